This is an optimization exercise on Yosys and OpenROAD, whose aim is small area, not a production implementation.
The RTL was checked by simulation tests, not by an equivalence proof against the original design.
The runs stand in the order in which they began. Some may have run side by side, so a run need not build on the results above it, and the first need not be the original design.
Some runs may be left out. An edit can pass the tests and still lose a function that they never use.
Power figures rest on the tool's default switching activity, not on a simulated workload. The flow treats the clock pin as an ideal source, which a real chip does not have.

===== flow/config.mk =====
export PLATFORM = sky130hd
export DESIGN_NAME = regfile_mp
export DESIGN_NICKNAME = regfile_mp
export VERILOG_FILES = /design/flow/design.v
export SDC_FILE = /design/flow/constraint.sdc
export NUM_CORES = 4
export LEC_CHECK = 0
export CAP_MARGIN = 20
export CORE_MARGIN = 2
export CORE_UTILIZATION = 30
export SLEW_MARGIN = 20

===== flow/constraint.sdc =====
create_clock -name core_clock -period 8.0 [get_ports {clk}]
set_input_delay 1.6000 -clock core_clock [delete_from_list [all_inputs] [get_ports {clk}]]
set_output_delay 1.6000 -clock core_clock [all_outputs]
set_load 0.01 [all_outputs]

===== flow/design.v =====
module regfile_mp #(
  parameter int XLEN     = 32,
  parameter int NREG     = 32,
  parameter int NRP      = 2,
  parameter int BYPASS   = 1,
  parameter int ZERO_REG = 1,
  localparam int AW      = $clog2(NREG)
) (
  input  logic                clk,
  input  logic                rst,
  input  logic [NRP*AW-1:0]   ra,
  output logic [NRP*XLEN-1:0] rd,
  input  logic                we,
  input  logic [AW-1:0]       wa,
  input  logic [XLEN-1:0]     wd,
  input  logic                iss_v,
  input  logic [AW-1:0]       iss_rd,
  output logic [NRP-1:0]      busy,
  output logic [AW:0]         pend_cnt
);
  logic [XLEN-1:0] x_reg [NREG];
  logic [NREG-1:0] pending_reg;
  logic [NREG-1:0] pending_next;
  logic [AW:0]     pend_cnt_reg;
  logic [AW:0]     pend_cnt_next;
  logic wr_ok;
  logic iss_ok;
  assign wr_ok  = we    && ((ZERO_REG == 0) || (wa     != '0));
  assign iss_ok = iss_v && ((ZERO_REG == 0) || (iss_rd != '0));
  always_ff @(posedge clk or posedge rst) begin
    if (rst) begin
      for (int r = 0; r < NREG; r++) begin
        x_reg[r] <= '0;
      end
    end else if (wr_ok) begin
      x_reg[wa] <= wd;
    end
  end
  genvar gi;
  generate
    for (gi = 0; gi < NREG; gi++) begin : g_sb
      logic sb_set;
      logic sb_clr;
      assign sb_set = iss_ok && (iss_rd == AW'(gi));
      assign sb_clr = wr_ok  && (wa     == AW'(gi));
      assign pending_next[gi] = sb_set || (pending_reg[gi] && !sb_clr);
    end
  endgenerate
  always_comb begin
    pend_cnt_next = '0;
    for (int r = 0; r < NREG; r++) begin
      pend_cnt_next = pend_cnt_next + (AW+1)'(pending_next[r]);
    end
  end
  always_ff @(posedge clk or posedge rst) begin
    if (rst) begin
      pending_reg  <= '0;
      pend_cnt_reg <= '0;
    end else begin
      pending_reg  <= pending_next;
      pend_cnt_reg <= pend_cnt_next;
    end
  end
  assign pend_cnt = pend_cnt_reg;
  generate
    for (gi = 0; gi < NRP; gi++) begin : g_rp
      logic [AW-1:0] ra_i;
      logic          zero_hit;
      logic          byp_hit;
      assign ra_i     = ra[gi*AW +: AW];
      assign zero_hit = (ZERO_REG != 0) && (ra_i == '0);
      assign byp_hit  = (BYPASS != 0) && wr_ok && (wa == ra_i);
      assign rd[gi*XLEN +: XLEN] = zero_hit ? '0 :
                                   byp_hit  ? wd : x_reg[ra_i];
      assign busy[gi] = !zero_hit && pending_reg[ra_i] && !byp_hit;
    end
  endgenerate
endmodule

===== flow/run.sh =====
#!/bin/bash
# synth_recipe.tcl (not shown) runs the flow's synth.tcl, then flattens the netlist and writes it again
# the make line also repeats each setting of config.mk as NAME=value (left out here)
make -C /OpenROAD-flow-scripts/flow DESIGN_CONFIG=/design/flow/config.mk WORK_HOME=/design/flow/orfs CLKGATE_MAP_FILE= SYNTH_SCRIPT=/design/flow/synth_recipe.tcl finish

==> results of run 1 <==
synthesized netlist by cell type, types with 8 or more instances:
| cell | count | area [µm²] |
|---|---|---|
| a2111oi_0 | 93 | 815 |
| inv_1 | 60 | 225 |
| mux2_2 | 924 | 10400 |
| a31oi_1 | 11 | 68.8 |
| nand2b_1 | 15 | 93.8 |
| o21ai_1 | 18 | 90.1 |
| nor2_2 | 33 | 206 |
| buf_1 | 8 | 30.0 |
| and3_1 | 329 | 2060 |
| o21ai_0 | 132 | 661 |
| a22o_1 | 25 | 219 |
| nand3_1 | 109 | 546 |
| a21oi_1 | 41 | 205 |
| fa_1 | 24 | 480 |
| a32oi_1 | 11 | 96.3 |
| nor2_1 | 92 | 345 |
| mux2i_1 | 9 | 90.1 |
| a221oi_1 | 29 | 254 |
| clkbuf_1 | 253 | 950 |
| buf_4 | 13 | 97.6 |
| and3b_1 | 9 | 78.8 |
| dfrtp_1 | 1030 | 25800 |
| mux4_2 | 20 | 450 |
| a31o_2 | 13 | 114 |
| xnor2_1 | 11 | 96.3 |
| nor3_1 | 17 | 85.1 |
| buf_2 | 174 | 871 |
| nand3b_1 | 8 | 60.1 |
| buf_6 | 13 | 146 |
| a211oi_1 | 11 | 82.6 |
| o31ai_1 | 33 | 248 |
| nor2b_1 | 15 | 93.8 |
| nor4_1 | 59 | 369 |
| or3_1 | 8 | 50.1 |
| a22oi_1 | 628 | 4710 |
| nand4_1 | 130 | 813 |
| nand2_1 | 240 | 901 |
| nor3b_1 | 14 | 105 |
final cells by class:
class	count	area (µm²)
timing repair buffer	428	3800
clock buffer	152	3240
antenna	29	72.6
inverter	61	233
fill	17800	115000
tap	2355	2950
multi-input combinational	3221	26600
clock inverter	49	659
sequential	1030	25800
cell usage in the layout (no fill, tap or decap), drive strengths merged, types with 20 or more instances in the layout:
| cell type | Yosys | routed |
|---|---|---|
| buf | 208 | 322 |
| a21oi | 41 | 41 |
| a22oi | 628 | 628 |
| mux2 | 924 | 924 |
| nor2 | 128 | 128 |
| nand4 | 130 | 130 |
| diode | 0 | 29 |
| o31ai | 33 | 33 |
| inv | 61 | 63 |
| a221oi | 29 | 29 |
| fa | 24 | 24 |
| clkinv | 0 | 26 |
| dfrtp | 1030 | 1030 |
| clkbuf | 255 | 153 |
| nand3 | 110 | 110 |
| mux4 | 20 | 20 |
| nand2 | 241 | 241 |
| o21ai | 150 | 150 |
| clkdlybuf4s50 | 0 | 105 |
| a2111oi | 103 | 103 |
| and3 | 330 | 330 |
| nor4 | 61 | 61 |
| a22o | 25 | 25 |
per-stage QoR:
| stage | hold slack (ns) | instance area, µm² | TNS (ns) | total power, mW |
|---|---|---|---|---|
| floorplan | 0.459 | 54100 | -8031.80 | 9.77 |
| global placement | 0.427 | 59300 | 0 | 11.3 |
| detailed placement | 0.445 | 59400 | 0 | 11.3 |
| CTS | 0.459 | 63300 | 0 | 16.9 |
| global route | 0.463 | 63300 | 0 | 17.7 |
| finish | 0.463 | 63300 | 0 | 17.0 |
cell families (layout without fill, tap and decap cells):
logic type               after synthesis  after routing
multiplexers                         953            953
XOR/XNOR                              13             13
AO/OA/AOI/OAI                       1093           1093
buffers and inverters                524            690
other                                  0             29
AND/OR/NAND/NOR                     1131           1131
adder cells (fa/ha/maj)               31             31
flip-flops                          1030           1030
worst max path at each step:
stage	from	endpoint	slack, ns
3_3_place_gp	wa[1]	pend_cnt_reg[4]	0.45
6_report	ra[6]	rd[39]	0.46
2_1_floorplan	rst	pend_cnt_reg[0]	-7.80
3_5_place_dp	wa[1]	pend_cnt_reg[4]	0.48
5_1_grt	ra[8]	rd[39]	0.59
4_1_cts	ra[8]	rd[39]	0.78
critical path, stage by stage:
cell and delay [ns]:
buf_2 0.65, nand3_2 0.38, nor2_4 1.08, buf_4 0.43, a22oi_1 0.14, nand4_1 0.13
nor4_1 0.06, a221oi_1 0.69, buf_4 0.22, clkdlybuf4s50_1 0.52
power groups by stage:
stage               logic [mW]  clock network, mW  registers [mW]
floorplan                 2.84                  0            6.93
global placement          4.02                  0            7.25
detailed placement        4.03                  0            7.28
CTS                       4.06               5.61            7.20
global route              4.50               5.81            7.34
finish                    4.08               5.62            7.28
per-layer routing:
metal | track usage [%] | share of wire, % | vias to the layer above
met5 | 0 | 0.050 | -
met4 | 23.9 | 9.5 | 24
met3 | 12.7 | 15 | 1654
met2 | 43.4 | 40 | 4975
met1 | 38.5 | 36 | 25300
li1 | - | - | 18400
==> impl_metrics.yaml, run 1 <==
synthesis:
  synthArstFlopShare_pct: 100
  syn_area_um2: 54100
  synth_compound_area_share_pct: 14.9
  synth_adder_area_share_pct: 1.05
  syn_nets: 4862
  syn_avg_cell_area_um2: 11.3
  ys_warn_count: 2
  ys.flop_type: "dfrtp_1"
  ys_seq_area_share_pct: 47.7
  netlist_instances: 4775
  synthXorXnorAreaFrac_pct: 0.211
  synth_cell_types: 84
  synth_comb_area_leader: "multiplexers"
  synth_edf_count: 0
  synth.area.mux_share_pct: 20.2
  ys_ff_latch: 1030
  yosys.area_share.simple_pct: 11.6
critical_path:
  required_ns: 6.40
  end_kind: "output pin"
  worstPathArrival_ns: 5.94
  worstReg2RegStart: "pending_reg[23]"
  worstRegToRegCells: 19
  cp_max_fo: 30
  startpoint_type: "input port"
  criticalPathCategory: "in -> out"
  r2r_slack_ns: 2.96
  timing.rr.end: "pend_cnt_reg[4]"
clocking:
  cts_resized: 0
  clock_path_buffers: 3
  clk_pin_slew_ns: 0.06
  clock_latency_ns: 0.76
  cts_tree: "built"
  cts_hold_buf: 0
  htreeDepth: 3
  post_cts_buffers: 0
  cts_root_buf: "clkbuf_16"
  clock_sinks: 1030
  cts_inserted_buffers: 111
global_routing:
  grt_max_degree: 131
  antenna_found_initial: 42
  grt_usage_pct: 31.3
  gr-total-overflow: 0
  grt_pass1_vias: 47900
  grt_pass1_wl_um: 404000
sta:
  rsz0062_at_grt: "false"
  hold_viol_final: 0
  setup_viol: 0
  fin_crit_ns: 7.54
  maxSlewHeadroom_pct: 12.1
  maxSlewViolCount: 0
  tightest_slew_ns: 1.32
  max_freq_mhz: 133
  finalWorstSetupSlack_ns: 0.462
  fin_skew_ns: 0.00729
  finalCritPeriodShare_pct: 94.2
final_layout:
  final_nets: 4940
  final_layout_size_suffix_gt1_share_pct: 32.5
  largest_register_ffs: 992
  syn2layout_area_growth_pct: 17.1
  layout.cells.non_filler: 7325
  final_core_util_pct: 35.4
power_and_ir_drop:
  p_leak_nw: 28.0
  pwr-share-seq_pct: 42.9
  p_switching_mw: 5.45
  power_frac_comb_pct: 24.0
  power.density_nw_per_um2: 268
  swShare_pct: 32.1
  p_int_mw: 11.5
  peakVddDrop_mv: 0.638
  clkPwrFrac_pct: 33.1
run_status:
  run_status: "finished clean"
detailed_routing:
  avgRoutedWirePerCell_um: 40.6
  num_vias: 50400
  first_pass_iters: 9
  remaining_drc_errors: 0
  drtIter0Drc: 10500
  antenna_left: 0
  wirelength_um: 297000
  vias_per_cell: 6.88
hold_path:
  hold_end: "pending_reg[0]"
  hold_class: "reg -> reg"
  hold_depth: 0
  min_from: "pending_reg[0]"
placed_design:
  io_buffers: 127
  dp.cells: 7092
  gp_congestion: 0.978
  dpl.hpwl_um: 179000
  dp_slack_ns: 0.483
floorplan:
  start_util_pct: 30.2
  die-height_um: 429
  fp-row-count: 155
  top_level_ports: 128
  core_area_um2: 179000
  dieArea_um2: 184000
  die_w_um: 429
flow_run:
  cap_viol_max_count: 0
==> run 2, diff against run 1 <==
==> flow/design.v (replaced) <==
module rf_wmux #(
  parameter int W = 32
) (
  input  logic         en,
  input  logic         en_n,
  input  logic [W-1:0] a,
  input  logic [W-1:0] q,
  output logic [W-1:0] d
);
  assign d = ({W{en}} & a) | ({W{en_n}} & q);
endmodule
module rf_aoi #(
  parameter int N = 3
) (
  input  logic [N-1:0] s,
  input  logic [N-1:0] d,
  output logic         y
);
  assign y = ~|(s & d);
endmodule
module rf_nand #(
  parameter int N = 4
) (
  input  logic [N-1:0] a,
  output logic         y
);
  assign y = ~&a;
endmodule
module rf_or #(
  parameter int N = 3
) (
  input  logic [N-1:0] a,
  output logic         y
);
  assign y = |a;
endmodule
module rf_tail #(
  parameter int NG = 2,
  parameter int NT = 2
) (
  input  logic [NG-1:0] g,
  input  logic [NT-1:0] s,
  input  logic [NT-1:0] d,
  output logic          y
);
  assign y = ~&g | |(s & d);
endmodule
module rf_rdbit #(
  parameter int NT = 32
) (
  input  logic [NT-1:0] s,
  input  logic [NT-1:0] d,
  output logic          y
);
  localparam int NL = (NT % 3 == 2) ? 2 : 0;   
  localparam int NA = NT - NL;                  
  localparam int NG = (NA + 2) / 3;             
  localparam int NN = (NG + 3) / 4;             
  logic [NG-1:0] g_n;
  logic [NN-1:0] h;
  genvar g;
  generate
    for (g = 0; g < NG; g++) begin : g_aoi
      localparam int LO = 3 * g;
      localparam int CN = (NA - LO < 3) ? NA - LO : 3;
      rf_aoi #(.N(CN)) u_aoi (.s(s[LO +: CN]), .d(d[LO +: CN]), .y(g_n[g]));
    end
    for (g = 0; g < NN; g++) begin : g_nand
      localparam int LO = 4 * g;
      localparam int CN = (NG - LO < 4) ? NG - LO : 4;
      if (NL != 0 && g == NN - 1) begin : g_t
        rf_tail #(.NG(CN), .NT(NL)) u_tail (
          .g(g_n[LO +: CN]), .s(s[NA +: NL]), .d(d[NA +: NL]), .y(h[g])
        );
      end else begin : g_nd
        rf_nand #(.N(CN)) u_nand (.a(g_n[LO +: CN]), .y(h[g]));
      end
    end
  endgenerate
  rf_or #(.N(NN)) u_or (.a(h), .y(y));
endmodule
module regfile_mp #(
  parameter int XLEN     = 32,
  parameter int NREG     = 32,
  parameter int NRP      = 2,
  parameter int BYPASS   = 1,
  parameter int ZERO_REG = 1,
  localparam int AW      = $clog2(NREG)
) (
  input  logic                clk,
  input  logic                rst,
  input  logic [NRP*AW-1:0]   ra,
  output logic [NRP*XLEN-1:0] rd,
  input  logic                we,
  input  logic [AW-1:0]       wa,
  input  logic [XLEN-1:0]     wd,
  input  logic                iss_v,
  input  logic [AW-1:0]       iss_rd,
  output logic [NRP-1:0]      busy,
  output logic [AW:0]         pend_cnt
);
  localparam int R0 = (ZERO_REG != 0) ? 1 : 0;   
  localparam int NR = NREG - R0;                 
  localparam int NB = (BYPASS != 0) ? 1 : 0;
  localparam int NT = NR + NB;                   
  logic [XLEN-1:0] x_q [NREG];
  logic [NREG-1:0] vld_q;
  logic [NREG-1:0] pend_q;
  logic [NREG-1:0] wr_dec;
  logic [NREG-1:0] iss_dec;
  genvar gi, gp, gb;
  generate
    for (gi = 0; gi < NREG; gi++) begin : g_reg
      if (gi < R0) begin : g_zero
        assign wr_dec[gi]  = 1'b0;
        assign iss_dec[gi] = 1'b0;
        assign x_q[gi]     = '0;
        assign vld_q[gi]   = 1'b0;
        assign pend_q[gi]  = 1'b0;
      end else begin : g_real
        logic [XLEN-1:0] dat_q;
        logic [XLEN-1:0] dat_d;
        logic            vld;
        logic            pend;
        logic            wr_n;
        assign wr_dec[gi]  = we    && (wa     == AW'(gi));
        assign iss_dec[gi] = iss_v && (iss_rd == AW'(gi));
        assign wr_n        = !wr_dec[gi];
        for (gb = 0; gb < XLEN; gb++) begin : g_wb
          rf_wmux #(.W(1)) u_wmux (
            .en(wr_dec[gi]), .en_n(wr_n), .a(wd[gb]), .q(dat_q[gb]), .d(dat_d[gb])
          );
        end
        always_ff @(posedge clk) begin
          dat_q <= dat_d;
        end
        always_ff @(posedge clk or posedge rst) begin
          if (rst) begin
            vld  <= 1'b0;
            pend <= 1'b0;
          end else begin
            vld  <= vld | wr_dec[gi];
            pend <= iss_dec[gi] | (pend & wr_n);
          end
        end
        assign x_q[gi]    = dat_q;
        assign vld_q[gi]  = vld;
        assign pend_q[gi] = pend;
      end
    end
  endgenerate
  logic wr_ok;
  assign wr_ok = |wr_dec;
  always_comb begin
    pend_cnt = '0;
    for (int r = 0; r < NREG; r++) begin
      pend_cnt = pend_cnt + (AW+1)'(pend_q[r]);
    end
  end
  generate
    for (gp = 0; gp < NRP; gp++) begin : g_rp
      logic [AW-1:0] ra_i;
      logic          byp_hit;
      logic [NT-1:0] sel;
      assign ra_i    = ra[gp*AW +: AW];
      assign byp_hit = (BYPASS != 0) && wr_ok && (wa == ra_i);
      for (gi = 0; gi < NR; gi++) begin : g_sel
        assign sel[NB + gi] = (ra_i == AW'(gi + R0)) && vld_q[gi + R0] && !byp_hit;
      end
      if (NB != 0) begin : g_bsel
        assign sel[0] = byp_hit;
      end
      assign busy[gp] = pend_q[ra_i] && !byp_hit;
      for (gb = 0; gb < XLEN; gb++) begin : g_bit
        logic [NT-1:0] dat;
        if (NB != 0) begin : g_bdat
          assign dat[0] = wd[gb];
        end
        for (gi = 0; gi < NR; gi++) begin : g_dat
          assign dat[NB + gi] = x_q[gi + R0][gb];
        end
        rf_rdbit #(.NT(NT)) u_rd (.s(sel), .d(dat), .y(rd[gp*XLEN + gb]));
      end
    end
  endgenerate
endmodule
--- a/flow/config.mk
+++ b/flow/config.mk
@@ -11 +11,2 @@
 export SLEW_MARGIN = 20
+export SYNTH_HIERARCHICAL = 1
==> run 2 against run 1 <==
Effect of this change: via count is 19% lower; combinational power is 14% higher; cell count down 22%; still clean; wire length is 32% lower; cell area decreased by 21%; worst setup slack worse by 0.21 ns; highest routed layer unchanged; critical path depth rose by 7; critical endpoint is now pend_cnt[4]; synthesized cell count down 29%; register-to-register slack improved by 4.2 ns; critical path type is now reg -> out; largest power group unchanged.
==> impl_metrics.yaml, run 2 <==
detailed_routing:
  remaining_drc_errors: 0
  drtIter0Drc: 9741
  vias_per_cell: 7.23
  maxUsedRoutingLayer: "met5"
  dr_wl_met2_um: 79200
  antenna_left: 0
  first_pass_iters: 14
  wl_met1_um: 76600
  wirelength_um: 201000
  num_vias: 41000
  avgRoutedWirePerCell_um: 35.5
  route.met3.wl_um: 31100
synthesis:
  synth_area_leaders: "dfxtp_1, a22o_1, a222oi_1"
  ys_seq_area_share_pct: 51.5
  yosysTopAreaCellShare_pct: 47.8
  synth_top_area_cell: "dfxtp_1"
  netlist_instances: 3414
  syn_nets: 3500
  ys_warn_count: 8
  yosysMostFrequentCell: "a22o_1"
  ys.flop_type: "dfxtp_1"
  syn_area_um2: 41600
  synth_commonest_cells: "a22o_1, dfxtp_1, a222oi_1, nand4_1, inv_1"
  syn_avg_cell_area_um2: 12.2
  synthArstFlopShare_pct: 5.88
  ys_ff_latch: 1054
  synth_cell_types: 48
  synth_edf_count: 0
clocking:
  cts_tree: "built"
  cts_inserted_buffers: 109
  cts_root_buf: "clkbuf_16"
  clock_path_buffers: 3
  cts_resized: 0
  clk_pin_slew_ns: 0.06
  htreeDepth: 3
  clock_sinks: 1054
  cts_hold_buf: 0
  post_cts_buffers: 0
  clock_latency_ns: 0.70
critical_path:
  critical-path-max-stage-delay_ns: 0.62
  timing.rr.end: "g_reg[6].g_real.pend"
  startpoint_type: "flop"
  cp_top_family: "adder cells"
  r2r_slack_ns: 7.20
  worstReg2RegStart: "g_reg[6].g_real.pend"
  criticalPathCategory: "reg -> out"
  worstPathArrival_ns: 6.15
  worst_path_max_delay_cell: "clkdlybuf4s50_1"
  crit_top_cell: "fa_1"
  end_kind: "output pin"
  worstRegToRegCells: 1
  timing.critical_path.buf_inv: 5
  required_ns: 6.40
  cp_max_fo: 4
  cp_cell_sequence: "fa_1 -> inv_1 -> fa_1 -> inv_1 -> fa_1 -> fa_1 -> fa_1 -> inv_1 -> fa_1 -> fa_1 -> inv_1 -> fa_1 -> nand2_1 -> nand2_1 -> a21oi_1 -> xnor2_1 -> clkdlybuf4s50_1"
sta:
  fin_tns_setup_ns: 0
  maxSlewHeadroom_pct: 18.1
  max_freq_mhz: 129
  rsz0062_at_grt: "false"
  fin_crit_ns: 7.75
  maxSlewViolCount: 0
  hold_ws_ns: 0.476
  tightest_slew_ns: 1.23
  finalCritPeriodShare_pct: 96.9
  fin_skew_ns: 0
  hold_viol_final: 0
  setup_viol: 0
flow_run:
  cap_viol_max_count: 0
power_and_ir_drop:
  p_switching_mw: 5.44
  power.density_nw_per_um2: 345
  finalPower_mw: 17.3
  clkPwrFrac_pct: 31.6
  p_leak_nw: 20.3
  p_int_mw: 11.9
  swShare_pct: 31.4
  peakVddDrop_mv: 2.40
  pwr-share-seq_pct: 41.5
  power_frac_comb_pct: 26.9
floorplan:
  top_level_ports: 128
  die_w_um: 376
  dieArea_um2: 142000
  start_util_pct: 30.2
  core_area_um2: 137000
  die-height_um: 376
  fp-row-count: 136
final_layout:
  syn2layout_area_growth_pct: 20.7
  final_area_um2: 50200
  final_common_cell: "a22o_1"
  fillers: 13300
  multiInputGateArea_um2: 20000
  final_core_util_pct: 36.5
  largest_register_ffs: 992
  seq_area_um2: 21400
  final_nets: 3870
  final_layout_size_suffix_gt1_share_pct: 11.5
  final_cell_mix: "a22o_1, dfxtp_1, a222oi_1, buf_4, nand4_1"
hold_path:
  min_from: "g_reg[25].g_real.vld"
  hold_class: "reg -> reg"
  hold_depth: 1
  hold_end: "g_reg[25].g_real.vld"
global_routing:
  grt_pass1_wl_um: 285000
  gr-total-overflow: 0
  grt_usage_pct: 27.1
  grt_max_degree: 63
  antenna_found_initial: 18
  grt_pass1_vias: 38800
placed_design:
  placed_area_um2: 46300
  io_buffers: 127
  gp_congestion: 0.918
  dpl.hpwl_um: 119000
run_status:
  run_status: "finished clean"
-- run 2: logic make-up (layout without fill, tap and decap cells) --
group | count (synthesis) | count (layout) | share of synthesized area, %
DFF | 1054 | 1054 | 51.5
AOI/OAI and AO/OA | 1757 | 1757 | 38.8
other | 0 | 6 | 0
and+or+nand+nor | 456 | 456 | 6.49
muxes | 16 | 16 | 0.812
xor gates and xnor gates | 12 | 12 | 0.253
buffers and inverters | 89 | 552 | 0.854
adders and majority gates | 30 | 30 | 1.32
-- run 2: through the flow --
step | cells | setup WS [ns]
global route | 5672 | 0.0132
CTS | 5671 | 0.223
global placement | 5467 | 0.559
detailed placement | 5467 | 0.542
finish | 5677 | 0.249
floorplan | 3414 | 1.85
-- run 2: cell type report --
cell class	count	area share, %
clock inverter	54	1.36
clock buffer	150	6.28
timing repair buffer	278	4.92
inverter	70	0.524
antenna	6	0.0299
multi-input combinational	2271	39.8
tap	1794	4.47
sequential	1054	42.7
-- run 2: how the worst max path moves through the flow --
stage,start,end,slack (ns),cells after the start
global placement,wa[0],rd[4],0.56,10
CTS,g_reg[12].g_real.pend,pend_cnt[4],0.22,17
finish,g_reg[12].g_real.pend,pend_cnt[4],0.25,17
floorplan,g_reg[24].g_real.pend,pend_cnt[4],1.85,16
global route,g_reg[26].g_real.pend,pend_cnt[4],0.01,17
detailed placement,ra[7],rd[37],0.54,11
-- run 2: power by group through the flow --
stage	sequential (mW)	clock, mW	combinational [mW]
floorplan	7.00	0	2.64
global route	7.30	5.69	5.10
finish	7.18	5.46	4.66
global placement	7.22	0	4.64
CTS	7.14	5.48	4.72
detailed placement	7.23	0	4.67
-- run 2: per-layer routing --
layer	vias to the layer above	GRT usage (%)
met1	20000	36.3
met3	721	9.40
met4	16	16.0
met5	-	0.240
li1	16500	-
met2	3835	37.1
==> run 3, diff against run 2 <==
--- a/flow/design.v
+++ b/flow/design.v
@@ -80,2 +80,62 @@
   rf_or #(.N(NN)) u_or (.a(h), .y(y));
+endmodule
+module rf_wen (
+  input  logic lo,
+  input  logic hi,
+  output logic en,
+  output logic en_n
+);
+  assign en   = lo & hi;
+  assign en_n = ~(lo & hi);
+endmodule
+module rf_and3 (
+  input  logic a,
+  input  logic b,
+  input  logic c,
+  output logic y
+);
+  assign y = a & b & c;
+endmodule
+module rf_or2 (
+  input  logic a,
+  input  logic b,
+  output logic y
+);
+  assign y = a | b;
+endmodule
+module rf_fa (
+  input  logic a,
+  input  logic b,
+  input  logic c,
+  output logic s,
+  output logic co
+);
+  assign {co, s} = {1'b0, a} + {1'b0, b} + {1'b0, c};
+endmodule
+module rf_popc #(
+  parameter int K = 5
+) (
+  input  logic [(1<<K)-2:0] a,
+  output logic [K-1:0]      y
+);
+  generate
+    if (K == 1) begin : g_one
+      assign y = a;
+    end else begin : g_rec
+      localparam int H = (1 << (K-1)) - 1;
+      logic [K-2:0] ylo, yhi;
+      logic [K-1:0] c;
+      rf_popc #(.K(K-1)) u_lo (.a(a[H-1:0]),   .y(ylo));
+      rf_popc #(.K(K-1)) u_hi (.a(a[2*H-1:H]), .y(yhi));
+      assign c[0] = a[2*H];
+      genvar i;
+      for (i = 0; i < K-1; i++) begin : g_fa
+        if (i == K-2) begin : g_last
+          rf_fa u_fa (.a(ylo[i]), .b(yhi[i]), .c(c[i]), .s(y[i]), .co(y[K-1]));
+        end else begin : g_mid
+          rf_fa u_fa (.a(ylo[i]), .b(yhi[i]), .c(c[i]), .s(y[i]), .co(c[i+1]));
+        end
+      end
+    end
+  endgenerate
 endmodule
@@ -105,2 +165,5 @@
   localparam int NT = NR + NB;                   
+  localparam int HB = AW - 2;                    
+  localparam int NH = 1 << HB;
+  localparam int PK = $clog2(NR + 1);            
   logic [XLEN-1:0] x_q [NREG];
@@ -108,5 +171,15 @@
   logic [NREG-1:0] pend_q;
-  logic [NREG-1:0] wr_dec;
-  logic [NREG-1:0] iss_dec;
+  logic [3:0]    w_lo, i_lo;
+  logic [NH-1:0] w_hi, i_hi;
   genvar gi, gp, gb;
+  generate
+    for (gi = 0; gi < 4; gi++) begin : g_lo
+      assign w_lo[gi] = we    && (wa[1:0]     == 2'(gi));
+      assign i_lo[gi] = iss_v && (iss_rd[1:0] == 2'(gi));
+    end
+    for (gi = 0; gi < NH; gi++) begin : g_hi
+      assign w_hi[gi] = (wa[AW-1:2]     == HB'(gi));
+      assign i_hi[gi] = (iss_rd[AW-1:2] == HB'(gi));
+    end
+  endgenerate
   generate
@@ -114,4 +187,2 @@
       if (gi < R0) begin : g_zero
-        assign wr_dec[gi]  = 1'b0;
-        assign iss_dec[gi] = 1'b0;
         assign x_q[gi]     = '0;
@@ -124,9 +195,14 @@
         logic            pend;
+        logic            wr;
         logic            wr_n;
-        assign wr_dec[gi]  = we    && (wa     == AW'(gi));
-        assign iss_dec[gi] = iss_v && (iss_rd == AW'(gi));
-        assign wr_n        = !wr_dec[gi];
+        logic            vld_d;
+        logic            pend_d;
+        rf_wen u_wen (.lo(w_lo[gi % 4]), .hi(w_hi[gi / 4]), .en(wr), .en_n(wr_n));
+        rf_or2 u_vld (.a(vld), .b(wr), .y(vld_d));
+        rf_wmux #(.W(1)) u_pend (
+          .en(i_lo[gi % 4]), .en_n(wr_n), .a(i_hi[gi / 4]), .q(pend), .d(pend_d)
+        );
         for (gb = 0; gb < XLEN; gb++) begin : g_wb
           rf_wmux #(.W(1)) u_wmux (
-            .en(wr_dec[gi]), .en_n(wr_n), .a(wd[gb]), .q(dat_q[gb]), .d(dat_d[gb])
+            .en(wr), .en_n(wr_n), .a(wd[gb]), .q(dat_q[gb]), .d(dat_d[gb])
           );
@@ -141,4 +217,4 @@
           end else begin
-            vld  <= vld | wr_dec[gi];
-            pend <= iss_dec[gi] | (pend & wr_n);
+            vld  <= vld_d;
+            pend <= pend_d;
           end
@@ -152,9 +228,8 @@
   logic wr_ok;
-  assign wr_ok = |wr_dec;
-  always_comb begin
-    pend_cnt = '0;
-    for (int r = 0; r < NREG; r++) begin
-      pend_cnt = pend_cnt + (AW+1)'(pend_q[r]);
-    end
-  end
+  assign wr_ok = we && ((ZERO_REG == 0) || (wa != '0));
+  logic [(1<<PK)-2:0] pc_in;
+  logic [PK-1:0]      pc_out;
+  assign pc_in = {{((1<<PK)-1-NR){1'b0}}, pend_q[NREG-1:R0]};
+  rf_popc #(.K(PK)) u_popc (.a(pc_in), .y(pc_out));
+  assign pend_cnt = (AW+1)'(pc_out);
   generate
@@ -164,6 +239,16 @@
       logic [NT-1:0] sel;
+      logic [3:0]    r_lo;
+      logic [NH-1:0] r_hi;
       assign ra_i    = ra[gp*AW +: AW];
       assign byp_hit = (BYPASS != 0) && wr_ok && (wa == ra_i);
+      for (gi = 0; gi < 4; gi++) begin : g_lo
+        assign r_lo[gi] = (ra_i[1:0] == 2'(gi)) && !byp_hit;
+      end
+      for (gi = 0; gi < NH; gi++) begin : g_hi
+        assign r_hi[gi] = (ra_i[AW-1:2] == HB'(gi));
+      end
       for (gi = 0; gi < NR; gi++) begin : g_sel
-        assign sel[NB + gi] = (ra_i == AW'(gi + R0)) && vld_q[gi + R0] && !byp_hit;
+        rf_and3 u_sel (
+          .a(r_lo[(gi + R0) % 4]), .b(r_hi[(gi + R0) / 4]), .c(vld_q[gi + R0]), .y(sel[NB + gi])
+        );
       end
==> flow/flow/run.sh (new file) <==
#!/bin/bash
# Layout flow: the standard ORFS flow (standard.sh: unchanged synthesis,
# floorplan, power grid and tap cells) with these changes:
#  * port buffers use the smallest buffer, sky130_fd_sc_hd__buf_1, so every
#    input and output port still gets its own buffer;
#  * before repair_design (PRE_RESIZE hook, flow/presize.tcl) the drivers of
#    high-fanout nets get a stronger variant of the same cell, so
#    repair_design does not need to buffer those nets;
#  * clock tree synthesis clusters up to 30 flip-flops within 100 um per leaf
#    buffer and inserts no dummy loads.
# Each tool's full output stays in orfs/logs/ (ORFS writes one log per step);
# make's own output goes to flow_make.log in the work folder.
set -euo pipefail
cd "$(dirname "$0")/.."
bash standard.sh \
  "BUFFER_PORTS_ARGS=-buffer_cell sky130_fd_sc_hd__buf_1" \
  "PRE_RESIZE_TCL=$PWD/flow/presize.tcl" \
  "CTS_ARGS=-sink_clustering_enable -repair_clock_nets -sink_clustering_size 30 -sink_clustering_max_diameter 100 -dont_use_dummy_load" \
  finish > flow_make.log 2>&1
==> flow/flow/presize.tcl (new file) <==
# Before repair_design: give the drivers of high-fanout nets a stronger
# variant of the same cell (same function and pins), so repair_design does
# not need to insert buffers on those nets.
proc my_upsize_fanout_drivers {} {
  set db [ord::get_db]
  set block [ord::get_db_block]
  set n 0
  foreach net [$block getNets] {
    if {[$net getSigType] != "SIGNAL"} continue
    set drv ""
    set loads 0
    foreach it [$net getITerms] {
      if {[$it isOutputSignal]} { set drv $it } else { incr loads }
    }
    incr loads [llength [$net getBTerms]]
    if {$drv == "" || $loads < 10} continue
    set inst [$drv getInst]
    set m [[$inst getMaster] getName]
    if {![regexp {^(sky130_fd_sc_hd__[a-z0-9]+)_([0-9]+)$} $m -> base sz]} continue
    set want [expr {$loads >= 48 ? 4 : 2}]
    if {$sz >= $want} continue
    set new [$db findMaster ${base}_$want]
    if {$new == "NULL"} continue
    $inst swapMaster $new
    incr n
  }
  puts "my_upsize_fanout_drivers: upsized $n drivers"
}
my_upsize_fanout_drivers
==> flow/standard.sh (new file) <==
#!/bin/bash
# synth_recipe.tcl (not shown) runs the flow's synth.tcl, then flattens the netlist and writes it again
# the make line also repeats each setting of config.mk as NAME=value (left out here)
make -C /OpenROAD-flow-scripts/flow DESIGN_CONFIG=/design/flow/config.mk WORK_HOME=/design/flow/orfs CLKGATE_MAP_FILE= SYNTH_SCRIPT=/design/flow/synth_recipe.tcl "${@:-finish}"
--- a/flow/config.mk
+++ b/flow/config.mk
@@ -9,3 +9,4 @@
 export CORE_MARGIN = 2
-export CORE_UTILIZATION = 30
+export CORE_UTILIZATION = 70
+export GPL_TIMING_DRIVEN = 0
 export SLEW_MARGIN = 20
removed: flow/run.sh
==> run 3 against run 2 <==
Effect of this change: now fails the layout checks on negative setup slack; synthesized area shrank 0.22%; global-route usage grew 31 points; sequential power is essentially flat; count of clock-buffer cells in the layout shrank 109; synthesized cell count shrank 1.3%; critical endpoint is now rd[61]; largest power group unchanged; highest routed layer unchanged.
==> impl_metrics.yaml, run 3 <==
sta:
  max_freq_mhz: 122
  fin_crit_ns: 8.17
  maxSlewHeadroom_pct: 8.14
  rsz0062_at_grt: "false"
  hold_viol_final: 0
  maxSlewViolCount: 0
  setup_viol: 2
  tightest_slew_ns: 1.38
  finalWorstSetupSlack_ns: -0.174
  finalCritPeriodShare_pct: 102
  fin_skew_ns: 0
critical_path:
  cp_cell_sequence: "buf_4 -> nor3_1 -> a21bo_2 -> nor4_4 -> buf_6 -> nor3b_1 -> and3_2 -> a222oi_1 -> nand4_1 -> or3_1 -> buf_1"
  required_ns: 6.40
  timing.critical_path.buf_inv: 3
  worstPathArrival_ns: 6.57
  worstReg2RegStart: "g_reg[14].g_real.pend"
  worstRegToRegCells: 1
  end_kind: "output pin"
  cp_top_family: "simple AND/OR/NAND/NOR gates"
  critical-path-max-stage-delay_ns: 1.07
  cp_max_fo: 32
  r2r_slack_ns: 7.20
  worst_path_max_delay_cell: "and3_2"
  criticalPathCategory: "in -> out"
  startpoint_type: "input port"
  timing.rr.end: "g_reg[14].g_real.pend"
power_and_ir_drop:
  p_int_mw: 8.52
  swShare_pct: 31.4
  pwr-share-seq_pct: 57.9
  clkPwrFrac_pct: 20.6
  power_frac_comb_pct: 21.4
  finalPower_mw: 12.4
  p_switching_mw: 3.90
  power.density_nw_per_um2: 279
  peakVddDrop_mv: 1.86
  p_leak_nw: 18.0
final_layout:
  syn2layout_area_growth_pct: 7.16
  final_layout_size_suffix_gt1_share_pct: 7.60
  final_cell_mix: "a22o_1, dfxtp_1, a222oi_1, nand4_1, buf_1"
  final_core_util_pct: 75.6
  seq_area_um2: 21400
  multiInputGateArea_um2: 20100
  fillers: 3936
  final_common_cell: "a22o_1"
  final_nets: 3624
  largest_register_ffs: 992
placed_design:
  dpl.hpwl_um: 96900
  io_buffers: 117
  gp_congestion: 1.04
hold_path:
  hold_end: "g_reg[16].g_real.vld"
  min_from: "g_reg[16].g_real.vld"
  hold_class: "reg -> reg"
  hold_depth: 1
synthesis:
  synth_area_leaders: "dfxtp_1, a22o_1, a222oi_1"
  syn_nets: 3452
  netlist_instances: 3370
  synth_cell_types: 37
  ys.flop_type: "dfxtp_1"
  ys_warn_count: 8
  yosysTopAreaCellShare_pct: 47.9
  syn_area_um2: 41500
  syn_avg_cell_area_um2: 12.3
  synthArstFlopShare_pct: 5.88
  ys_ff_latch: 1054
  yosysMostFrequentCell: "a22o_1"
  synth_top_area_cell: "dfxtp_1"
  synth_commonest_cells: "a22o_1, dfxtp_1, a222oi_1, nand4_1"
  ys_seq_area_share_pct: 51.6
  synth_edf_count: 0
run_status:
  failed_checks: "negative setup slack"
  run_status: "failed layout checks"
detailed_routing:
  avgRoutedWirePerCell_um: 43.0
  first_pass_iters: 15
  vias_per_cell: 9.86
  wirelength_um: 186000
  num_vias: 42700
  drtIter0Drc: 11800
  antenna_left: 0
  remaining_drc_errors: 0
floorplan:
  die_w_um: 247
  core_area_um2: 58800
  top_level_ports: 128
  dieArea_um2: 61200
  fp-row-count: 89
  start_util_pct: 70.6
  die-height_um: 247
clocking:
  cts_tree: "built"
  clock_latency_ns: 0.63
  post_cts_buffers: 0
  cts_root_buf: "clkbuf_16"
  clock_path_buffers: 3
  clock_sinks: 1054
  cts_resized: 0
  cts_inserted_buffers: 41
  cts_hold_buf: 0
  htreeDepth: 2
  clk_pin_slew_ns: 0.10
global_routing:
  grt_pass1_wl_um: 264000
  antenna_found_initial: 21
  grt_pass1_vias: 40900
  gr-total-overflow: 0
  grt_max_degree: 63
  grt_usage_pct: 58.4
flow_run:
  cap_viol_max_count: 0
## run 3: layer usage
metal	up-vias	track usage (%)	wire, µm
li1	15800	-	-
met3	1595	31.5	37500
met5	-	3.10	141
met1	19900	68.9	57300
met4	11	48.9	20400
met2	5324	76.9	70500
## run 3: power by group through the flow
stage	logic [mW]	clock network [mW]	registers [mW]
2_1_floorplan	1.85	0	6.99
3_3_place_gp	2.45	0	7.12
3_5_place_dp	2.54	0	7.23
4_1_cts	2.57	2.51	7.13
5_1_grt	2.85	2.70	7.28
6_report	2.66	2.56	7.19
## run 3: logic make-up after synthesis
| logic type | count (synthesis) | synth area share [%] |
|---|---|---|
| multiplexers | 20 | 0.868 |
| AO/OA/AOI/OAI | 1736 | 38.4 |
| buffers and inverters | 37 | 0.618 |
| other | 1 | 0.00904 |
| XOR/XNOR | 10 | 0.211 |
| flip-flops | 1054 | 51.6 |
| adder cells (fa/ha/maj) | 26 | 1.25 |
| AND/OR/NAND/NOR | 486 | 7.03 |
## run 3: final cells by class
class | count | share of cell area [%]
diodes | 16 | 0.0900
plain buffers | 36 | 0.585
clock buffers | 41 | 2.31
inverters | 1 | 0.0141
multi-input cells | 2279 | 45.2
flip-flops and latches | 1054 | 48.2
well taps | 773 | 2.18
repair buffers | 129 | 1.47
## run 3: worst max path at each step
stage               start  endpoint  slack [ns]  cells past startpoint
finish              wa[4]    rd[61]       -0.17                     11
global route        wa[4]    rd[61]        0.10                     11
CTS                 wa[4]    rd[29]        0.62                     11
detailed placement  wa[4]    rd[29]        0.63                     11
global placement    wa[4]    rd[29]       -0.95                     10
floorplan           ra[0]     rd[0]        1.66                     10
## run 3: Yosys stat by module (local to each module, per instance), a selection
module	copies in the design	flops+latches	cells
rf_fa	26	0	1
regfile_mp	1	1054	1190
rf_wen	31	0	2
rf_and3	62	0	1
rf_or2	31	0	1
## run 3: metrics by stage
stage               TNS [ns]  hold WS, ns  area (µm²)  cells  worst slack [ns]
CTS                        0        0.485       44300   4309             0.619
floorplan                  0        0.439       41500   3370              1.66
detailed placement         0        0.459       43200   4268             0.626
finish                -0.190        0.493       44500   4329            -0.174
global route               0        0.504       44400   4317             0.104
global placement      -51.01        0.454       42900   4260            -0.950
==> run 4, diff against run 3 <==
--- a/flow/design.v
+++ b/flow/design.v
@@ -87,4 +87,17 @@
 );
-  assign en   = lo & hi;
-  assign en_n = ~(lo & hi);
+  rf_nand2 u_n (.a(lo), .b(hi), .y(en_n));
+  rf_inv   u_i (.a(en_n), .y(en));
+endmodule
+module rf_nand2 (
+  input  logic a,
+  input  logic b,
+  output logic y
+);
+  assign y = ~(a & b);
+endmodule
+module rf_inv (
+  input  logic a,
+  output logic y
+);
+  assign y = ~a;
 endmodule
==> flow/run.sh (new file) <==
#!/bin/bash
# synth_recipe.tcl (not shown) runs the flow's synth.tcl, then flattens the netlist and writes it again
# the make line also repeats each setting of config.mk as NAME=value (left out here)
make -C /OpenROAD-flow-scripts/flow DESIGN_CONFIG=/design/flow/config.mk WORK_HOME=/design/flow/orfs CLKGATE_MAP_FILE= SYNTH_SCRIPT=/design/flow/synth_recipe.tcl finish
--- a/flow/config.mk
+++ b/flow/config.mk
@@ -9,4 +9,5 @@
 export CORE_MARGIN = 2
-export CORE_UTILIZATION = 70
-export GPL_TIMING_DRIVEN = 0
+export CORE_UTILIZATION = 50
+export CTS_CLUSTER_DIAMETER = 100
+export CTS_CLUSTER_SIZE = 30
 export SLEW_MARGIN = 20
removed: flow/flow/run.sh
removed: flow/flow/presize.tcl
removed: flow/standard.sh
==> run 4 against run 3 <==
Effect of this change: still fails the layout checks on negative setup slack; cell count grew 10%; critical path depth shrank 1; synthesized cell count is the same; first-iteration DRC count shrank 19%; core utilization shrank 19 points; worst hold slack lost 0.0038 ns; sequential cell count is the same; power grew 6.1%; register-to-register slack is essentially flat; global-route usage shrank 12 points; sequential share of layout area shrank 2.2 points.
==> impl_metrics.yaml, run 4 <==
clocking:
  clock_sinks: 1054
  clock_latency_ns: 0.63
  cts_tree: "built"
  htreeDepth: 2
  post_cts_buffers: 0
  clk_pin_slew_ns: 0.11
  cts_inserted_buffers: 42
  clock_path_buffers: 3
  cts_root_buf: "clkbuf_16"
run_status:
  failed_checks: "negative setup slack"
  run_status: "failed layout checks"
sta:
  fin_crit_ns: 8.09
  fin_tns_setup_ns: -0.122
  finalWorstSetupSlack_ns: -0.0942
  finalCritPeriodShare_pct: 101
  hold_viol_final: 0
  fin_skew_ns: 0
  setup_viol: 2
  max_freq_mhz: 124
  rsz0062_at_grt: "false"
  maxSlewHeadroom_pct: 19.5
  tightest_slew_ns: 1.20
  maxSlewViolCount: 0
detailed_routing:
  avgRoutedWirePerCell_um: 43.0
  remaining_drc_errors: 0
  vias_per_cell: 8.76
  num_vias: 41900
  first_pass_iters: 14
  drtIter0Drc: 9590
  wirelength_um: 206000
  antenna_left: 0
synthesis:
  ys_seq_area_share_pct: 51.7
  yosysMostFrequentCell: "a22o_1"
  synth_area_leaders: "dfxtp_1, a22o_1, a222oi_1"
  synth_top_area_cell: "dfxtp_1"
  synth_cell_types: 37
  synth_commonest_cells: "a22o_1, dfxtp_1, a222oi_1, nand4_1"
  ys_ff_latch: 1054
  ys_warn_count: 8
  syn_avg_cell_area_um2: 12.3
  synth_edf_count: 0
  synthArstFlopShare_pct: 5.88
  syn_nets: 3452
  syn_area_um2: 41400
  netlist_instances: 3370
  yosysTopAreaCellShare_pct: 47.9
  ys.flop_type: "dfxtp_1"
power_and_ir_drop:
  clkPwrFrac_pct: 21.5
  p_leak_nw: 19.1
  swShare_pct: 30.9
  pwr-share-seq_pct: 54.6
  power.density_nw_per_um2: 283
  peakVddDrop_mv: 0.790
  power_frac_comb_pct: 23.9
  p_int_mw: 9.10
  p_switching_mw: 4.07
final_layout:
  final_common_cell: "a22o_1"
  final_layout_size_suffix_gt1_share_pct: 8.14
  syn2layout_area_growth_pct: 12.4
  final_nets: 3780
  largest_register_ffs: 992
  final_cell_mix: "a22o_1, dfxtp_1, a222oi_1, buf_4, nand4_1"
  layout.cells.non_filler: 4783
critical_path:
  worst_path_max_delay_cell: "and3_2"
  end_kind: "output pin"
  r2r_slack_ns: 7.20
  cp_cell_sequence: "clkdlybuf4s50_1 -> nor3_1 -> a21bo_2 -> nor4_4 -> nor3_1 -> and3_2 -> a222oi_1 -> nand4_1 -> or3_1 -> clkdlybuf4s50_1"
  timing.critical_path.buf_inv: 2
  cp_top_family: "simple AND/OR/NAND/NOR gates"
  cp_max_fo: 32
  critical-path-max-stage-delay_ns: 1.11
  startpoint_type: "input port"
  criticalPathCategory: "in -> out"
  worstPathArrival_ns: 6.49
  required_ns: 6.40
floorplan:
  die_w_um: 292
  dieArea_um2: 85200
  top_level_ports: 128
  fp-row-count: 105
  die-height_um: 292
  core_area_um2: 82100
  start_util_pct: 50.4
global_routing:
  grt_pass1_vias: 40300
  antenna_found_initial: 10
  gr-total-overflow: 0
  grt_max_degree: 63
  grt_pass1_wl_um: 289000
  grt_usage_pct: 46.0
placed_design:
  gp_congestion: 0.942
  dp.cells: 4723
  io_buffers: 126
  dpl.hpwl_um: 119000
hold_path:
  hold_class: "reg -> reg"
flow_run:
  cap_viol_max_count: 0
run 4: cell count changes after synthesis:
cell    delta
inv_1     +31
and2_1    -31
run 4: final cells by class:
cell class	instances	area (µm²)
diodes	2	5.00
clock buffers	50	1130
clock inverters	7	91.3
fillers	6785	35500
inverters	32	120
multi-input cells	2248	19700
flip-flops and latches	1054	21400
well taps	1070	1340
repair buffers	320	2760
run 4: through the flow:
step | cell area [µm²] | util [%] | setup slack (ns) | power [mW] | hold WS (ns)
after floorplan | 41400 | - | 1.66 | 8.84 | 0.439
after global placement | 45300 | 55.2 | 0.294 | 10.2 | 0.454
after detailed placement | 45300 | 55.2 | 0.239 | 10.4 | 0.459
after CTS | 46500 | 56.7 | 0.240 | 13.1 | 0.487
after global routing | 46600 | 56.7 | 0.0116 | 13.6 | 0.512
final | 46600 | 56.7 | -0.0942 | 13.2 | 0.489
run 4: final timing paths:
check	cells after the start	from	endpoint
worst max-delay path	10	wa[3]	rd[62]
worst min-delay path	1	g_reg[15].g_real.vld	g_reg[15].g_real.vld
worst max register to register	1	g_reg[12].g_real.pend	g_reg[12].g_real.pend
worst min register to register	1	g_reg[15].g_real.vld	g_reg[15].g_real.vld
max in group asynchronous	3	rst	g_reg[2].g_real.vld
min in group asynchronous	3	rst	g_reg[26].g_real.pend
run 4: logic make-up after synthesis:
family	after synthesis	synth area share (%)
AOI/OAI and AO/OA	1736	38.5
xor gates and xnor gates	10	0.211
adders and majority gates	26	1.26
buffers and inverters	68	0.900
DFF	1054	51.7
muxes	20	0.870
other	1	0.00905
and+or+nand+nor	455	6.57
run 4: power groups by stage:
| stage | combinational, mW | sequential [mW] | clock (mW) |
|---|---|---|---|
| after detailed placement | 3.14 | 7.24 | 0 |
| after floorplan | 1.85 | 6.99 | 0 |
| after global routing | 3.35 | 7.29 | 3.00 |
| final | 3.15 | 7.19 | 2.83 |
| after CTS | 3.15 | 7.13 | 2.81 |
| after global placement | 3.08 | 7.17 | 0 |
run 4: metal layers:
layer  GRT usage [%]  vias up  share of wire, %
li1                -    16100                 -
met1            59.0    20600                35
met2            64.6     4318                40
met3            16.1      906                17
met4            32.0        6               8.3
met5           0.794        -             0.028
run 4: timing repair:
action,CTS,global route
resized for setup,0,3
hold buffers,0,0
endpoints found under the hold margin,0,0
endpoints found under the setup margin,0,2
run 4: modules after synthesis (local to each module, per instance), excerpt:
| module | flops+latches | times used | area, µm² | cells |
|---|---|---|---|---|
| regfile_mp | 1054 | 1 | 22600 | 1190 |
| rf_fa | 0 | 26 | 20.0 | 1 |
| rf_and3 | 0 | 62 | 6.26 | 1 |
| rf_or2 | 0 | 31 | 6.26 | 1 |
| rf_inv | 0 | 31 | 3.75 | 1 |
| rf_nand2 | 0 | 31 | 3.75 | 1 |
==> run 5, diff against run 4 <==
--- a/flow/config.mk
+++ b/flow/config.mk
@@ -12,2 +12,3 @@
 export CTS_CLUSTER_SIZE = 30
+export SETUP_SLACK_MARGIN = 1.0
 export SLEW_MARGIN = 20
==> run 5 against run 4 <==
Effect of this change: the run now finishes clean; wire length rose by 1.6%; combinational power barely moved; clock skew did not move; count of clock-buffer cells in the layout did not move; worst setup slack improved by 1.0 ns; sequential power barely moved; via count rose by 0.37%; cell area rose by 1.1%; worst hold slack barely moved; critical path depth rose by 2; sequential share of layout area fell by 0.51 points; core utilization rose by 0.63 points.
==> impl_metrics.yaml, run 5 <==
synthesis:
  yosysMostFrequentCell: "a22o_1"
  ys_ff_latch: 1054
  syn_area_um2: 41400
  ys_warn_count: 8
  synth_edf_count: 0
  ys_seq_area_share_pct: 51.7
  syn_avg_cell_area_um2: 12.3
  yosysTopAreaCellShare_pct: 47.9
  synth_commonest_cells: "a22o_1, dfxtp_1, a222oi_1, nand4_1"
  netlist_instances: 3370
  synthArstFlopShare_pct: 5.88
  synth_cell_types: 37
  syn_nets: 3452
  synth_area_leaders: "dfxtp_1, a22o_1, a222oi_1"
  ys.flop_type: "dfxtp_1"
  synth_top_area_cell: "dfxtp_1"
final_layout:
  largest_register_ffs: 992
  final_common_cell: "a22o_1"
  seq_area_um2: 21400
  fillers: 6764
  final_cell_mix: "a22o_1, dfxtp_1, a222oi_1, buf_4, nand4_1"
  syn2layout_area_growth_pct: 13.7
  final_area_um2: 47100
  final_nets: 3795
  final_layout_size_suffix_gt1_share_pct: 9.63
  final_core_util_pct: 57.3
  multiInputGateArea_um2: 20000
global_routing:
  gr-total-overflow: 0
  grt_pass1_wl_um: 292000
  grt_pass1_vias: 40600
  antenna_found_initial: 15
  grt_usage_pct: 46.7
  grt_max_degree: 63
flow_run:
  cap_viol_max_count: 0
clocking:
  cts_hold_buf: 0
  cts_tree: "built"
  clock_latency_ns: 0.64
  clock_path_buffers: 3
  htreeDepth: 2
  cts_root_buf: "clkbuf_16"
  cts_inserted_buffers: 42
  clk_pin_slew_ns: 0.11
  clock_sinks: 1054
placed_design:
  dpl.hpwl_um: 119000
  io_buffers: 126
  dp_slack_ns: 0.239
  gp_congestion: 0.942
  placed_area_um2: 45300
power_and_ir_drop:
  pwr-share-seq_pct: 54.5
  p_leak_nw: 19.3
  swShare_pct: 31.1
  clkPwrFrac_pct: 21.4
  p_switching_mw: 4.11
  power_frac_comb_pct: 24.1
  p_int_mw: 9.11
  peakVddDrop_mv: 0.795
  power.density_nw_per_um2: 281
run_status:
  run_status: "finished clean"
detailed_routing:
  first_pass_iters: 15
  avgRoutedWirePerCell_um: 43.5
  num_vias: 42000
  drtIter0Drc: 9674
  wirelength_um: 209000
  antenna_left: 0
  remaining_drc_errors: 0
  vias_per_cell: 8.76
sta:
  max_freq_mhz: 142
  finalCritPeriodShare_pct: 88.3
  finalWorstSetupSlack_ns: 0.939
  fin_skew_ns: 0
  maxSlewViolCount: 0
  setup_viol: 0
  hold_ws_ns: 0.489
  fin_tns_setup_ns: 0
  maxSlewHeadroom_pct: 18.7
  hold_viol_final: 0
  rsz0062_at_grt: "true"
  tightest_slew_ns: 1.22
  fin_crit_ns: 7.06
floorplan:
  fp-row-count: 105
  core_area_um2: 82100
  die_w_um: 292
  start_util_pct: 50.4
  top_level_ports: 128
  die-height_um: 292
  dieArea_um2: 85200
critical_path:
  worstPathArrival_ns: 5.46
  startpoint_type: "input port"
  criticalPathCategory: "in -> out"
  end_kind: "output pin"
  cp_max_fo: 21
  required_ns: 6.40
hold_path:
  hold_class: "reg -> reg"
run 5: cell counts after synthesis:
No cell type changed its count.
run 5: repair_timing:
action                     CTS  global route
setup buffers                7             2
pin swaps                  114            26
resized for setup          124            19
setup endpoints to repair   64            41
gates cloned                 4             2
run 5: cells by family (layout without fill, tap and decap cells):
group	after synthesis	in the layout	synth area share, %
AOI/OAI and AO/OA	1736	1736	38.5
xor gates and xnor gates	10	10	0.211
adders and majority gates	26	26	1.26
buffers and inverters	68	419	0.900
DFF	1054	1054	51.7
muxes	20	20	0.870
other	1	6	0.00905
and+or+nand+nor	455	460	6.57
run 5: per-stage QoR:
step	total power, mW	std cells
detailed placement	10.4	4723
global placement	10.2	4723
floorplan	8.84	3370
CTS	13.1	4791
finish	13.2	4801
global route	13.7	4798
run 5: power groups by stage:
| stage | Sequential, mW | Combinational (mW) | Clock [mW] |
|---|---|---|---|
| 2_1_floorplan | 6.99 | 1.85 | 0 |
| 3_3_place_gp | 7.17 | 3.08 | 0 |
| 3_5_place_dp | 7.24 | 3.14 | 0 |
| 4_1_cts | 7.14 | 3.16 | 2.81 |
| 5_1_grt | 7.31 | 3.37 | 2.99 |
| 6_report | 7.20 | 3.18 | 2.83 |
run 5: layout make-up:
type | instances | share of cell area [%]
Timing Repair Buffer | 330 | 6.23
Tap cell | 1070 | 2.84
Inverter | 32 | 0.255
Multi-Input combinational cell | 2253 | 42.6
Clock buffer | 50 | 2.41
Clock inverter | 7 | 0.194
Antenna cell | 5 | 0.0266
Sequential cell | 1054 | 45.5
run 5: routing by layer:
metal	up-vias	track usage [%]	part of all wire, %
li1	16100	-	-
met1	20500	59.6	34
met2	4335	65.2	40
met3	1006	17.3	17
met4	12	32.2	8.6
met5	-	0.227	0.071
run 5: final timing paths:
check	end	depth (start not counted)	slack, ns	start
max	rd[62]	12	0.94	ra[9]
min	g_reg[28].g_real.vld	1	0.49	g_reg[28].g_real.vld
max reg2reg	g_reg[23].g_real.vld	1	7.02	g_reg[23].g_real.vld
min reg2reg	g_reg[28].g_real.vld	1	0.49	g_reg[28].g_real.vld
max in group asynchronous	g_reg[28].g_real.vld	3	5.93	rst
min in group asynchronous	g_reg[30].g_real.pend	3	1.52	rst
run 5: Yosys stat by module (local to each module, per instance), a selection:
module      flops+latches  cells inside  area (µm²)
regfile_mp           1054          1190       22600
rf_fa                   0             1        20.0
rf_and3                 0             1        6.26
rf_or2                  0             1        6.26
rf_inv                  0             1        3.75
rf_nand2                0             1        3.75
run 5: worst max-delay path: stages:
cell	delay, ns
clkdlybuf4s50_1	0.52
xnor2_1	0.13
nand3_1	0.14
nor4_4	0.28
buf_6	0.18
and3b_2	0.26
buf_12	0.16
and3_4	0.32
a222oi_1	0.40
nand4_1	0.37
or3_4	0.57
clkdlybuf4s50_1	0.51
==> run 6, diff against run 5 <==
==> flow/flow/run.sh (new file) <==
#!/bin/bash
# Layout flow: the standard ORFS flow (standard.sh: unchanged synthesis,
# floorplan, power grid and tap cells) with these changes:
#  * before global placement (PRE_GLOBAL_PLACE hook, flow/pregpl.tcl) the
#    buffers synthesis inserted are removed, as ORFS's timing-driven
#    placement mode does, before the ports are buffered;
#  * port buffers use the smallest buffer, sky130_fd_sc_hd__buf_1, so every
#    input and output port still gets its own buffer;
#  * before repair_design (PRE_RESIZE hook, flow/presize.tcl) the drivers of
#    high-fanout nets get a stronger variant of the same cell, so
#    repair_design does not need to buffer those nets;
#  * clock tree synthesis clusters up to 25 flip-flops within 80 um per leaf
#    buffer and inserts no dummy loads.
# Each tool's full output stays in orfs/logs/ (ORFS writes one log per step);
# make's own output goes to flow_make.log in the work folder.
set -euo pipefail
cd "$(dirname "$0")/.."
bash standard.sh \
  "PRE_GLOBAL_PLACE_TCL=$PWD/flow/pregpl.tcl" \
  "BUFFER_PORTS_ARGS=-buffer_cell sky130_fd_sc_hd__buf_1" \
  "PRE_RESIZE_TCL=$PWD/flow/presize.tcl" \
  "CTS_ARGS=-sink_clustering_enable -repair_clock_nets -sink_clustering_size 25 -sink_clustering_max_diameter 80 -dont_use_dummy_load" \
  finish > flow_make.log 2>&1
==> flow/flow/pregpl.tcl (new file) <==
# Before global placement (and before the ports are buffered): remove the
# buffers synthesis inserted, as ORFS does in its timing-driven placement
# mode, so that repair_design later buffers nets as the placement needs.
remove_buffers
==> flow/flow/presize.tcl (new file) <==
# Before repair_design: give the drivers of high-fanout nets a stronger variant of the same cell
# (same function and pins), so repair_design need not buffer those nets.
proc my_upsize_fanout_drivers {} {
  set db [ord::get_db]
  set block [ord::get_db_block]
  set n 0
  foreach net [$block getNets] {
    if {[$net getSigType] != "SIGNAL"} continue
    set drv ""
    set loads 0
    foreach it [$net getITerms] {
      if {[$it isOutputSignal]} { set drv $it } else { incr loads }
    }
    incr loads [llength [$net getBTerms]]
    if {$drv == "" || $loads < 10} continue
    set inst [$drv getInst]
    set m [[$inst getMaster] getName]
    if {![regexp {^(sky130_fd_sc_hd__[a-z0-9]+)_([0-9]+)$} $m -> base sz]} continue
    set want [expr {$loads >= 48 ? 4 : 2}]
    if {$sz >= $want} continue
    set new [$db findMaster ${base}_$want]
    if {$new == "NULL"} continue
    $inst swapMaster $new
    incr n
  }
  puts "my_upsize_fanout_drivers: upsized $n drivers"
}

my_upsize_fanout_drivers
==> flow/standard.sh (new file) <==
#!/bin/bash
# synth_recipe.tcl (not shown) runs the flow's synth.tcl, then flattens the netlist and writes it again
# the make line also repeats each setting of config.mk as NAME=value (left out here)
make -C /OpenROAD-flow-scripts/flow DESIGN_CONFIG=/design/flow/config.mk WORK_HOME=/design/flow/orfs CLKGATE_MAP_FILE= SYNTH_SCRIPT=/design/flow/synth_recipe.tcl "${@:-finish}"
--- a/flow/config.mk
+++ b/flow/config.mk
@@ -10,5 +10,4 @@
 export CORE_UTILIZATION = 50
-export CTS_CLUSTER_DIAMETER = 100
-export CTS_CLUSTER_SIZE = 30
-export SETUP_SLACK_MARGIN = 1.0
+export GPL_TIMING_DRIVEN = 0
+export SETUP_SLACK_MARGIN = 0.8
 export SLEW_MARGIN = 20
removed: flow/run.sh
==> run 6 against run 5 <==
Effect of this change: power shrank 3.7%; clock power is essentially flat; worst setup slack got worse by 0.18 ns; critical path depth is 2 lower; register-to-register slack gained 0.21 ns; largest power group unchanged; critical endpoint is now rd[52]; clock skew unchanged; core utilization shrank 2.5 points.
==> impl_metrics.yaml, run 6 <==
global_routing:
  gr-total-overflow: 0
  grt_pass1_wl_um: 286000
  grt_max_degree: 63
  grt_pass1_vias: 40600
  grt_usage_pct: 45.9
  antenna_found_initial: 16
sta:
  maxSlewViolCount: 0
  tightest_slew_ns: 1.35
  finalWorstSetupSlack_ns: 0.763
  max_freq_mhz: 138
  rsz0062_at_grt: "true"
  fin_skew_ns: 0
  maxSlewHeadroom_pct: 10.2
  finalCritPeriodShare_pct: 90.5
  hold_ws_ns: 0.498
  hold_viol_final: 0
  fin_crit_ns: 7.24
  setup_viol: 0
  fin_tns_setup_ns: 0
critical_path:
  cp_cell_sequence: "buf_2 -> xnor2_1 -> nand3_1 -> nor4_4 -> and3b_1 -> and3_2 -> a222oi_1 -> nand4_1 -> or3_1 -> buf_1"
  r2r_slack_ns: 7.23
  worstPathArrival_ns: 5.64
  required_ns: 6.40
  worst_path_max_delay_cell: "and3_2"
  worstReg2RegStart: "g_reg[23].g_real.pend"
  end_kind: "output pin"
  worstRegToRegCells: 1
  timing.rr.end: "g_reg[23].g_real.pend"
  critical-path-max-stage-delay_ns: 0.65
  criticalPathCategory: "in -> out"
  startpoint_type: "input port"
  cp_max_fo: 32
synthesis:
  ys_seq_area_share_pct: 51.7
  ys_warn_count: 8
  synth_edf_count: 0
  synth_area_leaders: "dfxtp_1, a22o_1, a222oi_1"
  synth_top_area_cell: "dfxtp_1"
  syn_area_um2: 41400
  netlist_instances: 3370
  yosysMostFrequentCell: "a22o_1"
  synth_commonest_cells: "a22o_1, dfxtp_1, a222oi_1, nand4_1"
  ys.flop_type: "dfxtp_1"
  synthArstFlopShare_pct: 5.88
  syn_nets: 3452
  ys_ff_latch: 1054
  yosysTopAreaCellShare_pct: 47.9
  synth_cell_types: 37
  syn_avg_cell_area_um2: 12.3
power_and_ir_drop:
  peakVddDrop_mv: 0.900
  power.density_nw_per_um2: 282
  p_leak_nw: 18.2
floorplan:
  fp-row-count: 105
  dieArea_um2: 85200
  core_area_um2: 82100
  start_util_pct: 50.4
  die-height_um: 292
  top_level_ports: 128
  die_w_um: 292
placed_design:
  gp_congestion: 0.881
  io_buffers: 126
  dpl.hpwl_um: 106000
  dp_slack_ns: 0.599
final_layout:
  final_nets: 3608
  syn2layout_area_growth_pct: 8.81
  final_cell_mix: "a22o_1, dfxtp_1, a222oi_1, nand4_1, buf_1"
  fillers: 6899
  final_common_cell: "a22o_1"
  final_layout_size_suffix_gt1_share_pct: 7.43
  largest_register_ffs: 992
clocking:
  post_cts_buffers: 0
  cts_inserted_buffers: 51
  cts_tree: "built"
  cts_root_buf: "clkbuf_16"
  clk_pin_slew_ns: 0.07
  htreeDepth: 2
  cts_hold_buf: 0
  clock_latency_ns: 0.64
  clock_path_buffers: 3
  clock_sinks: 1054
detailed_routing:
  wirelength_um: 206000
  avgRoutedWirePerCell_um: 44.9
  antenna_left: 0
  vias_per_cell: 8.96
  first_pass_iters: 14
  remaining_drc_errors: 0
  drtIter0Drc: 9736
  num_vias: 41200
hold_path:
  min_from: "g_reg[31].g_real.vld"
  hold_class: "reg -> reg"
  hold_end: "g_reg[31].g_real.vld"
  hold_depth: 1
run_status:
  run_status: "finished clean"
flow_run:
  cap_viol_max_count: 0
-- run 6: cell counts after synthesis --
Identical to the previous run, type by type.
-- run 6: final cells by class --
| type | instances | area [µm²] | share of cell area, % |
|---|---|---|---|
| repair buffers | 139 | 727 | 1.61 |
| well taps | 1070 | 1340 | 2.97 |
| diodes | 5 | 12.5 | 0.0278 |
| multi-input cells | 2248 | 20200 | 44.8 |
| clock buffers | 51 | 1280 | 2.83 |
| inverters | 32 | 124 | 0.275 |
| flip-flops and latches | 1054 | 21400 | 47.5 |
-- run 6: cell families (layout without fill, tap and decap cells) --
group | Yosys count | count (layout) | synth area share (%)
AO/OA/AOI/OAI | 1736 | 1736 | 38.5
flip-flops | 1054 | 1054 | 51.7
AND/OR/NAND/NOR | 455 | 455 | 6.57
buffers and inverters | 68 | 222 | 0.900
adder cells (fa/ha/maj) | 26 | 26 | 1.26
multiplexers | 20 | 20 | 0.870
XOR/XNOR | 10 | 10 | 0.211
other | 1 | 6 | 0.00905
-- run 6: critical path, delay by kind of cell --
| family | cells | cell delay, ns |
|---|---|---|
| AOI/OAI and AO/OA | 1 | 0.44 |
| xor gates and xnor gates | 1 | 0.18 |
| and+or+nand+nor | 6 | 2.84 |
| buffers and inverters | 2 | 0.54 |
-- run 6: how the worst max path moves through the flow --
stage                     start     end  slack [ns]  cells after the start
after floorplan           ra[0]   rd[0]        1.66                     10
after global placement    ra[5]  rd[55]       -2.09                     10
after detailed placement  wa[4]  rd[23]        0.60                     10
after CTS                 wa[4]  rd[55]        0.74                     10
after global routing      ra[5]  rd[52]        0.76                     10
final                     ra[5]  rd[52]        0.76                     10
-- run 6: modules after synthesis (local to each module, per instance), a selection --
module	area, µm²	copies in the design
rf_and3	6.26	62
rf_or2	6.26	31
rf_nand2	3.75	31
rf_inv	3.75	31
rf_fa	20.0	26
regfile_mp	22600	1
-- run 6: metal layers --
metal / vias up / wire [µm] / track usage [%] / part of all wire (%)
met5: - / 105 / 0.964 / 0.051
met2: 4222 / 83600 / 64.7 / 40
met3: 1139 / 34200 / 16.7 / 17
met1: 20100 / 69500 / 56.8 / 34
li1: 15800 / - / - / -
met4: 14 / 19000 / 35.4 / 9.2
-- run 6: timing repair --
item	in CTS	in global routing
pin swaps	0	2
gates resized for setup	22	27
endpoints found under the setup margin	44	64
-- run 6: per-stage QoR --
step	cells	power [mW]	utilization, %	instance area [µm²]
floorplan	3370	8.84	-	41400
global placement	4530	9.71	52.3	43000
detailed placement	4540	9.88	52.9	43400
CTS	4591	12.6	54.6	44800
global route	4597	13.2	54.9	45100
finish	4599	12.7	54.9	45100
-- run 6: power by group --
group	switching (mW)	internal (mW)	total, mW	leakage, nW
Clock	1.72	1.14	2.86	0.629
Sequential	0.867	6.31	7.17	8.99
Combinational	1.40	1.29	2.69	8.62
==> run 7, diff against run 6 <==
--- a/flow/flow/run.sh
+++ b/flow/flow/run.sh
@@ -11,3 +11,3 @@
 #    repair_design does not need to buffer those nets;
-#  * clock tree synthesis clusters up to 25 flip-flops within 80 um per leaf
+#  * clock tree synthesis clusters up to 20 flip-flops within 70 um per leaf
 #    buffer and inserts no dummy loads.
@@ -21,3 +21,3 @@
   "PRE_RESIZE_TCL=$PWD/flow/presize.tcl" \
-  "CTS_ARGS=-sink_clustering_enable -repair_clock_nets -sink_clustering_size 25 -sink_clustering_max_diameter 80 -dont_use_dummy_load" \
+  "CTS_ARGS=-sink_clustering_enable -repair_clock_nets -sink_clustering_size 20 -sink_clustering_max_diameter 70 -dont_use_dummy_load" \
   finish > flow_make.log 2>&1
==> run 7 against run 6 <==
Effect of this change: still clean; first-iteration DRC count up 2.1%; synthesized area is the same; sequential cell count unchanged; worst setup slack improved by 0.025 ns; critical path depth stayed put; clock power is 9.1% higher.
==> impl_metrics.yaml, run 7 <==
run_status:
  run_status: "finished clean"
floorplan:
  core_area_um2: 82100
  die-height_um: 292
  fp-row-count: 105
  die_w_um: 292
  start_util_pct: 50.4
  top_level_ports: 128
  dieArea_um2: 85200
sta:
  max_freq_mhz: 139
  rsz0062_at_grt: "false"
  finalCritPeriodShare_pct: 90.2
  fin_crit_ns: 7.21
  maxSlewHeadroom_pct: 10.9
  tightest_slew_ns: 1.34
  setup_viol: 0
  finalWorstSetupSlack_ns: 0.788
  fin_skew_ns: 0
  hold_viol_final: 0
  maxSlewViolCount: 0
critical_path:
  r2r_slack_ns: 7.23
  cp_max_fo: 32
  criticalPathCategory: "in -> out"
  critical-path-max-stage-delay_ns: 0.64
  worstRegToRegCells: 1
  end_kind: "output pin"
  worst_path_max_delay_cell: "and3_2"
  startpoint_type: "input port"
  required_ns: 6.40
  worstPathArrival_ns: 5.61
  worstReg2RegStart: "g_reg[13].g_real.pend"
  timing.rr.end: "g_reg[13].g_real.pend"
  cp_cell_sequence: "buf_2 -> xnor2_1 -> nand3_1 -> nor4_4 -> and3b_1 -> and3_2 -> a222oi_1 -> nand4_1 -> or3_1 -> buf_1"
synthesis:
  synthArstFlopShare_pct: 5.88
  yosysMostFrequentCell: "a22o_1"
  syn_nets: 3452
  ys_ff_latch: 1054
  synth_edf_count: 0
  syn_area_um2: 41400
  ys_seq_area_share_pct: 51.7
  ys_warn_count: 8
  synth_area_leaders: "dfxtp_1, a22o_1, a222oi_1"
  synth_cell_types: 37
  ys.flop_type: "dfxtp_1"
  syn_avg_cell_area_um2: 12.3
  yosysTopAreaCellShare_pct: 47.9
  synth_commonest_cells: "a22o_1, dfxtp_1, a222oi_1, nand4_1"
  synth_top_area_cell: "dfxtp_1"
  netlist_instances: 3370
flow_run:
  cap_viol_max_count: 0
final_layout:
  fillers: 6894
  final_nets: 3616
  final_layout_size_suffix_gt1_share_pct: 7.64
  layout.cells.non_filler: 4610
  final_cell_mix: "a22o_1, dfxtp_1, a222oi_1, nand4_1, buf_1"
  final_common_cell: "a22o_1"
  final_core_util_pct: 55.2
  syn2layout_area_growth_pct: 9.35
  largest_register_ffs: 992
global_routing:
  antenna_found_initial: 15
  gr-total-overflow: 0
  grt_max_degree: 63
  grt_pass1_vias: 40900
  grt_pass1_wl_um: 287000
  grt_usage_pct: 46.1
placed_design:
  dp_slack_ns: 0.599
  dpl.hpwl_um: 106000
  gp_congestion: 0.881
  io_buffers: 126
  dp.cells: 4540
clocking:
  cts_tree: "built"
  htreeDepth: 2
  clk_pin_slew_ns: 0.07
  cts_root_buf: "clkbuf_16"
  post_cts_buffers: 0
  cts_hold_buf: 0
  clock_path_buffers: 3
  clock_latency_ns: 0.66
  clock_sinks: 1054
  cts_inserted_buffers: 61
power_and_ir_drop:
  finalPower_mw: 13.0
  p_leak_nw: 18.3
  power.density_nw_per_um2: 287
  peakVddDrop_mv: 0.899
hold_path:
  hold_end: "g_reg[7].g_real.vld"
  min_from: "g_reg[7].g_real.vld"
  hold_depth: 1
  hold_class: "reg -> reg"
detailed_routing:
  wirelength_um: 207000
  antenna_left: 0
  avgRoutedWirePerCell_um: 44.9
  vias_per_cell: 9.00
  num_vias: 41500
  first_pass_iters: 15
  remaining_drc_errors: 0
  drtIter0Drc: 9941
## run 7: worst max-delay path: cells and delay by family
kind | cells | cell delay [ns]
AO/OA/AOI/OAI | 1 | 0.55
XOR/XNOR | 1 | 0.18
buffers and inverters | 2 | 0.56
AND/OR/NAND/NOR | 6 | 2.69
## run 7: final cells by class
type / count / area (µm²) / area share [%]
Sequential cell: 1054 / 21400 / 47.3
Multi-Input combinational cell: 2248 / 20200 / 44.5
Clock buffer: 61 / 1530 / 3.37
Tap cell: 1070 / 1340 / 2.96
Timing Repair Buffer: 137 / 694 / 1.53
Inverter: 32 / 126 / 0.279
Antenna cell: 8 / 20.0 / 0.0442
## run 7: logic make-up after synthesis
group           Yosys count  synth area share (%)
other cells               1               0.00905
xor+xnor                 10                 0.211
compound gates         1736                  38.5
flops                  1054                  51.7
mux                      20                 0.870
simple gates            455                  6.57
buf+inv                  68                 0.900
fa+ha+maj                26                  1.26
## run 7: what timing repair did
item / 4_1_cts / 5_1_grt
pin swaps: 0 / 0
gates resized for setup: 30 / 17
endpoints found under the setup margin: 46 / 64
## run 7: power by group
part           total, mW  switching (mW)  internal [mW]
Combinational       2.69            1.40           1.29
Clock               3.12            1.78           1.35
Sequential          7.18           0.869           6.31
Total               13.0            4.05           8.94
## run 7: through the flow
stage,cell area [µm²],hold WS [ns],setup TNS [ns]
finish,45300,0.488,0
global route,45300,0.513,0
CTS,45100,0.481,0
detailed placement,43400,0.460,0
global placement,43000,0.455,-123.92
floorplan,41400,0.439,0
## run 7: Yosys stat by module (local to each module, per instance), a selection
module | flops+latches | cells inside | cell area, µm²
regfile_mp | 1054 | 1190 | 22600
rf_and3 | 0 | 1 | 6.26
rf_fa | 0 | 1 | 20.0
rf_inv | 0 | 1 | 3.75
rf_nand2 | 0 | 1 | 3.75
rf_or2 | 0 | 1 | 6.26
## run 7: per-layer routing
layer	routed length, µm	vias to the layer above	GRT usage (%)
li1	-	15800	-
met1	69200	20200	56.3
met2	83800	4397	65.2
met3	34700	1141	17.3
met4	19300	6	36.2
met5	29	-	0
## run 7: how the worst max path moves through the flow
stage | to | start
2_1_floorplan | rd[0] | ra[0]
3_3_place_gp | rd[55] | ra[5]
3_5_place_dp | rd[23] | wa[4]
4_1_cts | rd[43] | wa[4]
5_1_grt | rd[46] | ra[5]
6_report | rd[46] | ra[5]
==> run 8, diff against run 7 <==
--- a/flow/flow/run.sh
+++ b/flow/flow/run.sh
@@ -11,3 +11,3 @@
 #    repair_design does not need to buffer those nets;
-#  * clock tree synthesis clusters up to 20 flip-flops within 70 um per leaf
+#  * clock tree synthesis clusters up to 27 flip-flops within 90 um per leaf
 #    buffer and inserts no dummy loads.
@@ -21,3 +21,3 @@
   "PRE_RESIZE_TCL=$PWD/flow/presize.tcl" \
-  "CTS_ARGS=-sink_clustering_enable -repair_clock_nets -sink_clustering_size 20 -sink_clustering_max_diameter 70 -dont_use_dummy_load" \
+  "CTS_ARGS=-sink_clustering_enable -repair_clock_nets -sink_clustering_size 27 -sink_clustering_max_diameter 90 -dont_use_dummy_load" \
   finish > flow_make.log 2>&1
--- a/flow/config.mk
+++ b/flow/config.mk
@@ -11,3 +11,3 @@
 export GPL_TIMING_DRIVEN = 0
-export SETUP_SLACK_MARGIN = 0.8
+export SETUP_SLACK_MARGIN = 0.5
 export SLEW_MARGIN = 20
==> run 8 against run 7 <==
Effect of this change: register-to-register slack about the same; wire length about the same; power down 2.8%; cell area down 0.97%; critical path depth unchanged.
==> impl_metrics.yaml, run 8 <==
sta:
  rsz0062_at_grt: "false"
  maxSlewHeadroom_pct: 9.09
  max_freq_mhz: 131
  hold_ws_ns: 0.489
  fin_crit_ns: 7.62
  hold_viol_final: 0
  setup_viol: 0
  tightest_slew_ns: 1.36
  finalCritPeriodShare_pct: 95.3
  maxSlewViolCount: 0
  fin_skew_ns: 0
detailed_routing:
  avgRoutedWirePerCell_um: 45.0
  first_pass_iters: 13
  num_vias: 41300
  drtIter0Drc: 10200
  wirelength_um: 207000
  remaining_drc_errors: 0
  antenna_left: 0
  vias_per_cell: 8.98
floorplan:
  core_area_um2: 82100
  die-height_um: 292
  start_util_pct: 50.4
  die_w_um: 292
  dieArea_um2: 85200
  top_level_ports: 128
  fp-row-count: 105
placed_design:
  io_buffers: 126
  gp_congestion: 0.881
  dpl.hpwl_um: 106000
synthesis:
  ys.flop_type: "dfxtp_1"
  synth_area_leaders: "dfxtp_1, a22o_1, a222oi_1"
  synth_commonest_cells: "a22o_1, dfxtp_1, a222oi_1, nand4_1"
  synthXorXnorAreaFrac_pct: 0.211
  synth_comb_area_leader: "compound AO/OA/AOI/OAI gates"
  yosys.area_share.simple_pct: 6.57
  ys_seq_area_share_pct: 51.7
  syn_nets: 3452
  synth_cell_types: 37
  syn_avg_cell_area_um2: 12.3
  synthArstFlopShare_pct: 5.88
  netlist_instances: 3370
  synth.area.mux_share_pct: 0.870
  synth_adder_area_share_pct: 1.26
  yosysTopAreaCellShare_pct: 47.9
  synth_compound_area_share_pct: 38.5
  ys_ff_latch: 1054
  syn_area_um2: 41400
  ys_warn_count: 8
  yosysMostFrequentCell: "a22o_1"
  synth_edf_count: 0
  synth_top_area_cell: "dfxtp_1"
power_and_ir_drop:
  peakVddDrop_mv: 0.897
  power.density_nw_per_um2: 281
  finalPower_mw: 12.6
  p_leak_nw: 18.2
clocking:
  clock_path_buffers: 3
  clock_latency_ns: 0.62
  cts_hold_buf: 0
  post_cts_buffers: 0
  htreeDepth: 2
  cts_tree: "built"
  clk_pin_slew_ns: 0.10
  clock_sinks: 1054
  cts_inserted_buffers: 46
  cts_root_buf: "clkbuf_16"
global_routing:
  grt_max_degree: 63
  antenna_found_initial: 19
  grt_pass1_wl_um: 286000
  grt_usage_pct: 46.0
  gr-total-overflow: 0
  grt_pass1_vias: 40500
critical_path:
  required_ns: 6.40
  startpoint_type: "input port"
  cp_max_fo: 32
  worstPathArrival_ns: 6.02
  end_kind: "output pin"
  criticalPathCategory: "in -> out"
flow_run:
  cap_viol_max_count: 0
final_layout:
  final_layout_size_suffix_gt1_share_pct: 7.19
  final_cell_mix: "a22o_1, dfxtp_1, a222oi_1, nand4_1, buf_1"
  syn2layout_area_growth_pct: 8.29
  final_nets: 3602
  largest_register_ffs: 992
  final_common_cell: "a22o_1"
run_status:
  run_status: "finished clean"
hold_path:
  hold_class: "reg -> reg"
[run 8: metal layers]
layer,share of wire [%],global-route usage (%)
met5,0.053,0.454
met4,9.0,34.6
met3,16,17.6
met2,41,65.3
met1,34,56.2
[run 8: stage by stage]
stage	cell area [µm²]	util, %	setup slack [ns]	std cells	TNS (ns)
final	44900	54.6	0.380	4596	0
after detailed placement	43400	52.9	0.599	4540	0
after global placement	43000	52.3	-2.09	4530	-123.92
after floorplan	41400	-	1.66	3370	0
after global routing	44800	54.6	0.504	4590	0
after CTS	44600	54.3	0.590	4586	0
[run 8: cells by family (layout without fill, tap and decap cells)]
| logic type | Yosys count | after routing |
|---|---|---|
| muxes | 20 | 20 |
| xor gates and xnor gates | 10 | 10 |
| AOI/OAI and AO/OA | 1736 | 1736 |
| adders and majority gates | 26 | 26 |
| and+or+nand+nor | 455 | 455 |
| DFF | 1054 | 1054 |
| other | 1 | 9 |
| buffers and inverters | 68 | 216 |
[run 8: area by class of cell]
cell class	instances	area (µm²)
diodes	8	20.0
clock buffers	46	1150
fillers	6922	37300
inverters	32	125
multi-input cells	2248	20100
flip-flops and latches	1054	21400
well taps	1070	1340
repair buffers	138	707
[run 8: report_power, final]
group | switching [mW] | internal [mW] | leakage [nW]
clock network | 1.73 | 1.04 | 0.567
registers | 0.866 | 6.31 | 8.99
logic | 1.40 | 1.29 | 8.63
[run 8: worst paths after layout]
| check | startpoint | end | slack, ns | depth (start not counted) |
|---|---|---|---|---|
| max | wa[2] | rd[29] | 0.38 | 10 |
| min | g_reg[18].g_real.vld | g_reg[18].g_real.vld | 0.49 | 1 |
| max reg2reg | g_reg[23].g_real.pend | g_reg[23].g_real.pend | 7.23 | 1 |
| min reg2reg | g_reg[18].g_real.vld | g_reg[18].g_real.vld | 0.49 | 1 |
| max in group asynchronous | rst | g_reg[18].g_real.vld | 6.36 | 2 |
| min in group asynchronous | rst | g_reg[21].g_real.vld | 1.09 | 2 |
[run 8: modules after synthesis, one instance, submodules excluded, excerpt]
module | cells | times used | flops+latches | cell area [µm²]
rf_fa | 1 | 26 | 0 | 20.0
rf_nand2 | 1 | 31 | 0 | 3.75
rf_inv | 1 | 31 | 0 | 3.75
rf_and3 | 1 | 62 | 0 | 6.26
regfile_mp | 1190 | 1 | 1054 | 22600
rf_or2 | 1 | 31 | 0 | 6.26
[run 8: timing repair]
item,CTS,global route
gates resized for setup,0,21
setup endpoints to repair,0,63
endpoints found under the hold margin,0,0
[run 8: critical path: stages]
cell,delay (ns)
buf_2,0.18
nor3_1,0.81
a21bo_2,0.32
nor4_4,0.09
nor3_1,1.01
and3_4,0.82
a222oi_1,0.22
nand4_1,0.47
or3_1,0.26
buf_1,0.19

==> what the ideal ports hide <==
In the flow no input, the clock included, has a driving cell. The finished layouts below were timed again as built, in two steps.
Step 1 sets driving cells, clkbuf_16 on the clock port and buf_2 on the other inputs (assumed; they add their load-dependent delay and slew).
Step 2 times the ports against the registers' clock, not the clock port: input delays grow and output delays shrink by t, the midpoint of the rising clock arrivals with the driver on.
Three values: no drivers, after step 1, after step 2; two values: the first two.
run	t, ns	setup slack, ns	hold slack, ns	pins driven straight from the clock port
run 1	0.835	0.462 / 0.309 / 0.309	0.463 / 0.463 / 0.463	1
run 2	0.780	0.249 / 0.164 / 0.278	0.476 / 0.476 / 0.476	1
run 3	0.718	-0.174 / -0.196 / -0.196	0.493 / 0.493 / 0.493	1
run 4	0.716	-0.094 / -0.123 / -0.123	0.489 / 0.489 / 0.489	1
run 5	0.718	0.939 / 0.912 / 0.912	0.489 / 0.489 / 0.489	1
run 6	0.712	0.763 / 0.731 / 0.731	0.498 / 0.498 / 0.498	1
run 7	0.731	0.788 / 0.758 / 0.758	0.488 / 0.488 / 0.488	1
run 8	0.723	0.380 / 0.298 / 0.298	0.489 / 0.489 / 0.489	1
The setup slack of run 1, which loses most, moves by -0.153 ns with the drivers and by -0.153 ns with both steps.
